What follows belongs to an exercise in optimizing a design on an open flow for small area and a short achievable clock period; a production flow would make more cautious choices.
At most, simulation tests tie the RTL to the original design; equivalence was not proved.
The runs stand in the order in which they began. Some may have run side by side, so a run need not build on the results above it, and the first need not be the original design.
Not every run is shown, and edits may drop behaviour that the tests do not exercise.
Function not checked in runs 3 and 4: the RTL went through the layout flow alone.
Power is estimated from default activity; no workload was simulated.

--- config.mk ---
export PLATFORM = sky130hd
export DESIGN_NAME = sdn_deparser_emission_core
export DESIGN_NICKNAME = sdn_deparser_emission_core
export VERILOG_FILES = /design/flow/design.v
export SDC_FILE = /design/flow/constraint.sdc
export NUM_CORES = 4
export LEC_CHECK = 0
export CAP_MARGIN = 20
export CORE_MARGIN = 2
export CORE_UTILIZATION = 25
export SETUP_SLACK_MARGIN = 0.2
export SLEW_MARGIN = 20
--- run.sh ---
#!/bin/bash
# synth_recipe.tcl (not shown) runs the flow's synth.tcl, then flattens the netlist and writes it again
# the make line also repeats each setting of config.mk as NAME=value (left out here)
make -C /OpenROAD-flow-scripts/flow DESIGN_CONFIG=/design/flow/config.mk WORK_HOME=/design/flow/orfs CLKGATE_MAP_FILE= SYNTH_SCRIPT=/design/flow/synth_recipe.tcl finish
--- design.v ---
package sdn_parser_pkg;
    localparam int PRS_DATA_W       = 512;
    localparam int PRS_OFFSET_W     = 32;
    localparam int DEP_FIELD_W      = 128;
    localparam int HEAD_FIELD_LEN_W = 9;
    localparam int FILL_W = $clog2(PRS_DATA_W) + 1;
    localparam int BITS_W = HEAD_FIELD_LEN_W + 1;
    localparam int EXT_W  = PRS_DATA_W + DEP_FIELD_W;
    typedef enum logic {
        PACK  = 1'b0,
        FLUSH = 1'b1
    } dep_state_t;
endpackage
import sdn_parser_pkg::*;
module sdn_deparser_bit_packer
(
    input  logic [PRS_DATA_W-1:0]       acc,
    input  logic [FILL_W-1:0]           fill,
    input  logic [DEP_FIELD_W-1:0]      field,
    input  logic [HEAD_FIELD_LEN_W-1:0] n,
    output logic [PRS_DATA_W-1:0]       next_acc,
    output logic [PRS_DATA_W-1:0]       word_out,
    output logic                        word_done,
    output logic [FILL_W-1:0]           next_fill
);
    logic [DEP_FIELD_W-1:0] masked;
    logic [FILL_W-1:0]      sum;
    logic [FILL_W-1:0]      rem;
    logic [FILL_W-1:0]      shamt;
    logic [EXT_W-1:0]       placed;
    logic [EXT_W-1:0]       merged;
    assign masked    = field & ~({DEP_FIELD_W{1'b1}} << n);
    assign sum       = fill + FILL_W'(n);
    assign shamt     = FILL_W'(EXT_W) - sum;
    assign placed    = {{PRS_DATA_W{1'b0}}, masked} << shamt;
    assign merged    = {acc, {DEP_FIELD_W{1'b0}}} | placed;
    assign word_done = (sum >= FILL_W'(PRS_DATA_W));
    assign rem       = sum - FILL_W'(PRS_DATA_W);
    assign word_out  = merged[EXT_W-1 -: PRS_DATA_W];
    assign next_acc  = word_done ? {merged[DEP_FIELD_W-1:0], {(PRS_DATA_W-DEP_FIELD_W){1'b0}}}
                                 : merged[EXT_W-1 -: PRS_DATA_W];
    assign next_fill = word_done ? rem : sum;
endmodule
import sdn_parser_pkg::*;
module sdn_deparser_emission_core
(
    input  logic                        clk,
    input  logic                        resetn,
    input  logic [PRS_OFFSET_W-1:0]     dep_start_addr_i,
    input  logic [DEP_FIELD_W-1:0]      dep_field_data_i,
    input  logic [HEAD_FIELD_LEN_W-1:0] dep_field_len_i,
    input  logic                        dep_field_valid_i,
    input  logic                        dep_field_last_i,
    output logic                        dep_field_ready_o,
    output logic [PRS_DATA_W-1:0]       dep_data_word_o,
    output logic                        dep_data_valid_o,
    input  logic                        dep_data_ready_i,
    output logic                        dep_data_last_o,
    output logic [BITS_W-1:0]           dep_data_bits_o,
    output logic [PRS_OFFSET_W-1:0]     dep_finish_addr_o,
    output logic                        dep_finished_o,
    output logic                        dep_hold_en_o
);
    sdn_parser_pkg::dep_state_t state_q;
    sdn_parser_pkg::dep_state_t state_d;
    logic [PRS_DATA_W-1:0]       acc_q;
    logic [FILL_W-1:0]           fill_q;
    logic [PRS_OFFSET_W-1:0]     tot_q;
    logic [PRS_OFFSET_W-1:0]     hdr_start_q;
    logic                        in_hdr_q;
    logic [PRS_DATA_W-1:0]       word_q;
    logic [BITS_W-1:0]           bits_q;
    logic                        valid_q;
    logic                        last_q;
    logic [PRS_OFFSET_W-1:0]     pend_addr_q;
    logic [PRS_OFFSET_W-1:0]     finish_addr_q;
    logic                        finished_q;
    logic                        defer_q;
    logic [PRS_OFFSET_W-1:0]     defer_addr_q;
    logic                        field_ready;
    logic                        accept;
    logic                        out_fire;
    logic                        last_hs;
    logic                        zero_done;
    logic [HEAD_FIELD_LEN_W-1:0] field_n;
    logic [PRS_DATA_W-1:0]       pk_next_acc;
    logic [PRS_DATA_W-1:0]       pk_word;
    logic                        pk_done;
    logic [FILL_W-1:0]           pk_next_fill;
    logic [PRS_OFFSET_W-1:0]     tot_next;
    logic [PRS_OFFSET_W-1:0]     start_eff;
    logic [PRS_OFFSET_W-1:0]     done_addr;
    assign field_n = (dep_field_len_i > HEAD_FIELD_LEN_W'(DEP_FIELD_W))
                   ? HEAD_FIELD_LEN_W'(DEP_FIELD_W) : dep_field_len_i;
    sdn_deparser_bit_packer u_packer (
        .acc       (acc_q),
        .fill      (fill_q),
        .field     (dep_field_data_i),
        .n         (field_n),
        .next_acc  (pk_next_acc),
        .word_out  (pk_word),
        .word_done (pk_done),
        .next_fill (pk_next_fill)
    );
    assign out_fire  = valid_q && dep_data_ready_i;
    assign last_hs   = out_fire && last_q;
    assign accept    = field_ready && dep_field_valid_i;
    assign tot_next  = tot_q + PRS_OFFSET_W'(field_n);
    assign start_eff = in_hdr_q ? hdr_start_q : dep_start_addr_i;
    assign done_addr = start_eff + tot_next;
    assign zero_done = accept && dep_field_last_i && !pk_done && (pk_next_fill == '0);
    always_comb begin
        state_d     = state_q;
        field_ready = 1'b0;
        case (state_q)
            PACK: begin
                field_ready = !valid_q || dep_data_ready_i;
                if (field_ready && dep_field_valid_i && dep_field_last_i &&
                    pk_done && (pk_next_fill != '0))
                    state_d = FLUSH;
            end
            FLUSH: begin
                if (out_fire)
                    state_d = PACK;
            end
            default: state_d = PACK;
        endcase
    end
    always_ff @(posedge clk or negedge resetn) begin
        if (!resetn) begin
            state_q       <= PACK;
            acc_q         <= '0;
            fill_q        <= '0;
            tot_q         <= '0;
            hdr_start_q   <= '0;
            in_hdr_q      <= 1'b0;
            word_q        <= '0;
            bits_q        <= '0;
            valid_q       <= 1'b0;
            last_q        <= 1'b0;
            pend_addr_q   <= '0;
            finish_addr_q <= '0;
            finished_q    <= 1'b0;
            defer_q       <= 1'b0;
            defer_addr_q  <= '0;
        end else begin
            state_q <= state_d;
            if (out_fire)
                valid_q <= 1'b0;
            if ((state_q == FLUSH) && out_fire) begin
                word_q  <= acc_q;
                bits_q  <= BITS_W'(fill_q);
                last_q  <= 1'b1;
                valid_q <= 1'b1;
                acc_q   <= '0;
                fill_q  <= '0;
            end
            if (accept) begin
                acc_q  <= pk_next_acc;
                fill_q <= pk_next_fill;
                if (dep_field_last_i) begin
                    tot_q       <= '0;
                    in_hdr_q    <= 1'b0;
                    pend_addr_q <= done_addr;
                end else begin
                    tot_q       <= tot_next;
                    in_hdr_q    <= 1'b1;
                    hdr_start_q <= start_eff;
                end
                if (pk_done) begin
                    word_q  <= pk_word;
                    bits_q  <= BITS_W'(PRS_DATA_W);
                    last_q  <= dep_field_last_i && (pk_next_fill == '0);
                    valid_q <= 1'b1;
                end else if (dep_field_last_i) begin
                    acc_q  <= '0;
                    fill_q <= '0;
                    if (pk_next_fill != '0) begin
                        word_q  <= pk_next_acc;
                        bits_q  <= BITS_W'(pk_next_fill);
                        last_q  <= 1'b1;
                        valid_q <= 1'b1;
                    end
                end
            end
            finished_q <= 1'b0;
            if (defer_q) begin
                finished_q    <= 1'b1;
                finish_addr_q <= defer_addr_q;
                defer_q       <= zero_done;
                defer_addr_q  <= done_addr;
            end else if (last_hs) begin
                finished_q    <= 1'b1;
                finish_addr_q <= pend_addr_q;
                defer_q       <= zero_done;
                defer_addr_q  <= done_addr;
            end else if (zero_done) begin
                finished_q    <= 1'b1;
                finish_addr_q <= done_addr;
            end
        end
    end
    assign dep_field_ready_o = field_ready;
    assign dep_hold_en_o     = !field_ready;
    assign dep_data_word_o   = word_q;
    assign dep_data_valid_o  = valid_q;
    assign dep_data_last_o   = last_q;
    assign dep_data_bits_o   = bits_q;
    assign dep_finish_addr_o = finish_addr_q;
    assign dep_finished_o    = finished_q;
endmodule
--- constraint.sdc ---
create_clock -name core_clock -period 8.0 [get_ports {clk}]
set_input_delay 1.6000 -clock core_clock [delete_from_list [all_inputs] [get_ports {clk}]]
set_output_delay 1.6000 -clock core_clock [all_outputs]
set_load 0.01 [all_outputs]
==> results of run 1 <==
## path summary, 6_finish.rpt
check / end / slack (ps) / depth (start not counted)
worst max-delay path: word_q[60] / 670 / 25
worst min-delay path: defer_addr_q[1] / 460 / 2
min in group asynchronous: word_q[86] / 720 / 1
max in group asynchronous: defer_addr_q[14] / 5590 / 3
worst min register to register: defer_addr_q[1] / 460 / 2
worst max register to register: word_q[60] / 2160 / 19
## critical path, delay by kind of cell
kind	cells	cell delay (ps)
AO/OA/AOI/OAI	5	1200
multiplexers	3	1220
buffers and inverters	10	1990
AND/OR/NAND/NOR	4	1190
adder cells (fa/ha/maj)	3	840
## cell families after synthesis
logic type | Yosys count | synth area share, %
fa+ha+maj | 54 | 0.9116
mux | 391 | 6.264
flops | 1210 | 39.68
compound gates | 3586 | 31.36
buf+inv | 868 | 4.863
xor+xnor | 76 | 0.9378
other cells | 1 | 0.004914
simple gates | 2810 | 15.98
## routing by layer
layer	part of all wire (%)	vias up	track usage (%)	wire, um
li1	-	36870	-	-
met1	40	45100	45.09	224200
met2	41	6153	49.43	227700
met3	12	1316	11.80	66140
met4	6.8	22	19.45	37540
met5	0.030	-	0.3907	169
## per-stage QoR
stage	TNS, ps	hold slack [ps]	worst slack (ps)	util [%]	cells
after floorplan	0	439.0	271.0	-	8997
after global placement	-1428	449.4	-198.8	32.29	14340
after detailed placement	-479.8	456.6	-91.20	32.31	14340
after CTS	0	470.0	749.2	33.94	14600
after global routing	0	489.5	251.1	33.95	14610
final	0	462.3	671.5	33.98	14640
## layout by cell type (no fill, tap or decap), types with 112 or more instances in the layout
master	synthesis	routed
buf_4	25	1283
dfrtp_1	1210	1209
nand2_1	1155	1146
a21oi_1	941	936
nor2_1	910	893
clkdlybuf4s50_1	0	725
o21ai_0	694	693
o22ai_1	224	224
mux2i_1	217	215
a211oi_1	181	180
nor3_1	159	156
clkbuf_16	0	151
buf_12	0	137
nand3_1	134	133
a221oi_1	130	130
and3_1	129	128
a31oi_1	129	128
a22oi_1	118	118
mux2_2	114	114
o211ai_1	112	112
## state kept, by name, indices dropped and copies added (netlist names)
register	flops
acc_q	512
bits_q	10
defer_addr_q	32
defer_q	1
fill_q	10
finish_addr_q	32
finished_q	1
hdr_start_q	32
in_hdr_q	1
last_q	1
pend_addr_q	32
state_q	1
tot_q	32
valid_q	1
word_q	512
## layout make-up
class / count / area [um^2]
Fill cell: 31830 / 200200
Multi-Input combinational cell: 6919 / 42730
Sequential cell: 1210 / 30280
Timing Repair Buffer: 2154 / 19730
Tap cell: 3978 / 4977
Clock buffer: 211 / 4274
Clock inverter: 51 / 661.9
Inverter: 79 / 297.8
Antenna cell: 37 / 92.59
==> flow_metrics.py, run 1 <==
metrics = {
    "outcome": {
        "status": "complete, no violations",
    },
    "detailed_routing": {
        "via_per_inst": 6.111,
        "routedWlPerCell_um": 37.96,
        "vias": 89460,
        "drtAntennaViolNets": 0,
        "drc_errors": 0,
        "drtIter0Drc": 13710,
        "finalWirelength_um": 555700,
        "drt_pass1_iterations": 7,
    },
    "timing": {
        "hold_violations": 0,
        "clock.fmax_ghz": 0.1365,
        "max_slew_margin_pct": 12.58,
        "fin_crit_sh_pct": 91.61,
        "period_needed_ps": 7328,
        "slew_violations": 0,
        "rsz0062_at_grt": "false",
        "tightestPinTransition_ps": 1307,
        "setup_viol": 0,
        "finalClockSkew_ps": 119.3,
    },
    "clock_tree": {
        "hold_buffers": 0,
        "ctsRootBufferMaster": "clkbuf_16",
        "cts.sinks": 1210,
        "htreeDepth": 4,
        "numCtsBuffers": 150,
        "clockBufferDepth": 4,
        "cts_tree": "done",
        "cts_setup_buffers": 0,
        "cts_resized": 0,
        "clk_pin_slew_ps": 60,
        "insertion_delay_ps": 920,
    },
    "min_path": {
        "hold_start": "defer_addr_q[1]",
        "hold_path_class": "register to register",
    },
    "cells_and_area": {
        "drive_gt1_share_pct": 19.09,
        "design_area_um2": 103000,
        "nNetsFinal": 10740,
        "area_delta_synth_final_pct": 35.02,
    },
    "critical_path": {
        "cp.required_ps": 8790,
        "path_max_fanout": 36,
        "critPathMaxStageDelay_ps": 670,
        "cpMaxStageDelayCell": "o22ai_1",
        "crit_path_frequent_cell": "buf_4",
        "crit_path_start": "dep_field_len_i[7]",
        "cp-end-kind": "register",
        "reg2reg_from": "fill_q[0]",
        "arrival_ps": 8120,
        "cp-start-kind": "primary input",
        "critPathKind": "primary input to register",
    },
    "logic_synthesis": {
        "synth_edf_count": 0,
        "yosys.cell_count.top_type": "dfrtp_1",
        "ys.flop_type": "dfrtp_1",
        "ys_seq_area_share_pct": 39.68,
        "syn_area_um2": 76320,
        "netlist_instances": 8996,
        "async_reset_ff_share_pct": 100.0,
        "synth_top_area_share_pct": 39.68,
        "synth_area_leader_cell": "dfrtp_1",
        "postSynthAreaPerCell_um2": 8.483,
        "yosysWarnings": 1,
        "synth.area.top_cells": "dfrtp_1, a21oi_1, nand2_1, o21ai_0, nor2_1",
        "ys_ff_latch": 1210,
        "synth.distinct_cells": 125,
        "synth_commonest_cells": "dfrtp_1, nand2_1, a21oi_1, nor2_1, o21ai_0",
    },
    "floorplan": {
        "start_util_pct": 25.16,
        "die_area_um2": 309700,
        "fp-row-count": 202,
        "coreArea_um2": 303300,
        "die_w_um": 556.5,
        "io_pins": 733,
        "die_h_um": 556.5,
    },
    "placement": {
        "post-dp-hpwl_um": 433600,
        "gp_congestion": 1.105,
        "post_dp_cell_area_um2": 98000,
        "io_buffer_count": 732,
    },
    "global_route": {
        "grt_max_degree": 178,
        "grt_pass1_wl_um": 742600,
        "grt_usage_pct": 34.58,
        "grt_pass1_vias": 83310,
        "grt_overflow": 0,
        "grt_antenna_before_repair": 57,
    },
    "job": {
        "cap_violations": 0,
    },
}
Power of run 1 is left out: the tool's default activity adds up to more than one toggle a clock period on the data nets, which glitch-free logic cannot reach.
==> inputs of run 2 (changes only) <==
==> design.v (replaced) <==
package sdn_parser_pkg;
    localparam int PRS_DATA_W       = 512;
    localparam int PRS_OFFSET_W     = 32;
    localparam int DEP_FIELD_W      = 128;
    localparam int HEAD_FIELD_LEN_W = 9;
    localparam int FILL_W = $clog2(PRS_DATA_W) + 1;
    localparam int BITS_W = HEAD_FIELD_LEN_W + 1;
    localparam int EXT_W  = PRS_DATA_W + DEP_FIELD_W;
    localparam int SPILL_W = DEP_FIELD_W - 1;
endpackage
import sdn_parser_pkg::*;
module sdn_deparser_bit_packer
(
    input  logic [DEP_FIELD_W-1:0]      field,
    input  logic [FILL_W-2:0]           amt,
    output logic [PRS_DATA_W-1:0]       rot
);
    logic [PRS_DATA_W-1:0] stg [0:FILL_W-1];
    assign stg[0] = {{(PRS_DATA_W-DEP_FIELD_W){1'b0}}, field};
    for (genvar k = 0; k < FILL_W-1; k++) begin : g_stage
        assign stg[k+1] = amt[k] ? {stg[k][(1<<k)-1:0], stg[k][PRS_DATA_W-1:(1<<k)]}
                                 : stg[k];
    end
    assign rot = stg[FILL_W-1];
endmodule
import sdn_parser_pkg::*;
module sdn_deparser_emission_core
(
    input  logic                        clk,
    input  logic                        resetn,
    input  logic [PRS_OFFSET_W-1:0]     dep_start_addr_i,
    input  logic [DEP_FIELD_W-1:0]      dep_field_data_i,
    input  logic [HEAD_FIELD_LEN_W-1:0] dep_field_len_i,
    input  logic                        dep_field_valid_i,
    input  logic                        dep_field_last_i,
    output logic                        dep_field_ready_o,
    output logic [PRS_DATA_W-1:0]       dep_data_word_o,
    output logic                        dep_data_valid_o,
    input  logic                        dep_data_ready_i,
    output logic                        dep_data_last_o,
    output logic [BITS_W-1:0]           dep_data_bits_o,
    output logic [PRS_OFFSET_W-1:0]     dep_finish_addr_o,
    output logic                        dep_finished_o,
    output logic                        dep_hold_en_o
);
    localparam int LO_W = PRS_DATA_W - SPILL_W;
    logic [PRS_DATA_W-1:0]       word_q;
    logic [PRS_DATA_W-1:LO_W]    spill_q;
    logic                        acc_w_q;
    logic                        acc_r_q;
    logic [FILL_W-2:0]           fill_q;
    logic                        flush_q;
    logic                        valid_q;
    logic                        last_q;
    logic [BITS_W-1:0]           bits_q;
    logic                        in_hdr_q;
    logic [PRS_OFFSET_W-1:0]     addr_q;
    logic [PRS_OFFSET_W-1:0]     finish_addr_q;
    logic                        finished_q;
    logic                        defer_q;
    logic                        big;
    logic [7:0]                  field_n;
    logic [DEP_FIELD_W-1:0]      masked;
    logic [FILL_W-1:0]           sum;
    logic                        done;
    logic                        rem_zero;
    logic                        sum_zero;
    logic [PRS_DATA_W-1:0]       rot;
    logic                        field_ready;
    logic                        accept;
    logic                        out_fire;
    logic                        flush_fire;
    logic                        load;
    logic                        last_hs;
    logic                        zero_done;
    logic [PRS_OFFSET_W-1:0]     done_addr;
    assign big     = dep_field_len_i[8] | dep_field_len_i[7];
    assign field_n = {big, dep_field_len_i[6:0] & {7{~big}}};
    always_comb begin
        for (int j = 0; j < DEP_FIELD_W; j++)
            masked[j] = dep_field_data_i[j] & !flush_q & (big | (7'(j) < dep_field_len_i[6:0]));
    end
    assign sum      = {1'b0, fill_q} + {2'b0, field_n};
    assign done     = sum[FILL_W-1];
    assign rem_zero = (sum[FILL_W-2:0] == '0);
    assign sum_zero = rem_zero & !done;
    sdn_deparser_bit_packer u_packer (
        .field (masked),
        .amt   (sum[FILL_W-2:0]),
        .rot   (rot)
    );
    assign field_ready = !flush_q && (!valid_q || dep_data_ready_i);
    assign out_fire    = valid_q && dep_data_ready_i;
    assign accept      = field_ready && dep_field_valid_i;
    assign flush_fire  = flush_q && out_fire;
    assign load        = accept || flush_fire;
    assign last_hs     = out_fire && last_q;
    assign zero_done   = accept && dep_field_last_i && sum_zero;
    assign done_addr   = (in_hdr_q ? addr_q : dep_start_addr_i) + PRS_OFFSET_W'(field_n);
    always_ff @(posedge clk) begin
        if (load) begin
            for (int i = 0; i < LO_W; i++)
                word_q[i] <= (acc_w_q & word_q[i]) | rot[i];
            for (int i = LO_W; i < PRS_DATA_W; i++)
                word_q[i] <= (acc_w_q & word_q[i]) | (acc_r_q & spill_q[i]) | (rot[i] & !done);
        end
        if (accept)
            spill_q <= rot[PRS_DATA_W-1:LO_W];
    end
    always_ff @(posedge clk) begin
        if (load) begin
            if (flush_fire) begin
                bits_q <= BITS_W'(fill_q);
                last_q <= 1'b1;
            end else if (done) begin
                bits_q <= BITS_W'(PRS_DATA_W);
                last_q <= dep_field_last_i && rem_zero;
            end else begin
                bits_q <= BITS_W'(sum);
                last_q <= 1'b1;
            end
        end
        if (accept)
            addr_q <= done_addr;
        finish_addr_q <= (defer_q || last_hs) ? addr_q : done_addr;
    end
    always_ff @(posedge clk or negedge resetn) begin
        if (!resetn) begin
            acc_w_q    <= 1'b0;
            acc_r_q    <= 1'b0;
            fill_q     <= '0;
            flush_q    <= 1'b0;
            valid_q    <= 1'b0;
            in_hdr_q   <= 1'b0;
            finished_q <= 1'b0;
            defer_q    <= 1'b0;
        end else begin
            if (out_fire)
                valid_q <= 1'b0;
            if (flush_fire) begin
                flush_q <= 1'b0;
                valid_q <= 1'b1;
                fill_q  <= '0;
                acc_w_q <= 1'b0;
                acc_r_q <= 1'b0;
            end
            if (accept) begin
                in_hdr_q <= !dep_field_last_i;
                acc_w_q  <= !done && !dep_field_last_i;
                acc_r_q  <= done;
                fill_q   <= (!done && dep_field_last_i) ? '0 : sum[FILL_W-2:0];
                if (done) begin
                    valid_q <= 1'b1;
                    flush_q <= dep_field_last_i && !rem_zero;
                end else if (dep_field_last_i && !sum_zero) begin
                    valid_q <= 1'b1;
                end
            end
            finished_q <= defer_q || last_hs || zero_done;
            defer_q    <= (defer_q || last_hs) && zero_done;
        end
    end
    assign dep_field_ready_o = field_ready;
    assign dep_hold_en_o     = !field_ready;
    assign dep_data_word_o   = word_q;
    assign dep_data_valid_o  = valid_q;
    assign dep_data_last_o   = last_q;
    assign dep_data_bits_o   = bits_q;
    assign dep_finish_addr_o = finish_addr_q;
    assign dep_finished_o    = finished_q;
endmodule
==> run 2 against run 1 <==
Critical path depth fell by 13. Via count is 36% lower. Core utilization down 1.3 points. First-iteration DRC count shrank 24%. Routed wire length decreased by 33%. Register-to-register slack improved by 330 ps. Flip-flop and latch count shrank 480. Die area decreased by 32%. Clock-buffer cell count decreased by 101. Critical endpoint is now word_q[187].
==> flow_metrics.py, run 2 <==
metrics = {
    "min_path": {
        "worstHoldEndpoint": "finish_addr_q[0]",
        "hold_start": "addr_q[0]",
        "min_path_cells": 2,
        "hold_path_class": "register to register",
    },
    "clock_tree": {
        "hold_buffers": 0,
        "clk_pin_slew_ps": 60,
        "insertion_delay_ps": 790,
        "htreeDepth": 3,
        "ctsRootBufferMaster": "clkbuf_16",
        "cts_tree": "done",
        "cts.sinks": 730,
        "cts_resized": 0,
        "clockBufferDepth": 3,
        "cts_setup_buffers": 0,
        "numCtsBuffers": 88,
    },
    "critical_path": {
        "cp-start-kind": "primary input",
        "reg2reg_from": "fill_q[1]",
        "timing.rr.end": "word_q[366]",
        "cp-end-kind": "register",
        "path_max_fanout": 29,
        "crit_path_start": "dep_field_len_i[7]",
        "reg2reg_slack_ps": 2490,
        "arrival_ps": 7350,
        "critPathKind": "primary input to register",
        "cp.required_ps": 8440,
        "r2r_cells": 13,
    },
    "cells_and_area": {
        "top_register": "word_q",
        "largest_reg_flops": 512,
        "regArea_um2": 21530,
        "final_cell_mix": "clkdlybuf4s50_1, nand2_1, edfxtp_1, buf_4, o21ai_0",
        "nNetsFinal": 6194,
        "top_regs": "word_q: 512 flops, spill_q: 127 flops",
        "design_area_um2": 66870,
        "multi_input_area_um2": 27890,
        "drive_gt1_share_pct": 15.43,
        "final_common_cell": "clkdlybuf4s50_1",
        "n_fill_cell": 20940,
        "area_delta_synth_final_pct": 29.60,
    },
    "logic_synthesis": {
        "synth_area_leader_cell": "edfxtp_1",
        "synth.distinct_cells": 129,
        "async_reset_ff_share_pct": 2.192,
        "postSynthAreaPerCell_um2": 9.782,
        "synth_commonest_cells": "nand2_1, edfxtp_1, o21ai_0, a22oi_1",
        "ys.flop_type": "edfxtp_1",
        "netlist_instances": 5275,
        "syn_area_um2": 51600,
        "ys_ff_latch": 730,
        "ys_seq_area_share_pct": 41.71,
        "synth.area.top_cells": "edfxtp_1, nand2_1, mux2i_1, a22oi_1, a222oi_1",
        "synth_edf_count": 682,
        "synth_top_area_share_pct": 39.69,
        "yosysWarnings": 3,
        "yosys.cell_count.top_type": "nand2_1",
    },
    "floorplan": {
        "coreArea_um2": 204800,
        "die_h_um": 458.3,
        "start_util_pct": 25.20,
        "die_area_um2": 210000,
        "die_w_um": 458.3,
        "io_pins": 733,
        "fp-row-count": 166,
    },
    "detailed_routing": {
        "drtIter0Drc": 10460,
        "drc_errors": 0,
        "drt_pass1_iterations": 13,
        "drtAntennaViolNets": 0,
        "routedWlPerCell_um": 42.26,
        "via_per_inst": 6.542,
        "vias": 57420,
        "finalWirelength_um": 370900,
    },
    "timing": {
        "max_slew_margin_pct": 16.88,
        "hold_violations": 0,
        "setup_viol": 0,
        "clock.fmax_ghz": 0.1449,
        "slew_violations": 0,
        "finalClockSkew_ps": 101.3,
        "tightestPinTransition_ps": 1234,
        "fin_crit_sh_pct": 86.27,
        "period_needed_ps": 6902,
        "rsz0062_at_grt": "false",
    },
    "placement": {
        "gp_congestion": 0.9969,
        "post-dp-hpwl_um": 279700,
        "post_dp_cell_area_um2": 63860,
        "io_buffer_count": 732,
    },
    "global_route": {
        "grt_max_degree": 179,
        "grt_usage_pct": 33.71,
        "grt_overflow": 0,
        "grt_pass1_wl_um": 492200,
        "grt_pass1_vias": 54250,
        "grt_antenna_before_repair": 15,
    },
    "job": {
        "cap_violations": 0,
    },
    "outcome": {
        "status": "complete, no violations",
    },
}
-- run 2: worst max-delay path by stage --
stage / to / slack [ps] / depth (start not counted)
after floorplan: bits_q[0] / -5430 / 6
after global placement: word_q[187] / 620 / 12
after detailed placement: word_q[187] / 680 / 12
after CTS: word_q[187] / 1460 / 12
after global routing: word_q[493] / 1220 / 13
final: word_q[187] / 1100 / 12
-- run 2: kinds of logic (layout without fill, tap and decap cells) --
family	after synthesis	in the layout	share of synthesized area, %
compound gates	2113	2113	30.88
xor+xnor	57	57	1.033
fa+ha+maj	11	11	0.2425
buf+inv	546	1349	4.770
flops	730	730	41.71
mux	423	423	9.147
other cells	0	10	0
simple gates	1395	1395	12.22
-- run 2: layout make-up --
type                    instances  area share (%)
repair buffers               1167           16.40
flip-flops and latches        730           32.19
multi-input cells            3999           41.71
inverters                      28          0.1871
clock buffers                 110           3.461
well taps                    2688           5.029
diodes                         10         0.03742
clock inverters                44          0.9823
-- run 2: per-layer routing --
metal / share of wire [%] / track usage, %
met1: 37 / 40.93
met2: 45 / 52.81
met3: 10 / 7.952
met4: 8.3 / 23.12
met5: 0.011 / 0
-- run 2: worst max-delay path, stage by stage --
cell             delay [ps]
clkdlybuf4s50_1         460
buf_4                   290
or4_1                   910
nand2_1                 180
o21ai_0                 270
o21ai_0                 820
mux2i_1                 320
o21ai_0                1010
mux2_2                  480
nor2_1                   70
o2bb2ai_1               680
o221ai_1                230
-- run 2: metrics by stage --
step / setup slack (ps) / instances / util (%) / hold slack, ps / setup TNS, ps
after global placement: 616.0 / 8612 / 31.18 / 463.1 / 0
after floorplan: -5434 / 5275 / - / 435.2 / -2852000
after global routing: 1221 / 8769 / 32.65 / 526.4 / 0
final: 1098 / 8776 / 32.65 / 492.9 / 0
after CTS: 1456 / 8766 / 32.64 / 492.1 / 0
after detailed placement: 680.7 / 8612 / 31.18 / 476.4 / 0
Power of run 2 is not shown: the default activity estimate is doubtful for this run.
==> inputs of run 3 (changes only) <==
--- a/design.v
+++ b/design.v
@@ -98,11 +98,15 @@
     assign zero_done   = accept && dep_field_last_i && sum_zero;
     assign done_addr   = (in_hdr_q ? addr_q : dep_start_addr_i) + PRS_OFFSET_W'(field_n);
+    logic keep_w;
+    logic take_r;
+    logic take_hi;
+    assign keep_w  = !load || acc_w_q;
+    assign take_r  = load && acc_r_q;
+    assign take_hi = load && !done;
     always_ff @(posedge clk) begin
-        if (load) begin
-            for (int i = 0; i < LO_W; i++)
-                word_q[i] <= (acc_w_q & word_q[i]) | rot[i];
-            for (int i = LO_W; i < PRS_DATA_W; i++)
-                word_q[i] <= (acc_w_q & word_q[i]) | (acc_r_q & spill_q[i]) | (rot[i] & !done);
-        end
+        for (int i = 0; i < LO_W; i++)
+            word_q[i] <= (keep_w & word_q[i]) | (load & rot[i]);
+        for (int i = LO_W; i < PRS_DATA_W; i++)
+            word_q[i] <= (keep_w & word_q[i]) | (take_r & spill_q[i]) | (take_hi & rot[i]);
         if (accept)
             spill_q <= rot[PRS_DATA_W-1:LO_W];
--- a/config.mk
+++ b/config.mk
@@ -9,4 +9,4 @@
 export CORE_MARGIN = 2
 export CORE_UTILIZATION = 25
-export SETUP_SLACK_MARGIN = 0.2
+export SETUP_SLACK_MARGIN = 3.0
 export SLEW_MARGIN = 20
==> run 3 against run 2 <==
Still clean. Highest routed layer unchanged. Flip-flop and latch count did not move. Global-route usage increased by 1.4 points. Non-clock buffer count rose by 124.
==> flow_metrics.py, run 3 <==
metrics = {
    "outcome": {
        "status": "complete, no violations",
    },
    "timing": {
        "hold_slack_ps": 446.7,
        "period_needed_ps": 5147,
        "slew_violations": 0,
        "fin_ws_ps": 2853,
        "clock.fmax_ghz": 0.1943,
        "finalClockSkew_ps": 58.87,
        "setup_viol": 0,
        "fin_crit_sh_pct": 64.33,
        "tightestPinTransition_ps": 1287,
        "max_slew_margin_pct": 14.17,
        "hold_violations": 0,
        "fin_setup_tns_ps": 0,
        "rsz0062_at_grt": "true",
    },
    "detailed_routing": {
        "finalWirelength_um": 353700,
        "via_per_inst": 6.590,
        "vias": 57770,
        "drtAntennaViolNets": 0,
        "drtIter0Drc": 9658,
        "drc_errors": 0,
        "routedWlPerCell_um": 40.35,
        "drt_pass1_iterations": 11,
    },
    "cells_and_area": {
        "multi_input_area_um2": 32860,
        "final_cell_mix": "clkdlybuf4s50_1, nand2_1, dfxtp_1, buf_4, a22oi_1",
        "fin_util_pct": 37.01,
        "layout.cells.non_filler": 8767,
        "regArea_um2": 16400,
        "design_area_um2": 68620,
        "final_common_cell": "clkdlybuf4s50_1",
        "n_fill_cell": 18660,
        "nNetsFinal": 6379,
        "top_regs": "word_q: 512 flops, spill_q: 127 flops",
        "top_register": "word_q",
        "area_delta_synth_final_pct": 47.07,
        "drive_gt1_share_pct": 26.56,
        "largest_reg_flops": 512,
    },
    "floorplan": {
        "die_area_um2": 190100,
        "die_w_um": 436.0,
        "start_util_pct": 25.16,
        "coreArea_um2": 185400,
        "fp-row-count": 158,
        "die_h_um": 436.0,
        "io_pins": 733,
    },
    "min_path": {
        "hold_path_class": "register to register",
    },
    "job": {
        "cap_violations": 0,
    },
    "global_route": {
        "grt_pass1_vias": 53960,
        "grt_usage_pct": 35.09,
        "grt_overflow": 0,
        "grt_antenna_before_repair": 28,
        "grt_max_degree": 142,
        "grt_pass1_wl_um": 469000,
    },
    "placement": {
        "post-dp-hpwl_um": 258300,
        "post-place-cells": 8309,
        "post_dp_cell_area_um2": 59670,
        "io_buffer_count": 732,
        "gp_congestion": 1.039,
        "pre_cts_slack_ps": 946.2,
    },
    "clock_tree": {
        "clockBufferDepth": 3,
        "cts.sinks": 730,
        "cts_tree": "done",
        "hold_buffers": 0,
        "insertion_delay_ps": 740,
        "ctsRootBufferMaster": "clkbuf_16",
        "numCtsBuffers": 87,
        "htreeDepth": 3,
        "clk_pin_slew_ps": 60,
    },
    "power": {
        "p_per_area_nw_per_um2": 461.7,
        "p_leak_nw": 24.03,
        "power.total_mw": 31.68,
        "vdd.ir_drop.worst_mv": 0.2217,
    },
    "logic_synthesis": {
        "postSynthAreaPerCell_um2": 8.725,
        "yosys.cell_count.top_type": "nand2_1",
        "yosysWarnings": 3,
        "async_reset_ff_share_pct": 2.192,
        "synth_area_leader_cell": "dfxtp_1",
        "ys.flop_type": "dfxtp_1",
        "synth_top_area_share_pct": 23.34,
        "synth.distinct_cells": 127,
        "syn_area_um2": 46660,
        "synth.area.top_cells": "dfxtp_1, edfxtp_1, a22oi_1, nand2_1, mux2i_1",
        "ys_ff_latch": 730,
        "netlist_instances": 5348,
        "ys_seq_area_share_pct": 35.14,
        "synth_edf_count": 170,
        "synth_commonest_cells": "nand2_1, dfxtp_1, o21ai_0, a22oi_1, nor2_1",
    },
    "critical_path": {
        "cp_cell_sequence": "buf_6 -> or4_1 -> o21ai_0 -> o221a_2 -> a21oi_1 -> a21oi_1 -> a21oi_2 -> a21oi_2 -> buf_4 -> nand2_1 -> o21ai_1 -> o22ai_1",
        "critPathMaxStageDelay_ps": 790,
        "cp.required_ps": 8450,
        "cpMaxStageDelayCell": "or4_1",
        "critPathKind": "primary input to register",
        "cp-end-kind": "register",
        "cp-start-kind": "primary input",
        "arrival_ps": 5600,
        "path_max_fanout": 46,
    },
}
-- run 3: worst paths after layout --
kind                                    start      endpoint  cells past startpoint  slack [ps]
setup / recovery           dep_field_len_i[4]  spill_q[433]                     12        2850
hold / removal                     word_q[64]    word_q[64]                      2         450
setup reg to reg                      flush_q   word_q[179]                     11        3090
hold reg to reg                    word_q[64]    word_q[64]                      2         450
max in group asynchronous              resetn      in_hdr_q                      1        5880
min in group asynchronous              resetn    finished_q                      1        1420
-- run 3: routing by layer --
metal | track usage (%) | vias up | wire length, um
met4 | 28.62 | 16 | 36350
met5 | 0 | - | 105
li1 | - | 22900 | -
met2 | 52.75 | 4955 | 149400
met1 | 41.21 | 28460 | 124800
met3 | 10.52 | 1442 | 43030
-- run 3: worst max-delay path, delay by kind of cell --
| kind | cells | cell delay, ps |
|---|---|---|
| AO/OA/AOI/OAI | 8 | 2540 |
| AND/OR/NAND/NOR | 2 | 860 |
| buffers and inverters | 2 | 560 |
-- run 3: cell families (layout without fill, tap and decap cells) --
logic type | Yosys count | in the layout | synth area share [%]
DFF | 730 | 730 | 35.14
other | 0 | 14 | 0
AOI/OAI and AO/OA | 2227 | 2227 | 35.22
buffers and inverters | 569 | 1490 | 5.556
muxes | 372 | 372 | 9.233
adders and majority gates | 8 | 8 | 0.2038
and+or+nand+nor | 1379 | 1382 | 13.38
xor gates and xnor gates | 63 | 64 | 1.271
-- run 3: repair_timing --
| action | in CTS | in global routing |
|---|---|---|
| gates resized for setup | 375 | 270 |
| setup buffers | 164 | 106 |
| pin swaps | 59 | 70 |
| cloned | 4 | 7 |
| endpoints found under the setup margin | 647 | 543 |
-- run 3: cell type report --
class,count,area share (%)
clock inverter,33,0.5306
antenna,14,0.05105
multi-input combinational,4053,47.88
timing repair buffer,1291,19.11
tap,2480,4.522
inverter,36,0.2553
clock buffer,130,3.749
sequential,730,23.90
-- run 3: report_power, final --
group | internal (mW) | switching [mW]
registers | 5.44 | 1.60
logic | 7.85 | 12.6
clock network | 2.35 | 1.80
==> inputs of run 4 (changes only) <==
--- a/design.v
+++ b/design.v
@@ -81,5 +81,9 @@
             masked[j] = dep_field_data_i[j] & !flush_q & (big | (7'(j) < dep_field_len_i[6:0]));
     end
-    assign sum      = {1'b0, fill_q} + {2'b0, field_n};
+    logic [FILL_W-1:0] sum_small;
+    logic [FILL_W-1:0] sum_big;
+    assign sum_small = {1'b0, fill_q} + {3'b0, dep_field_len_i[6:0]};
+    assign sum_big   = {1'b0, fill_q} + FILL_W'(DEP_FIELD_W);
+    assign sum       = big ? sum_big : sum_small;
     assign done     = sum[FILL_W-1];
     assign rem_zero = (sum[FILL_W-2:0] == '0);
==> flow/run.sh (new file) <==
#!/bin/bash
# The standard layout, except that the port buffers are the smallest buffer
# (sky130_fd_sc_hd__buf_1) instead of the resizer's default pick; timing repair
# upsizes the ones on critical paths.
set -euo pipefail
export BUFFER_PORTS_ARGS="-buffer_cell sky130_fd_sc_hd__buf_1"
bash standard.sh > standard.log 2>&1
==> standard.sh (new file) <==
#!/bin/bash
# synth_recipe.tcl (not shown) runs the flow's synth.tcl, then flattens the netlist and writes it again
# the make line also repeats each setting of config.mk as NAME=value (left out here)
make -C /OpenROAD-flow-scripts/flow DESIGN_CONFIG=/design/flow/config.mk WORK_HOME=/design/flow/orfs CLKGATE_MAP_FILE= SYNTH_SCRIPT=/design/flow/synth_recipe.tcl "${@:-finish}"
--- a/config.mk
+++ b/config.mk
@@ -6,7 +6,8 @@
 export NUM_CORES = 4
 export LEC_CHECK = 0
+export ABC_AREA = 1
 export CAP_MARGIN = 20
 export CORE_MARGIN = 2
-export CORE_UTILIZATION = 25
-export SETUP_SLACK_MARGIN = 3.0
+export CORE_UTILIZATION = 50
+export SETUP_SLACK_MARGIN = 3.5
 export SLEW_MARGIN = 20
removed: run.sh
==> run 4 against run 3 <==
Global-route usage is 27 points higher. Via count is 11% higher. Hold slack better by 8.9 ps. Synthesized cell count is 29% higher. Core utilization is 25 points higher. Largest cell class unchanged.
==> flow_metrics.py, run 4 <==
metrics = {
    "outcome": {
        "status": "complete, no violations",
    },
    "logic_synthesis": {
        "synth_area_leader_cell": "dfxtp_1",
        "netlist_instances": 6918,
        "synth_top_area_share_pct": 23.52,
        "ys_ff_latch": 730,
        "postSynthAreaPerCell_um2": 6.693,
        "yosysWarnings": 3,
        "synth.area.top_cells": "dfxtp_1, nand3_1, nand2_1, edfxtp_1, nand4_1",
        "synth_edf_count": 170,
        "async_reset_ff_share_pct": 2.192,
        "synth.distinct_cells": 45,
        "ys_seq_area_share_pct": 35.41,
        "synth_commonest_cells": "nand3_1, nand2_1, dfxtp_1, nand4_1, nor2_1",
        "ys.flop_type": "dfxtp_1",
        "yosys.cell_count.top_type": "nand3_1",
        "syn_area_um2": 46300,
    },
    "timing": {
        "max_slew_margin_pct": 11.20,
        "clock.fmax_ghz": 0.2108,
        "tightestPinTransition_ps": 1323,
        "setup_viol": 0,
        "finalClockSkew_ps": 40.01,
        "fin_crit_sh_pct": 59.31,
        "fin_setup_tns_ps": 0,
        "slew_violations": 0,
        "period_needed_ps": 4745,
        "rsz0062_at_grt": "true",
        "hold_violations": 0,
    },
    "floorplan": {
        "start_util_pct": 50.51,
        "die_w_um": 308.3,
        "die_area_um2": 95050,
        "die_h_um": 308.3,
        "fp-row-count": 111,
        "io_pins": 733,
        "coreArea_um2": 91660,
    },
    "placement": {
        "post-dp-hpwl_um": 217700,
        "io_buffer_count": 732,
        "gp_congestion": 1.175,
    },
    "min_path": {
        "hold_path_class": "register to register",
        "min_path_cells": 2,
    },
    "critical_path": {
        "critPathBufInv": 3,
        "cp-end-kind": "register",
        "crit_path_frequent_cell": "nand3_1",
        "cp.depth": 15,
        "arrival_ps": 5200,
        "cp_cell_sequence": "buf_2 -> inv_1 -> nand2_1 -> inv_2 -> nand2_1 -> nand4_1 -> nand3_1 -> nand3_1 -> nand3_1 -> nand3_2 -> nand3_2 -> nand3_1 -> nand3_1 -> nand2_1 -> nor2_1",
        "critPathMaxStageDelay_ps": 430,
        "cp-start-kind": "primary input",
        "cp.required_ps": 8460,
        "path_max_fanout": 11,
        "critPathKind": "primary input to register",
        "cp_top_family": "simple AND/OR/NAND/NOR gates",
        "reg2reg_slack_ps": 3600,
        "r2r_cells": 11,
        "cpMaxStageDelayCell": "inv_1",
    },
    "clock_tree": {
        "clk_pin_slew_ps": 70,
        "htreeDepth": 3,
        "insertion_delay_ps": 730,
        "cts_tree": "done",
        "ctsRootBufferMaster": "clkbuf_16",
        "cts.sinks": 730,
        "clockBufferDepth": 3,
        "numCtsBuffers": 78,
    },
    "detailed_routing": {
        "finalWirelength_um": 311100,
        "drc_errors": 0,
        "drt_pass1_iterations": 23,
        "dr_wl_met3_um": 57990,
        "wl_met2_um": 114400,
        "wl_met1_um": 101400,
        "routedWlPerCell_um": 36.21,
        "via_per_inst": 7.444,
        "vias": 63950,
        "top_layer": "met5",
        "drtIter0Drc": 16050,
        "drtAntennaViolNets": 0,
    },
    "cells_and_area": {
        "n_fill_cell": 7946,
        "final_common_cell": "nand3_1",
        "final_cell_mix": "nand3_1, nand2_1, buf_1, dfxtp_1, nand4_1",
        "area_delta_synth_final_pct": 22.67,
        "top_register": "word_q",
        "nNetsFinal": 7512,
        "top_regs": "word_q: 512 flops, spill_q: 127 flops",
        "largest_reg_flops": 512,
        "regArea_um2": 16400,
        "fin_util_pct": 61.96,
        "drive_gt1_share_pct": 12.73,
        "multi_input_area_um2": 29780,
    },
    "global_route": {
        "grt_antenna_before_repair": 14,
        "grt_pass1_wl_um": 417700,
        "grt_pass1_vias": 56300,
        "grt_usage_pct": 61.78,
        "grt_max_degree": 178,
        "grt_overflow": 0,
    },
    "job": {
        "cap_violations": 0,
    },
}
## run 4: cell types whose count changed after synthesis, sizes merged, moves of 160 or more
cell	previous run	this run
inv	33	330
nand3	135	2088
nand2	619	1578
nand4	12	487
a21oi	233	40
o21ai	422	262
a22oi	317	9
o221ai	166	0
mux2i	244	3
## run 4: metrics by stage
stage,hold slack (ps),setup WS (ps),std cells,cell area [um^2]
6_report,455.7,3255,8591,56790
5_1_grt,478.7,3343,8576,56760
4_1_cts,455.1,3399,8518,53420
3_5_place_dp,446.4,1705,8331,49050
3_3_place_gp,437.9,1757,8331,49050
2_1_floorplan,436.5,2879,6918,46320
## run 4: cell type report
class,instances,area share [%]
clock inverter,35,0.7270
timing repair inverter,10,0.1586
multi-input combinational,5277,52.43
tap,1186,2.613
timing repair buffer,893,8.695
antenna,21,0.09253
clock buffer,109,3.924
sequential,730,28.88
inverter,330,2.481
## run 4: cells by family (layout without fill, tap and decap cells)
logic type | Yosys count | in the layout | share of synthesized area (%)
multiplexers | 3 | 3 | 0.06486
other | 0 | 21 | 0
XOR/XNOR | 32 | 32 | 0.6216
AO/OA/AOI/OAI | 628 | 628 | 9.267
adder cells (fa/ha/maj) | 18 | 18 | 0.5189
AND/OR/NAND/NOR | 4590 | 4596 | 45.97
flip-flops | 730 | 730 | 35.41
buffers and inverters | 917 | 1377 | 8.142
## run 4: what timing repair did
item,in CTS,in global routing
hold buffers,0,0
pin swaps,9,28
gates cloned,20,10
setup buffers,23,41
resized for setup,247,572
setup endpoints to repair,643,637
## run 4: tightest hold or removal path: stages (launching register included)
cell and delay, ps:
dfxtp_1 310, nand2_1 50, o21ai_1 50
## run 4: layer usage
metal  GRT usage, %  up-vias
li1               -    25290
met1          70.89    29440
met2          81.78     7038
met3          34.50     2150
met4          51.09       31
met5          9.561        -
## run 4: path summary, 6_finish.rpt
kind | end | startpoint
max in group asynchronous | acc_r_q | resetn
hold reg to reg | word_q[215] | word_q[215]
hold / removal | word_q[215] | word_q[215]
setup / recovery | spill_q[507] | dep_field_len_i[2]
setup reg to reg | word_q[452] | flush_q
min in group asynchronous | fill_q[0] | resetn
Power of run 4 is not shown: the default activity estimate is doubtful for this run.
==> inputs of run 5 (changes only) <==
--- a/design.v
+++ b/design.v
@@ -23,4 +23,28 @@
     end
     assign rot = stg[FILL_W-1];
+endmodule
+module sdn_therm_gt #(
+    parameter int W  = 7,
+    parameter int WH = 3
+)
+(
+    input  logic [W-1:0]      x,
+    output logic [2**W-1:0]   gt
+);
+    localparam int WL = W - WH;
+    logic [2**WH-1:0] gt_h;
+    logic [2**WH-1:0] eq_h;
+    logic [2**WL-1:0] gt_l;
+    always_comb begin
+        for (int i = 0; i < 2**WH; i++) begin
+            gt_h[i] = (x[W-1:WL] > WH'(i));
+            eq_h[i] = (x[W-1:WL] == WH'(i));
+        end
+        for (int i = 0; i < 2**WL; i++)
+            gt_l[i] = (x[WL-1:0] > WL'(i));
+        for (int i = 0; i < 2**WH; i++)
+            for (int k = 0; k < 2**WL; k++)
+                gt[i*(2**WL) + k] = gt_h[i] | (eq_h[i] & gt_l[k]);
+    end
 endmodule
 import sdn_parser_pkg::*;
@@ -77,12 +101,43 @@
     assign big     = dep_field_len_i[8] | dep_field_len_i[7];
     assign field_n = {big, dep_field_len_i[6:0] & {7{~big}}};
+    logic [DEP_FIELD_W-1:0] len_gt;
+    sdn_therm_gt #(.W(7), .WH(3)) u_len_therm (
+        .x  (dep_field_len_i[6:0]),
+        .gt (len_gt)
+    );
     always_comb begin
         for (int j = 0; j < DEP_FIELD_W; j++)
-            masked[j] = dep_field_data_i[j] & !flush_q & (big | (7'(j) < dep_field_len_i[6:0]));
+            masked[j] = dep_field_data_i[j] & accept & (big | len_gt[j]);
     end
     logic [FILL_W-1:0] sum_small;
     logic [FILL_W-1:0] sum_big;
-    assign sum_small = {1'b0, fill_q} + {3'b0, dep_field_len_i[6:0]};
-    assign sum_big   = {1'b0, fill_q} + FILL_W'(DEP_FIELD_W);
+    logic [6:0]        pg_g [0:3];
+    logic [6:0]        pg_p [0:3];
+    logic [7:0]        cy;
+    always_comb begin
+        for (int i = 0; i < 7; i++) begin
+            pg_g[0][i] = fill_q[i] & dep_field_len_i[i];
+            pg_p[0][i] = fill_q[i] ^ dep_field_len_i[i];
+        end
+        for (int l = 0; l < 3; l++)
+            for (int i = 0; i < 7; i++) begin
+                if (i >= (1 << l)) begin
+                    pg_g[l+1][i] = pg_g[l][i] | (pg_p[l][i] & pg_g[l][i - (1 << l)]);
+                    pg_p[l+1][i] = pg_p[l][i] & pg_p[l][i - (1 << l)];
+                end else begin
+                    pg_g[l+1][i] = pg_g[l][i];
+                    pg_p[l+1][i] = pg_p[l][i];
+                end
+            end
+        cy[0] = 1'b0;
+        for (int i = 0; i < 7; i++)
+            cy[i+1] = pg_g[3][i];
+        for (int i = 0; i < 7; i++)
+            sum_small[i] = pg_p[0][i] ^ cy[i];
+        sum_small[7] = fill_q[7] ^ cy[7];
+        sum_small[8] = fill_q[8] ^ (fill_q[7] & cy[7]);
+        sum_small[9] = fill_q[8] & fill_q[7] & cy[7];
+    end
+    assign sum_big   = {fill_q[8] & fill_q[7], fill_q[8] ^ fill_q[7], !fill_q[7], fill_q[6:0]};
     assign sum       = big ? sum_big : sum_small;
     assign done     = sum[FILL_W-1];
@@ -104,15 +159,13 @@
     logic keep_w;
     logic take_r;
-    logic take_hi;
     assign keep_w  = !load || acc_w_q;
     assign take_r  = load && acc_r_q;
-    assign take_hi = load && !done;
     always_ff @(posedge clk) begin
         for (int i = 0; i < LO_W; i++)
-            word_q[i] <= (keep_w & word_q[i]) | (load & rot[i]);
+            word_q[i] <= (keep_w & word_q[i]) | rot[i];
         for (int i = LO_W; i < PRS_DATA_W; i++)
-            word_q[i] <= (keep_w & word_q[i]) | (take_r & spill_q[i]) | (take_hi & rot[i]);
-        if (accept)
-            spill_q <= rot[PRS_DATA_W-1:LO_W];
+            word_q[i] <= (keep_w & word_q[i]) | (take_r & spill_q[i]) | (!done & rot[i]);
+        for (int i = LO_W; i < PRS_DATA_W; i++)
+            spill_q[i] <= (spill_q[i] & !accept) | rot[i];
     end
     always_ff @(posedge clk) begin
--- a/config.mk
+++ b/config.mk
@@ -9,5 +9,5 @@
 export CAP_MARGIN = 20
 export CORE_MARGIN = 2
-export CORE_UTILIZATION = 50
+export CORE_UTILIZATION = 45
 export SETUP_SLACK_MARGIN = 3.5
 export SLEW_MARGIN = 20
==> run 5 against run 4 <==
Sequential share of layout area decreased by 1.8 points. Design area fell by 1.5%. Global-route usage shrank 8.6 points. Via count is 2.2% lower.
==> flow_metrics.py, run 5 <==
metrics = {
    "global_route": {
        "grt_pass1_wl_um": 396900,
        "grt_pass1_vias": 53820,
        "grt_max_degree": 139,
        "grt_overflow": 0,
        "grt_usage_pct": 53.18,
        "grt_antenna_before_repair": 22,
    },
    "critical_path": {
        "reg2reg_from": "fill_q[0]",
        "arrival_ps": 5400,
        "cpMaxStageDelayCell": "fa_1",
        "critPathKind": "primary input to register",
        "cp-end-kind": "register",
        "cp_cell_sequence": "buf_2 -> ha_1 -> fa_1 -> nand2_1 -> o21ai_4 -> clkinv_8 -> buf_4 -> nand3_1 -> nand3_1 -> nand3_1 -> nand3_1 -> nand3_2 -> nand3_2 -> nand2_1 -> nand3_1 -> o21ai_1",
        "path_max_fanout": 12,
        "timing.rr.end": "spill_q[425]",
        "critPathBufInv": 3,
        "cp_top_family": "simple AND/OR/NAND/NOR gates",
        "crit_path_frequent_cell": "nand3_1",
        "r2r_cells": 15,
        "cp.required_ps": 8620,
        "cp-start-kind": "primary input",
        "critPathMaxStageDelay_ps": 500,
        "reg2reg_slack_ps": 3890,
    },
    "floorplan": {
        "die_w_um": 323.9,
        "die_h_um": 323.9,
        "coreArea_um2": 101600,
        "fp-row-count": 117,
        "start_util_pct": 45.32,
        "die_area_um2": 104900,
        "io_pins": 733,
    },
    "min_path": {
        "worstHoldEndpoint": "word_q[178]",
        "min_path_cells": 2,
        "hold_start": "word_q[178]",
        "hold_path_class": "register to register",
    },
    "clock_tree": {
        "hold_buffers": 0,
        "htreeDepth": 3,
        "clockBufferDepth": 3,
        "ctsRootBufferMaster": "clkbuf_16",
        "insertion_delay_ps": 700,
        "numCtsBuffers": 81,
        "cts_tree": "done",
        "clk_pin_slew_ps": 60,
        "cts.sinks": 730,
    },
    "logic_synthesis": {
        "synthMuxAreaShare_pct": 0.04348,
        "synth_commonest_cells": "nand3_1, nand2_1, dfxtp_1, inv_1, nand4_1",
        "synth_top_area_share_pct": 29.18,
        "synth_edf_count": 43,
        "yosysWarnings": 6,
        "synth.distinct_cells": 45,
        "syn_area_um2": 46040,
        "synth_compound_area_share_pct": 5.998,
        "synth.area.top_cells": "dfxtp_1, nand3_1, nand2_1, nand4_1, inv_1",
        "synth_comb_area_leader": "simple AND/OR/NAND/NOR gates",
        "synth-simple-area-share_pct": 50.29,
        "ys_ff_latch": 730,
        "ys.flop_type": "dfxtp_1",
        "synth-xor-area-share_pct": 0.5300,
        "synthAdderAreaFrac_pct": 0.5218,
        "postSynthAreaPerCell_um2": 6.242,
        "yosys.cell_count.top_type": "nand3_1",
        "netlist_instances": 7376,
        "ys_seq_area_share_pct": 32.85,
        "async_reset_ff_share_pct": 2.192,
        "synth_area_leader_cell": "dfxtp_1",
    },
    "timing": {
        "clock.fmax_ghz": 0.2090,
        "period_needed_ps": 4784,
        "hold_slack_ps": 449.3,
        "rsz0062_at_grt": "true",
        "fin_setup_tns_ps": 0,
        "fin_crit_sh_pct": 59.80,
        "max_slew_margin_pct": 35.85,
        "setup_viol": 0,
        "tightestPinTransition_ps": 962.3,
        "finalClockSkew_ps": 42.95,
        "slew_violations": 0,
        "hold_violations": 0,
    },
    "detailed_routing": {
        "drc_errors": 0,
        "drt_pass1_iterations": 13,
        "vias": 62550,
        "finalWirelength_um": 308000,
        "drtAntennaViolNets": 0,
        "routedWlPerCell_um": 33.18,
        "via_per_inst": 6.737,
        "drtIter0Drc": 11270,
    },
    "cells_and_area": {
        "top_regs": "word_q: 512 flops, spill_q: 127 flops",
        "final_common_cell": "nand3_1",
        "largest_reg_flops": 512,
        "top_register": "word_q",
        "final_cell_mix": "nand3_1, nand2_1, buf_1, dfxtp_1, inv_1",
        "area_delta_synth_final_pct": 21.46,
        "drive_gt1_share_pct": 9.246,
        "nNetsFinal": 8032,
    },
    "placement": {
        "gp_congestion": 1.152,
        "io_buffer_count": 732,
        "post-dp-hpwl_um": 211300,
    },
    "outcome": {
        "status": "complete, no violations",
    },
    "job": {
        "cap_violations": 0,
    },
}
-- run 5: cell count changes after synthesis, sizes merged, moves of 88 or more --
cell    change
nand3     +486
nand4     -131
edfxtp    -127
dfxtp     +127
a32o      -123
nand2     +118
inv       +162
o211ai    -133
nor2       -88
o21ai     +137
-- run 5: kinds of logic (layout without fill, tap and decap cells) --
family,Yosys count,count (layout)
other,0,10
XOR/XNOR,27,27
flip-flops,730,730
buffers and inverters,1076,1597
adder cells (fa/ha/maj),18,18
AO/OA/AOI/OAI,517,518
AND/OR/NAND/NOR,5006,5014
multiplexers,2,2
-- run 5: layer usage --
metal	GRT usage (%)	share of wire [%]	up-vias
li1	-	-	26230
met1	62.29	34	28990
met2	75.54	39	5655
met3	21.03	16	1655
met4	45.12	11	20
met5	1.435	0.12	-
-- run 5: cell type report --
cell class | count | area (um^2)
Sequential cell | 730 | 15120
Timing Repair Buffer | 939 | 5898
Inverter | 497 | 2022
Fill cell | 10320 | 45680
Multi-Input combinational cell | 5579 | 28230
Clock inverter | 27 | 361.6
Clock buffer | 122 | 2415
Antenna cell | 10 | 25.02
Tap cell | 1368 | 1712
Timing Repair inverter | 12 | 127.6
-- run 5: through the flow --
stage | area, um^2 | setup slack (ps) | cells | utilization [%]
6_report | 55920 | 3216 | 9284 | 55.04
2_1_floorplan | 46040 | 3820 | 7376 | -
3_3_place_gp | 49110 | 1846 | 8997 | 48.34
5_1_grt | 55900 | 3191 | 9275 | 55.02
4_1_cts | 53310 | 3443 | 9186 | 52.48
3_5_place_dp | 49120 | 1797 | 8998 | 48.35
-- run 5: timing repair --
item | CTS | global route
setup buffers | 14 | 37
setup endpoints to repair | 645 | 652
gates resized for setup | 160 | 311
cloned | 25 | 50
pin swaps | 6 | 17
endpoints found under the hold margin | 0 | 0
-- run 5: how the worst max path moves through the flow --
stage / from / end / slack (ps) / cells after the start
after global placement: dep_field_len_i[0] / word_q[460] / 1850 / 14
after global routing: dep_field_len_i[0] / word_q[425] / 3190 / 16
after detailed placement: dep_field_len_i[1] / word_q[424] / 1800 / 18
after CTS: dep_field_len_i[0] / word_q[133] / 3440 / 16
after floorplan: dep_field_len_i[2] / spill_q[391] / 3820 / 18
final: dep_field_len_i[0] / spill_q[425] / 3220 / 16
-- run 5: worst register-to-register path, stage by stage (launching register included) --
cell      delay [ps]
dfrtp_1          440
ha_1             240
fa_1             500
nand2_1          100
o21ai_4          260
clkinv_8         240
buf_4            270
nand3_1          120
nand3_1          110
nand3_1          160
nand3_1          490
nand3_2          420
nand3_2          270
nand2_1          230
nand3_1          100
o21ai_1           80
Power of run 5 is not shown: the default activity estimate is doubtful for this run.
==> inputs of run 6 (changes only) <==
--- a/design.v
+++ b/design.v
@@ -156,5 +156,53 @@
     assign last_hs     = out_fire && last_q;
     assign zero_done   = accept && dep_field_last_i && sum_zero;
-    assign done_addr   = (in_hdr_q ? addr_q : dep_start_addr_i) + PRS_OFFSET_W'(field_n);
+    logic [PRS_OFFSET_W-1:0] base;
+    logic [7:0]              ag [0:3];
+    logic [7:0]              ap [0:3];
+    logic [8:0]              acy;
+    logic [7:0]              lo_small;
+    logic [7:0]              lo_big;
+    logic                    co_small;
+    logic                    co_big;
+    logic                    lo_co;
+    logic [PRS_OFFSET_W-1:8] hi_all;
+    logic [PRS_OFFSET_W-1:8] hi_pre [0:5];
+    assign base = in_hdr_q ? addr_q : dep_start_addr_i;
+    always_comb begin
+        for (int i = 0; i < 8; i++) begin
+            ag[0][i] = base[i] & ((i < 7) ? dep_field_len_i[i] : 1'b0);
+            ap[0][i] = base[i] ^ ((i < 7) ? dep_field_len_i[i] : 1'b0);
+        end
+        for (int l = 0; l < 3; l++)
+            for (int i = 0; i < 8; i++) begin
+                if (i >= (1 << l)) begin
+                    ag[l+1][i] = ag[l][i] | (ap[l][i] & ag[l][i - (1 << l)]);
+                    ap[l+1][i] = ap[l][i] & ap[l][i - (1 << l)];
+                end else begin
+                    ag[l+1][i] = ag[l][i];
+                    ap[l+1][i] = ap[l][i];
+                end
+            end
+        acy[0] = 1'b0;
+        for (int i = 0; i < 8; i++)
+            acy[i+1] = ag[3][i];
+        for (int i = 0; i < 8; i++)
+            lo_small[i] = ap[0][i] ^ acy[i];
+        co_small = acy[8];
+        lo_big   = {!base[7], base[6:0]};
+        co_big   = base[7];
+        lo_co    = big ? co_big : co_small;
+        for (int i = 8; i < PRS_OFFSET_W; i++)
+            hi_pre[0][i] = (i == 8) ? 1'b1 : base[i-1];
+        for (int l = 0; l < 5; l++)
+            for (int i = 8; i < PRS_OFFSET_W; i++)
+                hi_pre[l+1][i] = (i - 8 >= (1 << l)) ? (hi_pre[l][i] & hi_pre[l][i - (1 << l)])
+                                                     : hi_pre[l][i];
+        hi_all = hi_pre[5];
+    end
+    always_comb begin
+        done_addr[7:0] = big ? lo_big : lo_small;
+        for (int i = 8; i < PRS_OFFSET_W; i++)
+            done_addr[i] = base[i] ^ (lo_co & hi_all[i]);
+    end
     logic keep_w;
     logic take_r;
==> run 6 against run 5 <==
Routed wire length is 6.5% lower. Synthesized cell count is 0.96% lower. Critical path depth stayed put. Maximum frequency is 4.0% higher. Setup slack better by 190 ps. Area after synthesis is 0.49% lower. Clock-buffer cell count is 10 lower. First-iteration DRC count is 3.5% lower. Core utilization is 0.75 points lower. Highest routed layer unchanged.
==> flow_metrics.py, run 6 <==
metrics = {
    "detailed_routing": {
        "via_per_inst": 6.604,
        "drt_pass1_iterations": 16,
        "drtAntennaViolNets": 0,
        "finalWirelength_um": 288000,
        "routedWlPerCell_um": 31.50,
        "vias": 60390,
        "drtIter0Drc": 10880,
        "drc_errors": 0,
    },
    "placement": {
        "pre_cts_slack_ps": 1884,
        "gp_congestion": 1.136,
        "io_buffer_count": 732,
        "post-dp-hpwl_um": 205400,
        "post-place-cells": 8906,
    },
    "timing": {
        "hold_violations": 0,
        "rsz0062_at_grt": "true",
        "setup_viol": 0,
        "hold_slack_ps": 451.2,
        "finalClockSkew_ps": 35.81,
        "fin_ws_ps": 3401,
        "clock.fmax_ghz": 0.2175,
        "tightestPinTransition_ps": 1296,
        "slew_violations": 0,
        "fin_setup_tns_ps": 0,
        "period_needed_ps": 4599,
        "fin_crit_sh_pct": 57.48,
        "max_slew_margin_pct": 13.57,
    },
    "critical_path": {
        "cp-end-kind": "register",
        "cp_cell_sequence": "buf_1 -> buf_4 -> nor2_4 -> nand2_1 -> nand2_1 -> nand2_1 -> nand3_1 -> nand3_1 -> nand3_1 -> nand3_1 -> nand3_1 -> nand3_1 -> nand3_1 -> nand3_2 -> nand3_1 -> nand2_1",
        "crit_path_frequent_cell": "nand3_1",
        "critPathKind": "primary input to register",
        "arrival_ps": 5190,
        "cp_top_family": "simple AND/OR/NAND/NOR gates",
        "r2r_cells": 17,
        "cp.required_ps": 8590,
        "cpMaxStageDelayCell": "nand2_1",
        "critPathBufInv": 2,
        "cp-start-kind": "primary input",
        "critPathMaxStageDelay_ps": 550,
        "path_max_fanout": 17,
        "cp.depth": 16,
    },
    "clock_tree": {
        "hold_buffers": 0,
        "clockBufferDepth": 3,
        "cts_tree": "done",
        "ctsRootBufferMaster": "clkbuf_16",
        "numCtsBuffers": 81,
        "insertion_delay_ps": 710,
        "clk_pin_slew_ps": 60,
        "cts.sinks": 730,
        "htreeDepth": 3,
    },
    "logic_synthesis": {
        "synth_commonest_cells": "nand3_1, nand2_1, dfxtp_1, inv_1, nand4_1",
        "synth.distinct_cells": 44,
        "netlist_instances": 7305,
        "ys_seq_area_share_pct": 33.01,
        "async_reset_ff_share_pct": 2.192,
        "synth_area_leader_cell": "dfxtp_1",
        "postSynthAreaPerCell_um2": 6.272,
        "yosys.cell_count.top_type": "nand3_1",
        "synth_edf_count": 43,
        "yosysWarnings": 9,
        "syn_area_um2": 45810,
        "ys.flop_type": "dfxtp_1",
        "synth_top_area_share_pct": 29.32,
        "synth.area.top_cells": "dfxtp_1, nand3_1, nand2_1, nand4_1, inv_1",
        "ys_ff_latch": 730,
    },
    "global_route": {
        "grt_overflow": 0,
        "grt_pass1_vias": 53040,
        "grt_pass1_wl_um": 385600,
        "grt_max_degree": 206,
        "grt_usage_pct": 51.51,
        "grt_antenna_before_repair": 11,
    },
    "outcome": {
        "status": "complete, no violations",
    },
    "cells_and_area": {
        "layout.cells.non_filler": 9144,
        "multi_input_area_um2": 28530,
        "final_cell_mix": "nand3_1, nand2_1, buf_1, dfxtp_1, inv_1",
        "top_register": "word_q",
        "nNetsFinal": 7897,
        "drive_gt1_share_pct": 8.816,
        "top_regs": "word_q: 512 flops, spill_q: 127 flops",
        "largest_reg_flops": 512,
        "n_fill_cell": 10330,
        "area_delta_synth_final_pct": 20.06,
        "regArea_um2": 15120,
        "final_common_cell": "nand3_1",
    },
    "min_path": {
        "min_path_cells": 2,
        "hold_path_class": "register to register",
    },
    "floorplan": {
        "die_w_um": 323.1,
        "io_pins": 733,
        "coreArea_um2": 101300,
        "start_util_pct": 45.23,
        "die_area_um2": 104400,
        "die_h_um": 323.1,
        "fp-row-count": 117,
    },
    "job": {
        "cap_violations": 0,
    },
}
-- run 6: cell count changes in the layout (fill, tap and decap cells not counted), sizes merged, moves of 24 or more --
cell | previous run | this run
nand3 | 2575 | 2521
a22oi | 4 | 46
o211ai | 35 | 70
buf | 902 | 862
clkbuf | 153 | 125
nand2 | 1701 | 1677
a21oi | 62 | 26
-- run 6: worst reg2reg max path, stage by stage (launching register included) --
cell,delay (ps)
dfrtp_1,380
inv_1,410
nand3_4,350
clkinv_8,260
nand2_1,180
nor2_1,260
nand2_1,80
nand2_1,160
nand2_1,70
nand2_1,150
nand2_1,90
nand2_1,150
nand2_1,430
inv_1,240
nand3_1,280
nand2_1,220
nand4_1,110
nand2_1,110
-- run 6: layout make-up --
class,count,area share [%]
timing repair buffer,877,8.728
tap,1368,3.112
sequential,730,27.50
multi-input combinational,5505,51.87
clock inverter,36,0.6870
clock buffer,112,4.245
timing repair inverter,9,0.1615
antenna,6,0.02730
inverter,501,3.672
-- run 6: layer usage --
layer | up-vias | part of all wire [%] | track usage [%]
met2 | 4997 | 40 | 73.84
li1 | 25940 | - | -
met1 | 28110 | 35 | 61.20
met4 | 18 | 10 | 40.75
met5 | - | 0.17 | 1.019
met3 | 1328 | 15 | 19.97
-- run 6: through the flow --
stage                     utilization [%]  instance area, um^2
after global routing                54.28                54990
after global placement              48.11                48740
final                               54.30                55000
after detailed placement            48.11                48740
after CTS                           52.18                52860
after floorplan                         -                45810
-- run 6: logic make-up (layout without fill, tap and decap cells) --
kind of cell	count (synthesis)	after routing	share of synthesized area (%)
buffers and inverters	1082	1535	9.657
adders and majority gates	18	18	0.5244
muxes	2	2	0.04370
and+or+nand+nor	4874	4884	49.09
AOI/OAI and AO/OA	569	570	7.084
xor gates and xnor gates	30	31	0.5899
DFF	730	730	33.01
other	0	6	0
-- run 6: path summary, 6_finish.rpt --
path	start	slack (ps)	endpoint
worst min-delay path	word_q[163]	450	word_q[163]
max in group asynchronous	resetn	6310	acc_w_q
worst max-delay path	dep_field_len_i[3]	3400	word_q[138]
worst min register to register	word_q[163]	450	word_q[163]
min in group asynchronous	resetn	1040	fill_q[0]
worst max register to register	flush_q	4040	word_q[504]
-- run 6: timing repair --
item                                    CTS  global route
resized for setup                       214           302
endpoints found under the setup margin  646           653
setup buffers                            11            32
gates cloned                             17            24
pin swaps                                 6            10
Power of run 6 is not shown: the default activity estimate is doubtful for this run.
==> inputs of run 7 (changes only) <==
==> flow/run.sh (replaced) <==
#!/bin/bash
# The standard layout with two changes:
# - the port buffers are the smallest buffer (sky130_fd_sc_hd__buf_1) instead of
#   the resizer's default pick; timing repair upsizes the ones on critical paths;
# - timing repair aims at 3.5 ns of setup slack up to clock tree synthesis, and
#   at 0.5 ns after global routing.
set -euo pipefail
export BUFFER_PORTS_ARGS="-buffer_cell sky130_fd_sc_hd__buf_1"
SETUP_SLACK_MARGIN=3.5 bash standard.sh cts > standard_cts.log 2>&1
SETUP_SLACK_MARGIN=0.5 bash standard.sh finish > standard_finish.log 2>&1
--- a/config.mk
+++ b/config.mk
@@ -10,4 +10,3 @@
 export CORE_MARGIN = 2
 export CORE_UTILIZATION = 45
-export SETUP_SLACK_MARGIN = 3.5
 export SLEW_MARGIN = 20
==> run 7 against run 6 <==
Core utilization shrank 2.1 points. Sequential share of layout area grew 1.1 points. Critical path depth did not move. Global-route usage is the same. Non-clock buffer count shrank 46. Area after synthesis stayed put. Hold slack is essentially flat. Synthesized cell count is the same. Flip-flop and latch count unchanged. Routed wire length shrank 3.2%.
==> flow_metrics.py, run 7 <==
metrics = {
    "clock_tree": {
        "ctsRootBufferMaster": "clkbuf_16",
        "cts_tree": "done",
        "hold_buffers": 0,
        "htreeDepth": 3,
        "cts.sinks": 730,
        "insertion_delay_ps": 710,
        "numCtsBuffers": 81,
        "clk_pin_slew_ps": 60,
        "clockBufferDepth": 3,
    },
    "logic_synthesis": {
        "syn_area_um2": 45810,
        "synth_top_area_share_pct": 29.32,
        "postSynthAreaPerCell_um2": 6.272,
        "yosysWarnings": 9,
        "ys.flop_type": "dfxtp_1",
        "async_reset_ff_share_pct": 2.192,
        "synth_area_leader_cell": "dfxtp_1",
        "ys_seq_area_share_pct": 33.01,
        "synth.area.top_cells": "dfxtp_1, nand3_1, nand2_1, nand4_1, inv_1",
        "synth-xor-area-share_pct": 0.5899,
        "netlist_instances": 7305,
        "synthMuxAreaShare_pct": 0.04370,
        "synth_comb_area_leader": "simple AND/OR/NAND/NOR gates",
        "synth_edf_count": 43,
        "synth.distinct_cells": 44,
        "ys_ff_latch": 730,
        "yosys.cell_count.top_type": "nand3_1",
        "synth_commonest_cells": "nand3_1, nand2_1, dfxtp_1, inv_1, nand4_1",
        "synthAdderAreaFrac_pct": 0.5244,
        "synth-simple-area-share_pct": 49.09,
        "synth_compound_area_share_pct": 7.084,
    },
    "cells_and_area": {
        "area_delta_synth_final_pct": 15.42,
        "final_common_cell": "nand3_1",
        "n_fill_cell": 10490,
        "top_register": "word_q",
        "final_cell_mix": "nand3_1, nand2_1, buf_1, dfxtp_1, inv_1",
        "largest_reg_flops": 512,
        "nNetsFinal": 7841,
        "top_regs": "word_q: 512 flops, spill_q: 127 flops",
        "drive_gt1_share_pct": 5.756,
    },
    "timing": {
        "tightestPinTransition_ps": 1289,
        "setup_viol": 0,
        "fin_crit_sh_pct": 64.61,
        "finalClockSkew_ps": 35.58,
        "hold_violations": 0,
        "clock.fmax_ghz": 0.1935,
        "fin_setup_tns_ps": 0,
        "rsz0062_at_grt": "false",
        "max_slew_margin_pct": 14.08,
        "slew_violations": 0,
        "period_needed_ps": 5169,
        "hold_slack_ps": 451.2,
    },
    "critical_path": {
        "cp.required_ps": 8650,
        "cp-end-kind": "register",
        "path_max_fanout": 30,
        "arrival_ps": 5810,
        "critPathKind": "primary input to register",
        "reg2reg_slack_ps": 3380,
        "cp-start-kind": "primary input",
    },
    "floorplan": {
        "die_area_um2": 104400,
        "start_util_pct": 45.23,
        "die_w_um": 323.1,
        "io_pins": 733,
        "fp-row-count": 117,
        "die_h_um": 323.1,
        "coreArea_um2": 101300,
    },
    "global_route": {
        "grt_max_degree": 206,
        "grt_pass1_vias": 53040,
        "grt_usage_pct": 51.51,
        "grt_overflow": 0,
        "grt_antenna_before_repair": 15,
        "grt_pass1_wl_um": 385600,
    },
    "detailed_routing": {
        "drtAntennaViolNets": 0,
        "drt_pass1_iterations": 10,
        "drc_errors": 0,
        "finalWirelength_um": 278900,
        "vias": 59130,
        "routedWlPerCell_um": 30.68,
        "via_per_inst": 6.505,
        "drtIter0Drc": 10330,
    },
    "placement": {
        "post-dp-hpwl_um": 205400,
        "gp_congestion": 1.136,
        "io_buffer_count": 732,
    },
    "min_path": {
        "hold_path_class": "register to register",
    },
    "job": {
        "cap_violations": 0,
    },
    "outcome": {
        "status": "complete, no violations",
    },
}
==> run 7: cell counts after synthesis <==
Identical to the previous run, type by type.
==> run 7: worst max-delay path: stages <==
cell and delay (ps):
buf_1 140, inv_1 70, nand2_2 230, nand3_4 340, inv_6 400, buf_4 490, nand3_1 160, nand3_1 140
nand3_1 100, nand3_1 470, nand3_1 270, nand3_1 310, nand3_1 400, nand2_1 250, nand4_1 110, nand2_1 110
==> run 7: stage by stage <==
stage | std cells | setup WS, ps | utilization [%] | cell area, um^2
finish | 9089 | 2831 | 52.20 | 52880
global route | 9082 | 2886 | 52.18 | 52860
CTS | 9082 | 3420 | 52.18 | 52860
detailed placement | 8906 | 1884 | 48.11 | 48740
global placement | 8906 | 1850 | 48.11 | 48740
floorplan | 7305 | 3802 | - | 45810
==> run 7: timing repair <==
| item | 4_1_cts | 5_1_grt |
|---|---|---|
| setup endpoints to repair | 646 | 0 |
| resized for setup | 214 | 0 |
| setup buffers | 11 | 0 |
==> run 7: cell families after synthesis <==
logic type | after synthesis
buf+inv | 1082
fa+ha+maj | 18
simple gates | 4874
xor+xnor | 30
compound gates | 569
flops | 730
mux | 2
==> run 7: routing by layer <==
metal	up-vias	track usage [%]	part of all wire (%)
met5	-	1.019	0.16
li1	25790	-	-
met3	1234	19.97	14
met2	4549	73.84	40
met4	30	40.75	10
met1	27520	61.20	36
==> run 7: final timing paths <==
| path | from | to | depth (start not counted) |
|---|---|---|---|
| worst max-delay path | dep_data_ready_i | word_q[439] | 16 |
| worst min-delay path | word_q[240] | word_q[240] | 2 |
| worst max register to register | flush_q | word_q[439] | 14 |
| worst min register to register | word_q[240] | word_q[240] | 2 |
| max in group asynchronous | resetn | acc_w_q | 1 |
| min in group asynchronous | resetn | fill_q[0] | 1 |
==> run 7: layout make-up <==
class | count | area, um^2 | share of cell area (%)
Multi-Input combinational cell | 5499 | 27240 | 51.52
Tap cell | 1368 | 1712 | 3.237
Timing Repair inverter | 5 | 43.79 | 0.08281
Antenna cell | 7 | 17.52 | 0.03313
Timing Repair Buffer | 831 | 4044 | 7.647
Sequential cell | 730 | 15120 | 28.60
Clock buffer | 112 | 2335 | 4.415
Clock inverter | 36 | 377.9 | 0.7146
Inverter | 501 | 1984 | 3.753
Power of run 7 is not shown: the default activity estimate is doubtful for this run.
==> inputs of run 8 (changes only) <==
--- a/design.v
+++ b/design.v
@@ -74,4 +74,5 @@
     logic                        acc_r_q;
     logic [FILL_W-2:0]           fill_q;
+    logic [FILL_W-2:0]           fill_n_q;
     logic                        flush_q;
     logic                        valid_q;
@@ -115,8 +116,10 @@
     logic [6:0]        pg_p [0:3];
     logic [7:0]        cy;
+    logic [6:0] pg_x;
     always_comb begin
         for (int i = 0; i < 7; i++) begin
             pg_g[0][i] = fill_q[i] & dep_field_len_i[i];
-            pg_p[0][i] = fill_q[i] ^ dep_field_len_i[i];
+            pg_p[0][i] = fill_q[i] | dep_field_len_i[i];
+            pg_x[i]    = !(fill_n_q[i] ^ dep_field_len_i[i]);
         end
         for (int l = 0; l < 3; l++)
@@ -134,7 +137,7 @@
             cy[i+1] = pg_g[3][i];
         for (int i = 0; i < 7; i++)
-            sum_small[i] = pg_p[0][i] ^ cy[i];
-        sum_small[7] = fill_q[7] ^ cy[7];
-        sum_small[8] = fill_q[8] ^ (fill_q[7] & cy[7]);
+            sum_small[i] = pg_x[i] ^ cy[i];
+        sum_small[7] = !(fill_n_q[7] ^ cy[7]);
+        sum_small[8] = !(fill_n_q[8] ^ (fill_q[7] & cy[7]));
         sum_small[9] = fill_q[8] & fill_q[7] & cy[7];
     end
@@ -239,4 +242,5 @@
             acc_r_q    <= 1'b0;
             fill_q     <= '0;
+            fill_n_q   <= '1;
             flush_q    <= 1'b0;
             valid_q    <= 1'b0;
@@ -251,4 +255,5 @@
                 valid_q <= 1'b1;
                 fill_q  <= '0;
+                fill_n_q <= '1;
                 acc_w_q <= 1'b0;
                 acc_r_q <= 1'b0;
@@ -259,4 +264,5 @@
                 acc_r_q  <= done;
                 fill_q   <= (!done && dep_field_last_i) ? '0 : sum[FILL_W-2:0];
+                fill_n_q <= (!done && dep_field_last_i) ? '1 : ~sum[FILL_W-2:0];
                 if (done) begin
                     valid_q <= 1'b1;
==> flow/run.sh (replaced) <==
#!/bin/bash
# The standard layout, except that the port buffers are the smallest buffer
# (sky130_fd_sc_hd__buf_1) instead of the resizer's default pick; timing repair
# upsizes the ones on critical paths.
set -euo pipefail
export BUFFER_PORTS_ARGS="-buffer_cell sky130_fd_sc_hd__buf_1"
bash standard.sh > standard.log 2>&1
--- a/config.mk
+++ b/config.mk
@@ -9,4 +9,5 @@
 export CAP_MARGIN = 20
 export CORE_MARGIN = 2
-export CORE_UTILIZATION = 45
+export CORE_UTILIZATION = 40
+export SETUP_SLACK_MARGIN = 3.75
 export SLEW_MARGIN = 20
==> run 8 against run 7 <==
Clock-buffer cell count rose by 2. Highest routed layer unchanged. Critical endpoint is now word_q[497]. Hold slack got worse by 2.1 ps. Register-to-register slack improved by 620 ps. Maximum frequency rose by 17%. Die area rose by 15%. Routed wire length rose by 13%. Synthesized cell count rose by 1.6%. First-iteration DRC count rose by 11%. Non-clock buffer count rose by 94. Critical path depth rose by 1.
==> flow_metrics.py, run 8 <==
metrics = {
    "timing": {
        "tightestPinTransition_ps": 1220,
        "fin_setup_tns_ps": 0,
        "hold_slack_ps": 449.1,
        "rsz0062_at_grt": "true",
        "fin_crit_sh_pct": 55.09,
        "period_needed_ps": 4407,
        "slew_violations": 0,
        "hold_violations": 0,
        "max_slew_margin_pct": 18.68,
        "clock.fmax_ghz": 0.2269,
        "finalClockSkew_ps": 40.78,
        "setup_viol": 0,
    },
    "clock_tree": {
        "ctsRootBufferMaster": "clkbuf_16",
        "clockBufferDepth": 3,
        "clk_pin_slew_ps": 60,
        "numCtsBuffers": 84,
        "htreeDepth": 3,
        "cts_tree": "done",
        "insertion_delay_ps": 720,
        "cts.sinks": 739,
    },
    "critical_path": {
        "cp_top_family": "simple AND/OR/NAND/NOR gates",
        "reg2reg_slack_ps": 4000,
        "cp.required_ps": 8650,
        "cp-start-kind": "primary input",
        "crit_path_frequent_cell": "nand3_1",
        "path_max_fanout": 62,
        "arrival_ps": 5060,
        "critPathMaxStageDelay_ps": 330,
        "cp_cell_sequence": "buf_2 -> inv_2 -> nor2_1 -> nor2_1 -> nand2_1 -> nand2_4 -> a21oi_4 -> buf_4 -> buf_16 -> nand3_1 -> nand3_1 -> nand3_1 -> nand3_1 -> nand3_1 -> nand3_1 -> nand4_1 -> nand2_1",
        "cp-end-kind": "register",
        "critPathBufInv": 4,
        "critPathKind": "primary input to register",
        "cpMaxStageDelayCell": "nand3_1",
    },
    "cells_and_area": {
        "top_register": "word_q",
        "area_delta_synth_final_pct": 22.05,
        "nNetsFinal": 8051,
        "design_area_um2": 57050,
        "n_fill_cell": 11960,
        "final_cell_mix": "nand3_1, nand2_1, buf_1, dfxtp_1, inv_1",
        "final_common_cell": "nand3_1",
        "drive_gt1_share_pct": 10.97,
        "multi_input_area_um2": 29710,
        "top_regs": "word_q: 512 flops, spill_q: 127 flops",
        "fin_util_pct": 49.16,
        "regArea_um2": 15360,
        "largest_reg_flops": 512,
    },
    "logic_synthesis": {
        "synth.distinct_cells": 51,
        "yosysWarnings": 9,
        "synth_commonest_cells": "nand3_1, nand2_1, dfxtp_1, inv_1, nand4_1",
        "postSynthAreaPerCell_um2": 6.297,
        "synthAdderAreaFrac_pct": 0.2837,
        "synthMuxAreaShare_pct": 0.06424,
        "synth_top_area_share_pct": 28.74,
        "syn_area_um2": 46740,
        "synth_comb_area_leader": "simple AND/OR/NAND/NOR gates",
        "synth.area.top_cells": "dfxtp_1, nand3_1, nand2_1, nand4_1, inv_1",
        "async_reset_ff_share_pct": 3.383,
        "synth_compound_area_share_pct": 6.976,
        "yosys.cell_count.top_type": "nand3_1",
        "ys.flop_type": "dfxtp_1",
        "synth-xor-area-share_pct": 0.6344,
        "ys_seq_area_share_pct": 32.86,
        "netlist_instances": 7423,
        "synth-simple-area-share_pct": 49.30,
        "synth_edf_count": 43,
        "synth_area_leader_cell": "dfxtp_1",
        "ys_ff_latch": 739,
    },
    "placement": {
        "post_dp_cell_area_um2": 49900,
        "post-dp-hpwl_um": 225000,
        "io_buffer_count": 732,
        "gp_congestion": 1.117,
    },
    "global_route": {
        "grt_max_degree": 185,
        "grt_overflow": 0,
        "grt_antenna_before_repair": 15,
        "grt_usage_pct": 49.45,
        "grt_pass1_wl_um": 422800,
        "grt_pass1_vias": 54170,
    },
    "detailed_routing": {
        "drc_errors": 0,
        "drt_pass1_iterations": 9,
        "drtIter0Drc": 11500,
        "drtAntennaViolNets": 0,
        "via_per_inst": 6.494,
        "vias": 61520,
        "finalWirelength_um": 315700,
        "routedWlPerCell_um": 33.33,
    },
    "floorplan": {
        "fp-row-count": 125,
        "io_pins": 733,
        "die_w_um": 345.8,
        "die_area_um2": 119600,
        "die_h_um": 345.8,
        "start_util_pct": 40.28,
        "coreArea_um2": 116000,
    },
    "min_path": {
        "hold_path_class": "register to register",
    },
    "outcome": {
        "status": "complete, no violations",
    },
    "job": {
        "cap_violations": 0,
    },
}
## run 8: metrics by stage
stage,cells,setup WS [ps]
finish,9472,3593
global route,9459,3615
CTS,9404,3730
detailed placement,9184,1898
global placement,9183,1936
floorplan,7423,3995
## run 8: per-layer routing
| metal | part of all wire (%) | up-vias | wire (um) | track usage (%) |
|---|---|---|---|---|
| met2 | 39 | 4778 | 122600 | 67.95 |
| met1 | 38 | 29170 | 121300 | 64.55 |
| met3 | 14 | 1053 | 45570 | 18.19 |
| met5 | 0.022 | - | 71 | 0 |
| li1 | - | 26510 | - | - |
| met4 | 8.3 | 8 | 26140 | 31.80 |
## run 8: layout make-up
cell class | instances | share of cell area (%)
Clock inverter | 39 | 0.8465
Inverter | 489 | 3.474
Antenna cell | 14 | 0.06141
Tap cell | 1524 | 3.342
Sequential cell | 739 | 26.93
Timing Repair inverter | 5 | 0.07895
Multi-Input combinational cell | 5623 | 52.07
Clock buffer | 114 | 4.217
Timing Repair Buffer | 925 | 8.983
## run 8: repair_timing
action / 4_1_cts / 5_1_grt
hold buffers: 0 / 0
endpoints found under the setup margin: 658 / 640
setup buffers: 37 / 43
cloned: 30 / 11
pin swaps: 19 / 15
resized for setup: 251 / 371
## run 8: path summary, 6_finish.rpt
| check | startpoint | endpoint | cells after the start |
|---|---|---|---|
| worst max register to register | flush_q | word_q[497] | 13 |
| worst max-delay path | dep_field_len_i[2] | word_q[497] | 17 |
| worst min register to register | word_q[241] | word_q[241] | 2 |
| min in group asynchronous | resetn | valid_q | 1 |
| max in group asynchronous | resetn | finished_q | 1 |
| worst min-delay path | word_q[241] | word_q[241] | 2 |
## run 8: worst register-to-register path, cell delays in order (launching register included)
cell and delay, ps:
dfrtp_1 380, inv_1 620, nand4_1 570, nor2_1 380, nand2_1 120, nand3_1 130
nand3_1 230, nand3_1 240, nand3_1 280, nand3_1 360, nand3_1 210, nand3_1 220
nand4_1 120, nand2_1 110
## run 8: cells by family after synthesis
logic type                 count (synthesis)
AOI/OAI and AO/OA                        570
and+or+nand+nor                         4983
adders and majority gates                 10
DFF                                      739
buffers and inverters                   1085
muxes                                      3
xor gates and xnor gates                  33
Power of run 8 is not shown: the default activity estimate is doubtful for this run.
==> inputs of run 9 (changes only) <==
--- a/config.mk
+++ b/config.mk
@@ -9,5 +9,5 @@
 export CAP_MARGIN = 20
 export CORE_MARGIN = 2
-export CORE_UTILIZATION = 40
-export SETUP_SLACK_MARGIN = 3.75
+export CORE_UTILIZATION = 35
+export SETUP_SLACK_MARGIN = 4.0
 export SLEW_MARGIN = 20
==> run 9 against run 8 <==
Routed wire length increased by 5.2%. Largest cell class unchanged. Synthesized cell count did not move. Cell count up 3.1%.
==> flow_metrics.py, run 9 <==
metrics = {
    "outcome": {
        "status": "complete, no violations",
    },
    "detailed_routing": {
        "drtIter0Drc": 11360,
        "drtAntennaViolNets": 0,
        "vias": 62430,
        "via_per_inst": 6.393,
        "finalWirelength_um": 332100,
        "drt_pass1_iterations": 10,
        "drc_errors": 0,
        "routedWlPerCell_um": 34.02,
    },
    "logic_synthesis": {
        "ys.flop_type": "dfxtp_1",
        "synthAdderAreaFrac_pct": 0.2837,
        "async_reset_ff_share_pct": 3.383,
        "postSynthAreaPerCell_um2": 6.297,
        "synthMuxAreaShare_pct": 0.06424,
        "synth_compound_area_share_pct": 6.976,
        "synth.distinct_cells": 51,
        "synth_edf_count": 43,
        "syn_area_um2": 46740,
        "netlist_instances": 7423,
        "synth-simple-area-share_pct": 49.30,
        "synth-xor-area-share_pct": 0.6344,
        "ys_ff_latch": 739,
        "yosys.cell_count.top_type": "nand3_1",
        "yosysWarnings": 9,
        "synth_comb_area_leader": "simple AND/OR/NAND/NOR gates",
        "synth_area_leader_cell": "dfxtp_1",
        "synth_commonest_cells": "nand3_1, nand2_1, dfxtp_1, inv_1, nand4_1",
        "synth.area.top_cells": "dfxtp_1, nand3_1, nand2_1, nand4_1, inv_1",
        "ys_seq_area_share_pct": 32.86,
        "synth_top_area_share_pct": 28.74,
    },
    "timing": {
        "hold_slack_ps": 449.8,
        "fin_setup_tns_ps": 0,
        "clock.fmax_ghz": 0.2396,
        "fin_crit_sh_pct": 52.17,
        "rsz0062_at_grt": "true",
        "slew_violations": 0,
        "finalClockSkew_ps": 33.70,
        "tightestPinTransition_ps": 1357,
        "hold_violations": 0,
        "setup_viol": 0,
        "max_slew_margin_pct": 9.547,
        "period_needed_ps": 4173,
    },
    "critical_path": {
        "cp.required_ps": 8640,
        "critPathKind": "primary input to register",
        "path_max_fanout": 12,
        "cp_cell_sequence": "buf_2 -> nand2_1 -> nand2_1 -> nand2_1 -> nand2_1 -> nand3_1 -> nand3_1 -> nand3_1 -> nand3_1 -> nand3_2 -> nand2_1 -> nand3_2 -> nand2_2 -> nand3_1 -> nand3_1",
        "cp-start-kind": "primary input",
        "r2r_cells": 14,
        "critPathMaxStageDelay_ps": 610,
        "reg2reg_slack_ps": 4090,
        "cpMaxStageDelayCell": "nand2_1",
        "cp-end-kind": "register",
        "arrival_ps": 4810,
        "reg2reg_from": "flush_q",
        "timing.rr.end": "word_q[272]",
        "crit_path_frequent_cell": "nand3_1",
    },
    "global_route": {
        "grt_pass1_vias": 54630,
        "grt_usage_pct": 45.20,
        "grt_max_degree": 164,
        "grt_pass1_wl_um": 435900,
        "grt_antenna_before_repair": 12,
        "grt_overflow": 0,
    },
    "placement": {
        "post_dp_cell_area_um2": 50060,
        "post-dp-hpwl_um": 231000,
        "io_buffer_count": 732,
        "gp_congestion": 1.120,
    },
    "floorplan": {
        "die_area_um2": 136500,
        "fp-row-count": 134,
        "io_pins": 733,
        "die_h_um": 369.4,
        "coreArea_um2": 133000,
        "die_w_um": 369.4,
        "start_util_pct": 35.16,
    },
    "cells_and_area": {
        "area_delta_synth_final_pct": 28.10,
        "top_regs": "word_q: 512 flops, spill_q: 127 flops",
        "largest_reg_flops": 512,
        "drive_gt1_share_pct": 14.45,
        "n_fill_cell": 13910,
        "nNetsFinal": 8096,
        "final_cell_mix": "nand3_1, nand2_1, buf_1, dfxtp_1, inv_1",
        "design_area_um2": 59870,
        "final_common_cell": "nand3_1",
        "top_register": "word_q",
    },
    "clock_tree": {
        "clockBufferDepth": 3,
        "insertion_delay_ps": 730,
        "numCtsBuffers": 88,
        "ctsRootBufferMaster": "clkbuf_16",
        "clk_pin_slew_ps": 60,
        "cts.sinks": 739,
        "cts_tree": "done",
        "htreeDepth": 3,
        "hold_buffers": 0,
    },
    "job": {
        "cap_violations": 0,
    },
    "min_path": {
        "min_path_cells": 2,
        "worstHoldEndpoint": "word_q[232]",
        "hold_path_class": "register to register",
        "hold_start": "word_q[232]",
    },
}
## run 9: critical path, delay by kind of cell
family	cells	cell delay, ps
simple gates	14	2930
buf+inv	1	260
## run 9: per-stage QoR
stage / cells / utilization, % / worst slack (ps)
final: 9764 / 45.03 / 3827
after global routing: 9754 / 45.02 / 3841
after CTS: 9672 / 42.42 / 3909
after detailed placement: 9422 / 37.65 / 1940
after global placement: 9421 / 37.65 / 1892
after floorplan: 7423 / - / 4028
## run 9: logic make-up after synthesis
| kind of cell | after synthesis |
|---|---|
| AND/OR/NAND/NOR | 4983 |
| buffers and inverters | 1085 |
| flip-flops | 739 |
| AO/OA/AOI/OAI | 570 |
| XOR/XNOR | 33 |
| adder cells (fa/ha/maj) | 10 |
| multiplexers | 3 |
## run 9: timing repair
action,4_1_cts,5_1_grt
gates cloned,35,24
setup buffers,52,57
setup endpoints to repair,659,695
resized for setup,498,532
pin swaps,26,31
## run 9: layer usage
metal	vias to the layer above	GRT usage, %	share of wire, %
met5	-	0	0.051
met4	10	33.85	9.5
met3	1123	15.75	14
met2	4854	62.57	39
met1	29820	57.24	37
li1	26610	-	-
## run 9: worst max-delay path by stage
stage	from	to	slack (ps)	depth (start not counted)
5_1_grt	dep_field_len_i[8]	spill_q[507]	3840	18
6_report	dep_field_len_i[2]	word_q[272]	3830	15
3_5_place_dp	dep_field_len_i[7]	spill_q[443]	1940	16
4_1_cts	dep_field_len_i[1]	spill_q[443]	3910	16
3_3_place_gp	dep_field_len_i[7]	spill_q[443]	1890	16
2_1_floorplan	dep_start_addr_i[0]	addr_q[17]	4030	15
## run 9: layout make-up
class | count | area (um^2) | share of cell area [%]
tap | 1768 | 2212 | 3.695
antenna | 11 | 27.53 | 0.04597
inverter | 489 | 1989 | 3.323
timing repair buffer | 960 | 5814 | 9.711
clock buffer | 126 | 2526 | 4.219
sequential | 739 | 15360 | 25.66
clock inverter | 37 | 445.4 | 0.7439
timing repair inverter | 10 | 107.6 | 0.1797
multi-input combinational | 5624 | 31390 | 52.43
Power of run 9 is not shown: the default activity estimate is doubtful for this run.
==> inputs of run 10 (changes only) <==
--- a/config.mk
+++ b/config.mk
@@ -9,5 +9,5 @@
 export CAP_MARGIN = 20
 export CORE_MARGIN = 2
-export CORE_UTILIZATION = 35
-export SETUP_SLACK_MARGIN = 4.0
+export CORE_UTILIZATION = 30
+export SETUP_SLACK_MARGIN = 4.25
 export SLEW_MARGIN = 20
==> run 10 against run 9 <==
Sequential share of layout area decreased by 3.0 points. Cell count increased by 4.1%. Non-clock buffer count increased by 127. Die area increased by 16%. Global-route usage decreased by 3.4 points. Still clean on timing, DRC and antenna.
==> flow_metrics.py, run 10 <==
metrics = {
    "cells_and_area": {
        "multi_input_area_um2": 36420,
        "drive_gt1_share_pct": 23.47,
        "top_regs": "word_q: 512 flops, spill_q: 127 flops",
        "final_cell_mix": "nand2_1, nand3_1, buf_1, dfxtp_1, nand3_2",
        "nNetsFinal": 8228,
        "n_fill_cell": 15760,
        "area_delta_synth_final_pct": 45.26,
        "largest_reg_flops": 512,
        "top_register": "word_q",
        "regArea_um2": 15360,
        "final_common_cell": "nand2_1",
    },
    "critical_path": {
        "r2r_cells": 14,
        "cp_cell_sequence": "buf_4 -> inv_1 -> nand2_2 -> buf_12 -> nand2_8 -> nand2_8 -> buf_4 -> buf_12 -> nand3_1 -> nand3_1 -> nand3_2 -> nand3_2 -> nand3_4 -> nand3_2 -> nand3_1 -> nand3_4 -> nand3_1 -> o21ai_0",
        "critPathKind": "primary input to register",
        "cp_top_family": "simple AND/OR/NAND/NOR gates",
        "cp-start-kind": "primary input",
        "reg2reg_slack_ps": 4250,
        "cp-end-kind": "register",
        "cpMaxStageDelayCell": "nand3_2",
        "arrival_ps": 4660,
        "critPathBufInv": 5,
        "reg2reg_from": "flush_q",
        "cp.required_ps": 8590,
        "path_max_fanout": 20,
        "critPathMaxStageDelay_ps": 420,
        "crit_path_frequent_cell": "nand3_1",
        "timing.rr.end": "word_q[137]",
    },
    "global_route": {
        "grt_max_degree": 129,
        "grt_usage_pct": 41.80,
        "grt_overflow": 0,
        "grt_pass1_vias": 57000,
        "grt_pass1_wl_um": 465700,
        "grt_antenna_before_repair": 15,
    },
    "timing": {
        "max_slew_margin_pct": 30.50,
        "finalClockSkew_ps": 39.95,
        "fin_crit_sh_pct": 50.83,
        "period_needed_ps": 4066,
        "slew_violations": 0,
        "clock.fmax_ghz": 0.2459,
        "tightestPinTransition_ps": 1043,
        "hold_violations": 0,
        "rsz0062_at_grt": "true",
        "fin_setup_tns_ps": 0,
        "setup_viol": 0,
    },
    "logic_synthesis": {
        "async_reset_ff_share_pct": 3.383,
        "netlist_instances": 7423,
        "synth.distinct_cells": 51,
        "ys.flop_type": "dfxtp_1",
        "yosysWarnings": 9,
        "synth_area_leader_cell": "dfxtp_1",
        "postSynthAreaPerCell_um2": 6.297,
        "synth.area.top_cells": "dfxtp_1, nand3_1, nand2_1, nand4_1, inv_1",
        "synth_commonest_cells": "nand3_1, nand2_1, dfxtp_1, inv_1, nand4_1",
        "ys_seq_area_share_pct": 32.86,
        "ys_ff_latch": 739,
        "synth_top_area_share_pct": 28.74,
        "yosys.cell_count.top_type": "nand3_1",
        "synth_edf_count": 43,
        "syn_area_um2": 46740,
    },
    "detailed_routing": {
        "vias": 64850,
        "drt_pass1_iterations": 10,
        "finalWirelength_um": 365800,
        "routedWlPerCell_um": 35.98,
        "drtIter0Drc": 10550,
        "drc_errors": 0,
        "via_per_inst": 6.380,
        "drtAntennaViolNets": 0,
    },
    "clock_tree": {
        "clk_pin_slew_ps": 60,
        "numCtsBuffers": 88,
        "clockBufferDepth": 3,
        "ctsRootBufferMaster": "clkbuf_16",
        "insertion_delay_ps": 760,
        "cts_tree": "done",
        "hold_buffers": 0,
        "cts.sinks": 739,
        "htreeDepth": 3,
    },
    "placement": {
        "post-dp-hpwl_um": 237900,
        "gp_congestion": 1.105,
        "io_buffer_count": 732,
    },
    "outcome": {
        "status": "complete, no violations",
    },
    "min_path": {
        "hold_path_class": "register to register",
        "hold_start": "word_q[132]",
        "min_path_cells": 2,
        "worstHoldEndpoint": "word_q[132]",
    },
    "floorplan": {
        "start_util_pct": 30.27,
        "io_pins": 733,
        "die_area_um2": 159000,
        "die_h_um": 398.7,
        "die_w_um": 398.7,
        "fp-row-count": 144,
        "coreArea_um2": 154400,
    },
    "job": {
        "cap_violations": 0,
    },
}
[run 10: cell types whose count changed in the layout (fill, tap and decap cells not counted), sizes merged]
cell,previous run,this run
buf,941,1037
clkbuf,142,161
bufbuf,3,11
diode,11,7
inv,486,489
nand2,1766,1769
nor2,274,277
clkinvlp,14,12
bufinv,6,7
clkinv,30,29
nand3,2493,2492
[run 10: cell type report]
cell class	count	share of cell area, %
clock inverters	38	0.7261
well taps	2044	3.767
repair inverters	10	0.1714
diodes	7	0.02580
inverters	489	2.947
flip-flops and latches	739	22.62
repair buffers	1087	12.39
multi-input cells	5629	53.64
clock buffers	122	3.715
[run 10: kinds of logic after synthesis]
group,after synthesis,share of synthesized area [%]
XOR/XNOR,33,0.6344
adder cells (fa/ha/maj),10,0.2837
buffers and inverters,1085,9.877
flip-flops,739,32.86
multiplexers,3,0.06425
AO/OA/AOI/OAI,570,6.976
AND/OR/NAND/NOR,4983,49.30
[run 10: worst max path at each step]
stage	start	to	slack, ps	cells past startpoint
5_1_grt	dep_field_len_i[3]	word_q[256]	3970	17
3_5_place_dp	dep_data_ready_i	word_q[0]	1630	18
2_1_floorplan	dep_start_addr_i[0]	addr_q[13]	4260	15
3_3_place_gp	dep_field_len_i[7]	word_q[0]	1570	15
6_report	dep_field_len_i[8]	spill_q[447]	3930	18
4_1_cts	dep_field_len_i[3]	spill_q[397]	4160	18
[run 10: timing repair]
action	in CTS	in global routing
setup buffers	102	91
gates cloned	68	45
hold endpoints to repair	0	0
resized for setup	1148	880
pin swaps	63	128
endpoints found under the setup margin	683	702
[run 10: layer usage]
layer | global-route usage, % | wire, um
met1 | 51.50 | 132000
met2 | 58.30 | 141600
met3 | 14.88 | 53510
met4 | 33.62 | 38390
met5 | 0.06053 | 306
[run 10: through the flow]
step | cell area [um^2] | setup slack (ps) | hold WS, ps | utilization, % | cells
final | 67900 | 3934 | 449.0 | 43.97 | 10170
after CTS | 61660 | 4157 | 453.0 | 39.93 | 10020
after global routing | 67880 | 3974 | 459.5 | 43.96 | 10160
after floorplan | 46820 | 4264 | 426.4 | - | 7423
after detailed placement | 50520 | 1631 | 438.6 | 32.72 | 9692
after global placement | 50490 | 1568 | 435.7 | 32.70 | 9691
[run 10: worst register-to-register path, cell delays in order (launching register included)]
cell       delay [ps]
dfrtp_1           370
inv_1             520
nand3_4           270
buf_4             240
clkbuf_16         210
nor2_1            160
nand3_1           150
nand3_1           250
nand3_2           260
nand3_1           180
and2_2            290
nand3_4           300
o21ai_2           260
nand3_1           130
nand2_1            80
Power of run 10 is not shown: the default activity estimate is doubtful for this run.
==> inputs of run 11 (changes only) <==
--- a/config.mk
+++ b/config.mk
@@ -10,4 +10,4 @@
 export CORE_MARGIN = 2
 export CORE_UTILIZATION = 30
-export SETUP_SLACK_MARGIN = 4.25
+export SETUP_SLACK_MARGIN = 4.0
 export SLEW_MARGIN = 20
==> run 11 against run 10 <==
Die area did not move. Non-clock buffer count fell by 117. Cell count fell by 1.0%. Area after synthesis did not move. Setup slack worse by 210 ps. First-iteration DRC count increased by 4.3%. Global-route usage rose by 0.17 points.
==> flow_metrics.py, run 11 <==
metrics = {
    "critical_path": {
        "path_max_fanout": 12,
        "cp-start-kind": "primary input",
        "cp_top_family": "simple AND/OR/NAND/NOR gates",
        "arrival_ps": 4900,
        "critPathKind": "primary input to register",
        "crit_path_frequent_cell": "nand3_1",
        "cp_cell_sequence": "buf_1 -> buf_6 -> o21ai_1 -> buf_4 -> nand2_2 -> inv_2 -> nand2_1 -> nand3_1 -> nand3_1 -> nand3_1 -> nand3_1 -> nand3_1 -> nand3_2 -> nand3_1 -> nand3_2 -> nand3_1 -> nand2_1",
        "cp-end-kind": "register",
        "reg2reg_from": "flush_q",
        "crit_path_start": "dep_field_len_i[2]",
        "cpMaxStageDelayCell": "o21ai_1",
        "critPathMaxStageDelay_ps": 310,
        "critPathBufInv": 4,
        "cp.required_ps": 8630,
    },
    "logic_synthesis": {
        "synth_commonest_cells": "nand3_1, nand2_1, dfxtp_1, inv_1, nand4_1",
        "netlist_instances": 7423,
        "synth_edf_count": 43,
        "syn_area_um2": 46740,
        "synth.distinct_cells": 51,
        "ys.flop_type": "dfxtp_1",
        "synth.area.top_cells": "dfxtp_1, nand3_1, nand2_1, nand4_1, inv_1",
        "yosys.cell_count.top_type": "nand3_1",
        "postSynthAreaPerCell_um2": 6.297,
        "ys_ff_latch": 739,
        "synth_area_leader_cell": "dfxtp_1",
        "synth_top_area_share_pct": 28.74,
        "yosysWarnings": 9,
        "async_reset_ff_share_pct": 3.383,
        "ys_seq_area_share_pct": 32.86,
    },
    "floorplan": {
        "coreArea_um2": 154400,
        "die_w_um": 398.7,
        "die_area_um2": 159000,
        "die_h_um": 398.7,
        "fp-row-count": 144,
        "start_util_pct": 30.27,
        "io_pins": 733,
    },
    "min_path": {
        "hold_start": "word_q[132]",
        "hold_path_class": "register to register",
    },
    "detailed_routing": {
        "via_per_inst": 6.289,
        "drtAntennaViolNets": 0,
        "drt_pass1_iterations": 11,
        "finalWirelength_um": 362500,
        "drtIter0Drc": 11000,
        "routedWlPerCell_um": 36.04,
        "vias": 63260,
        "drc_errors": 0,
    },
    "clock_tree": {
        "clk_pin_slew_ps": 60,
        "hold_buffers": 0,
        "htreeDepth": 3,
        "ctsRootBufferMaster": "clkbuf_16",
        "cts_tree": "done",
        "insertion_delay_ps": 770,
        "numCtsBuffers": 89,
        "clockBufferDepth": 3,
        "cts.sinks": 739,
    },
    "placement": {
        "post_dp_cell_area_um2": 50430,
        "io_buffer_count": 732,
        "post-dp-hpwl_um": 244800,
        "gp_congestion": 1.102,
    },
    "cells_and_area": {
        "top_regs": "word_q: 512 flops, spill_q: 127 flops",
        "drive_gt1_share_pct": 14.79,
        "largest_reg_flops": 512,
        "n_fill_cell": 16470,
        "final_common_cell": "nand3_1",
        "nNetsFinal": 8116,
        "final_cell_mix": "nand3_1, nand2_1, buf_1, dfxtp_1, inv_1",
        "area_delta_synth_final_pct": 31.02,
        "design_area_um2": 61240,
        "top_register": "word_q",
    },
    "timing": {
        "clock.fmax_ghz": 0.2341,
        "fin_crit_sh_pct": 53.41,
        "hold_violations": 0,
        "slew_violations": 0,
        "hold_slack_ps": 449.7,
        "setup_viol": 0,
        "finalClockSkew_ps": 51.01,
        "max_slew_margin_pct": 31.69,
        "tightestPinTransition_ps": 1025,
        "rsz0062_at_grt": "true",
        "fin_setup_tns_ps": 0,
        "period_needed_ps": 4273,
    },
    "global_route": {
        "grt_pass1_vias": 55650,
        "grt_max_degree": 184,
        "grt_pass1_wl_um": 464600,
        "grt_usage_pct": 41.97,
        "grt_overflow": 0,
        "grt_antenna_before_repair": 20,
    },
    "outcome": {
        "status": "complete, no violations",
    },
    "job": {
        "cap_violations": 0,
    },
}
## run 11: tightest hold or removal path, delay by kind of cell, from the launching register on
kind	cells	cell delay (ps)
DFF	1	310
and+or+nand+nor	2	100
## run 11: per-stage QoR
step	utilization, %	instances	setup slack (ps)
floorplan	-	7423	4028
global placement	32.66	9694	1977
detailed placement	32.66	9694	1849
CTS	37.34	9974	3894
global route	39.64	10050	3775
finish	39.66	10060	3727
## run 11: final timing paths
kind	end	slack, ps	cells past startpoint
min in group asynchronous	fill_q[4]	920	1
worst max register to register	word_q[502]	4280	15
worst max-delay path	word_q[134]	3730	17
max in group asynchronous	fill_q[5]	6620	1
worst min register to register	word_q[132]	450	2
worst min-delay path	word_q[132]	450	2
## run 11: routing by layer
layer	GRT usage (%)	up-vias	routed length, um
met4	31.58	12	33350
met3	14.06	1199	50140
met5	0.03027	-	118
met2	58.99	4973	143000
li1	-	26680	-
met1	52.69	30400	135900
## run 11: kinds of logic after synthesis
family	count (synthesis)	share of synthesized area [%]
AND/OR/NAND/NOR	4983	49.30
buffers and inverters	1085	9.877
flip-flops	739	32.86
AO/OA/AOI/OAI	570	6.976
XOR/XNOR	33	0.6344
adder cells (fa/ha/maj)	10	0.2837
multiplexers	3	0.06425
## run 11: area by class of cell
| cell class | count | area [um^2] | area share, % |
|---|---|---|---|
| clock inverters | 35 | 544.3 | 0.8887 |
| clock buffers | 127 | 2501 | 4.084 |
| multi-input cells | 5633 | 31840 | 51.99 |
| repair inverters | 10 | 123.9 | 0.2023 |
| diodes | 12 | 30.03 | 0.04903 |
| inverters | 489 | 1986 | 3.242 |
| repair buffers | 970 | 6297 | 10.28 |
| well taps | 2044 | 2557 | 4.176 |
| flip-flops and latches | 739 | 15360 | 25.08 |
## run 11: what timing repair did
item,in CTS,in global routing
resized for setup,561,523
pin swaps,26,33
setup endpoints to repair,644,697
gates cloned,47,36
setup buffers,71,37
Power of run 11 is not shown: the default activity estimate is doubtful for this run.
==> inputs of run 12 (changes only) <==
--- a/config.mk
+++ b/config.mk
@@ -9,5 +9,5 @@
 export CAP_MARGIN = 20
 export CORE_MARGIN = 2
-export CORE_UTILIZATION = 30
-export SETUP_SLACK_MARGIN = 4.0
+export CORE_UTILIZATION = 38
+export SETUP_SLACK_MARGIN = 3.9
 export SLEW_MARGIN = 20
==> run 12 against run 11 <==
Still clean. Routed wire length is 10% lower. Setup slack better by 75 ps. Register-to-register slack worse by 220 ps. Clock skew is 4.3 ps lower.
==> flow_metrics.py, run 12 <==
metrics = {
    "logic_synthesis": {
        "synth_commonest_cells": "nand3_1, nand2_1, dfxtp_1, inv_1, nand4_1",
        "ys_ff_latch": 739,
        "yosysWarnings": 9,
        "synth.distinct_cells": 51,
        "ys.flop_type": "dfxtp_1",
        "syn_area_um2": 46740,
        "async_reset_ff_share_pct": 3.383,
        "postSynthAreaPerCell_um2": 6.297,
        "yosys.cell_count.top_type": "nand3_1",
        "synth.area.top_cells": "dfxtp_1, nand3_1, nand2_1, nand4_1, inv_1",
        "synth_area_leader_cell": "dfxtp_1",
        "ys_seq_area_share_pct": 32.86,
        "synth_edf_count": 43,
        "netlist_instances": 7423,
        "synth_top_area_share_pct": 28.74,
    },
    "clock_tree": {
        "cts_tree": "done",
        "numCtsBuffers": 86,
        "clk_pin_slew_ps": 60,
        "htreeDepth": 3,
        "hold_buffers": 0,
        "cts.sinks": 739,
        "clockBufferDepth": 3,
        "ctsRootBufferMaster": "clkbuf_16",
        "insertion_delay_ps": 740,
    },
    "floorplan": {
        "coreArea_um2": 121900,
        "die_w_um": 354.7,
        "die_h_um": 354.7,
        "start_util_pct": 38.35,
        "fp-row-count": 128,
        "io_pins": 733,
        "die_area_um2": 125800,
    },
    "timing": {
        "fin_crit_sh_pct": 52.47,
        "finalClockSkew_ps": 46.71,
        "hold_violations": 0,
        "period_needed_ps": 4197,
        "tightestPinTransition_ps": 1085,
        "slew_violations": 0,
        "clock.fmax_ghz": 0.2383,
        "fin_setup_tns_ps": 0,
        "fin_ws_ps": 3803,
        "hold_slack_ps": 450.1,
        "setup_viol": 0,
        "max_slew_margin_pct": 27.93,
        "rsz0062_at_grt": "true",
    },
    "global_route": {
        "grt_antenna_before_repair": 21,
        "grt_pass1_wl_um": 428700,
        "grt_pass1_vias": 54490,
        "grt_overflow": 0,
        "grt_max_degree": 180,
        "grt_usage_pct": 48.18,
    },
    "detailed_routing": {
        "via_per_inst": 6.455,
        "vias": 61880,
        "drt_pass1_iterations": 11,
        "drtIter0Drc": 10630,
        "finalWirelength_um": 326000,
        "drc_errors": 0,
        "top_layer": "met5",
        "wl_met1_um": 123500,
        "routedWlPerCell_um": 34.01,
        "dr_wl_met3_um": 46980,
        "wl_met2_um": 126800,
        "drtAntennaViolNets": 0,
    },
    "critical_path": {
        "path_max_fanout": 11,
        "cp-end-kind": "register",
        "cp.required_ps": 8620,
        "cp-start-kind": "primary input",
        "critPathKind": "primary input to register",
        "arrival_ps": 4810,
    },
    "placement": {
        "post-dp-hpwl_um": 231100,
        "io_buffer_count": 732,
        "pre_cts_slack_ps": 1578,
        "gp_congestion": 1.118,
    },
    "cells_and_area": {
        "final_cell_mix": "nand3_1, nand2_1, buf_1, dfxtp_1, inv_1",
        "drive_gt1_share_pct": 12.67,
        "largest_reg_flops": 512,
        "n_fill_cell": 12760,
        "nNetsFinal": 8060,
        "top_register": "word_q",
        "final_common_cell": "nand3_1",
        "area_delta_synth_final_pct": 25.58,
        "top_regs": "word_q: 512 flops, spill_q: 127 flops",
    },
    "job": {
        "cap_violations": 0,
    },
    "outcome": {
        "status": "complete, no violations",
    },
    "min_path": {
        "hold_path_class": "register to register",
    },
}
run 12: cell families after synthesis:
kind of cell    after synthesis  synth area share [%]
buf+inv                    1085                 9.877
fa+ha+maj                    10                0.2837
mux                           3               0.06425
compound gates              570                 6.976
xor+xnor                     33                0.6344
simple gates               4983                 49.30
flops                       739                 32.86
run 12: path summary, 6_finish.rpt:
check,startpoint,to,slack [ps],cells past startpoint
max,dep_field_len_i[3],spill_q[396],3800,17
min,word_q[238],word_q[238],450,2
max reg2reg,flush_q,word_q[506],4060,11
min reg2reg,word_q[238],word_q[238],450,2
max in group asynchronous,resetn,defer_q,6670,1
min in group asynchronous,resetn,fill_q[2],890,1
run 12: critical path: stages:
cell and delay [ps]:
clkbuf_4 230, buf_4 180, nand2_1 250, nand2_1 150
buf_4 250, inv_1 200, nand2_1 150, nand3_1 100
nand3_1 110, nand3_1 150, nand3_1 210, nand3_2 250
nor2_1 210, nand2_1 320, nand2_1 240, nand3_1 90
o21ai_0 100
run 12: through the flow:
| step | area (um^2) | util (%) | instances |
|---|---|---|---|
| floorplan | 46740 | - | 7423 |
| global placement | 49940 | 40.98 | 9281 |
| detailed placement | 49980 | 41.01 | 9283 |
| CTS | 55540 | 45.57 | 9515 |
| global route | 58670 | 48.14 | 9573 |
| finish | 58700 | 48.16 | 9586 |
run 12: layout make-up:
class	instances	area, um^2	area share, %
timing repair buffer	927	5363	9.136
sequential	739	15360	26.17
clock buffer	120	2450	4.174
tap	1625	2033	3.464
timing repair inverter	7	57.56	0.09805
antenna	13	32.53	0.05542
inverter	489	1983	3.378
multi-input combinational	5626	30670	52.24
clock inverter	40	753.2	1.283
run 12: timing repair:
action                                  in CTS  in global routing
cloned                                      32                 20
endpoints found under the setup margin     639                639
pin swaps                                   21                 20
gates resized for setup                    338                479
setup buffers                               40                 38
run 12: metal layers:
layer	up-vias	track usage [%]
li1	26560	-
met3	1058	17.91
met1	29660	61.53
met4	20	33.82
met5	-	0.9057
met2	4587	66.36
Power of run 12 is not shown: the default activity estimate is doubtful for this run.

## re-timing with driven ports
The flow's constraints put no driver on any port. The routed layouts listed below were extracted and timed again, unchanged, in two steps.
Step 1: set_driving_cell puts a clkbuf_16 on clk and a buf_2 on each other input, an assumption about the parent block.
Step 2 moves the port delays by t, midway between the first and last clock arrival at a register: inputs arrive t later, outputs are due t later. That takes back most of the time a late clock gives input paths.
a / b / c = ideal ports / drivers / drivers and shift; a / b = the first two.
run	shift t [ns]	slack for setup (ns)	worst hold slack (ns)
run 1	0.967	0.672 / 0.750 / -0.217	0.462 / 0.462 / 0.462
run 2	0.833	1.098 / 1.163 / 0.331	0.493 / 0.493 / 0.493
run 3	0.802	2.853 / 2.907 / 2.105	0.447 / 0.447 / 0.447
run 4	0.781	3.255 / 3.323 / 2.541	0.456 / 0.456 / 0.456
run 5	0.775	3.216 / 3.281 / 2.506	0.449 / 0.449 / 0.449
run 6	0.778	3.401 / 3.466 / 2.688	0.451 / 0.451 / 0.451
run 7	0.778	2.831 / 2.896 / 2.118	0.451 / 0.451 / 0.451
run 8	0.780	3.593 / 3.652 / 2.873	0.449 / 0.449 / 0.449
run 9	0.814	3.827 / 3.898 / 3.084	0.450 / 0.450 / 0.450
run 10	0.830	3.934 / 3.994 / 3.164	0.449 / 0.449 / 0.449
run 11	0.831	3.727 / 3.797 / 2.966	0.450 / 0.450 / 0.450
run 12	0.818	3.803 / 3.871 / 3.053	0.450 / 0.450 / 0.450
With both steps, setup timing fails in run 1, where it was met with ideal ports. The setup slack of run 1, which loses most, moves by +0.078 ns with the drivers and by -0.889 ns with both steps.
